Background: an optimization exercise with open tools, aiming at small area and a short achievable clock period. Do not read the settings as production practice.
Where RTL was checked, it was by simulation tests only, not by an equivalence proof against the original.
Runs are listed by start time; runs that overlapped did not see each other's results, and the first one shown may already differ from the original design.
The series may have gaps, and a smaller design here may also do less where the tests do not look.
Function not checked in run 2: the RTL went through the layout flow alone.
No activity file was given, so power comes from the tool's default toggle rates.

$ cat design/flow/design.v
    localparam int DATA_W        = 16;
    localparam int BANK_AW       = 6;
    localparam int BANK_DEPTH    = 1 << BANK_AW;
    localparam int LVL_W         = BANK_AW + 1;
    localparam int NUM_BANKS     = 6;
    localparam int NUM_IN_BANKS  = 4;
    localparam int NUM_OUT_BANKS = 2;
    localparam int OUT_IDX_W     = 1;
    localparam int BURST_LEN = 8;
    localparam int CFG_LEN   = 4;
    localparam int CNT_W     = 3;
    localparam logic [3:0] SEL_CFG    = 4'd0;
    localparam logic [3:0] SEL_ACT    = 4'd2;
    localparam logic [3:0] SEL_FLGACT = 4'd4;
    localparam logic [3:0] SEL_WEI    = 4'd6;
    localparam logic [3:0] SEL_FLGWEI = 4'd8;
    localparam logic [3:0] SEL_FLGOFM = 4'd10;
    localparam logic [3:0] SEL_OFM    = 4'd11;
    function automatic logic [NUM_BANKS-1:0] sel_onehot(input logic [3:0] sel);
        logic [NUM_BANKS-1:0] oh;
        oh = '0;
        case (sel)
            SEL_FLGWEI: oh[0] = 1'b1;
            SEL_WEI:    oh[1] = 1'b1;
            SEL_FLGACT: oh[2] = 1'b1;
            SEL_ACT:    oh[3] = 1'b1;
            SEL_FLGOFM: oh[4] = 1'b1;
            SEL_OFM:    oh[5] = 1'b1;
            default:    oh = '0;
        endcase
        sel_onehot = oh;
    endfunction
    function automatic logic [3:0] bank_sel(input int idx);
        logic [3:0] sel;
        case (idx)
            0:       sel = SEL_FLGWEI;
            1:       sel = SEL_WEI;
            2:       sel = SEL_FLGACT;
            3:       sel = SEL_ACT;
            4:       sel = SEL_FLGOFM;
            5:       sel = SEL_OFM;
            default: sel = SEL_CFG;
        endcase
        bank_sel = sel;
    endfunction
`timescale 1ns/10ps
`default_nettype none
module gbuf_bank (
    input  wire logic               clk,
    input  wire logic               rst_n,
    input  wire logic               clear,
    input  wire logic               wr_en,
    input  wire logic [15:0]  wr_data,
    input  wire logic               rd_en,
    output logic [15:0]       rd_data,
    output logic                    rd_valid,
    output logic [6:0]        level
);
    localparam int DATA_W        = 16;
    localparam int BANK_AW       = 6;
    localparam int BANK_DEPTH    = 1 << BANK_AW;
    localparam int LVL_W         = BANK_AW + 1;
    localparam int NUM_BANKS     = 6;
    localparam int NUM_IN_BANKS  = 4;
    localparam int NUM_OUT_BANKS = 2;
    localparam int OUT_IDX_W     = 1;
    localparam int BURST_LEN = 8;
    localparam int CFG_LEN   = 4;
    localparam int CNT_W     = 3;
    localparam logic [3:0] SEL_CFG    = 4'd0;
    localparam logic [3:0] SEL_ACT    = 4'd2;
    localparam logic [3:0] SEL_FLGACT = 4'd4;
    localparam logic [3:0] SEL_WEI    = 4'd6;
    localparam logic [3:0] SEL_FLGWEI = 4'd8;
    localparam logic [3:0] SEL_FLGOFM = 4'd10;
    localparam logic [3:0] SEL_OFM    = 4'd11;
    function automatic logic [NUM_BANKS-1:0] sel_onehot(input logic [3:0] sel);
        logic [NUM_BANKS-1:0] oh;
        oh = '0;
        case (sel)
            SEL_FLGWEI: oh[0] = 1'b1;
            SEL_WEI:    oh[1] = 1'b1;
            SEL_FLGACT: oh[2] = 1'b1;
            SEL_ACT:    oh[3] = 1'b1;
            SEL_FLGOFM: oh[4] = 1'b1;
            SEL_OFM:    oh[5] = 1'b1;
            default:    oh = '0;
        endcase
        sel_onehot = oh;
    endfunction
    function automatic logic [3:0] bank_sel(input int idx);
        logic [3:0] sel;
        case (idx)
            0:       sel = SEL_FLGWEI;
            1:       sel = SEL_WEI;
            2:       sel = SEL_FLGACT;
            3:       sel = SEL_ACT;
            4:       sel = SEL_FLGOFM;
            5:       sel = SEL_OFM;
            default: sel = SEL_CFG;
        endcase
        bank_sel = sel;
    endfunction
    logic [DATA_W-1:0]  mem [BANK_DEPTH];
    logic [BANK_AW-1:0] wr_ptr;
    logic [BANK_AW-1:0] rd_ptr;
    logic [BANK_AW:0]   count;
    logic               full;
    logic               empty;
    logic               wr_ok;
    logic               rd_ok;
    assign full  = count[BANK_AW];
    assign empty = (count == '0);
    assign wr_ok = wr_en & ~full;
    assign rd_ok = rd_en & ~empty;
    assign level = count;
    always_ff @(posedge clk or negedge rst_n) begin
        if (!rst_n) begin
            wr_ptr   <= '0;
            rd_ptr   <= '0;
            count    <= '0;
            rd_valid <= 1'b0;
        end else if (clear) begin
            wr_ptr   <= '0;
            rd_ptr   <= '0;
            count    <= '0;
            rd_valid <= 1'b0;
        end else begin
            rd_valid <= rd_ok;
            if (wr_ok) begin
                wr_ptr <= wr_ptr + 1'b1;
            end
            if (rd_ok) begin
                rd_ptr <= rd_ptr + 1'b1;
            end
            case ({wr_ok, rd_ok})
                2'b10:   count <= count + 1'b1;
                2'b01:   count <= count - 1'b1;
                default: count <= count;
            endcase
        end
    end
    always_ff @(posedge clk) begin
        if (wr_ok) begin
            mem[wr_ptr] <= wr_data;
        end
        if (rd_ok) begin
            rd_data <= mem[rd_ptr];
        end
    end
endmodule
`default_nettype wire
`timescale 1ns/10ps
`default_nettype none
module link_scheduler (
    input  wire logic                       clk,
    input  wire logic                       rst_n,
    input  wire logic                       clear,
    input  wire logic                       cfg_req,
    input  wire logic [41:0] level,
    input  wire logic                       link_in_valid,
    input  wire logic                       upload_step,
    output logic                            grant_active,
    output logic [3:0]                      grant_sel,
    output logic                            grant_upload,
    output logic                            link_req,
    output logic                            link_done
);
    localparam int DATA_W        = 16;
    localparam int BANK_AW       = 6;
    localparam int BANK_DEPTH    = 1 << BANK_AW;
    localparam int LVL_W         = BANK_AW + 1;
    localparam int NUM_BANKS     = 6;
    localparam int NUM_IN_BANKS  = 4;
    localparam int NUM_OUT_BANKS = 2;
    localparam int OUT_IDX_W     = 1;
    localparam int BURST_LEN = 8;
    localparam int CFG_LEN   = 4;
    localparam int CNT_W     = 3;
    localparam logic [3:0] SEL_CFG    = 4'd0;
    localparam logic [3:0] SEL_ACT    = 4'd2;
    localparam logic [3:0] SEL_FLGACT = 4'd4;
    localparam logic [3:0] SEL_WEI    = 4'd6;
    localparam logic [3:0] SEL_FLGWEI = 4'd8;
    localparam logic [3:0] SEL_FLGOFM = 4'd10;
    localparam logic [3:0] SEL_OFM    = 4'd11;
    function automatic logic [NUM_BANKS-1:0] sel_onehot(input logic [3:0] sel);
        logic [NUM_BANKS-1:0] oh;
        oh = '0;
        case (sel)
            SEL_FLGWEI: oh[0] = 1'b1;
            SEL_WEI:    oh[1] = 1'b1;
            SEL_FLGACT: oh[2] = 1'b1;
            SEL_ACT:    oh[3] = 1'b1;
            SEL_FLGOFM: oh[4] = 1'b1;
            SEL_OFM:    oh[5] = 1'b1;
            default:    oh = '0;
        endcase
        sel_onehot = oh;
    endfunction
    function automatic logic [3:0] bank_sel(input int idx);
        logic [3:0] sel;
        case (idx)
            0:       sel = SEL_FLGWEI;
            1:       sel = SEL_WEI;
            2:       sel = SEL_FLGACT;
            3:       sel = SEL_ACT;
            4:       sel = SEL_FLGOFM;
            5:       sel = SEL_OFM;
            default: sel = SEL_CFG;
        endcase
        bank_sel = sel;
    endfunction
    logic             cfg_pend;
    logic [CNT_W-1:0] word_cnt;
    logic             step;
    logic             last_word;
    logic             pick_valid;
    logic [3:0]       pick_sel;
    logic             pick_upload;
    always_comb begin
        pick_valid  = 1'b0;
        pick_sel    = SEL_CFG;
        pick_upload = 1'b0;
        for (int i = NUM_IN_BANKS - 1; i >= 0; i--) begin
            if (level[i*LVL_W +: LVL_W] <= LVL_W'(BANK_DEPTH - BURST_LEN)) begin
                pick_valid  = 1'b1;
                pick_sel    = bank_sel(i);
                pick_upload = 1'b0;
            end
        end
        for (int i = NUM_BANKS - 1; i >= NUM_IN_BANKS; i--) begin
            if (level[i*LVL_W +: LVL_W] >= LVL_W'(BURST_LEN)) begin
                pick_valid  = 1'b1;
                pick_sel    = bank_sel(i);
                pick_upload = 1'b1;
            end
        end
        if (cfg_pend) begin
            pick_valid  = 1'b1;
            pick_sel    = SEL_CFG;
            pick_upload = 1'b0;
        end
    end
    assign step      = grant_upload ? upload_step : link_in_valid;
    assign last_word = (grant_sel == SEL_CFG) ? (word_cnt == CNT_W'(CFG_LEN - 1))
                                              : (word_cnt == CNT_W'(BURST_LEN - 1));
    assign link_done = grant_active & step & last_word;
    always_ff @(posedge clk or negedge rst_n) begin
        if (!rst_n) begin
            grant_active <= 1'b0;
            grant_sel    <= SEL_CFG;
            grant_upload <= 1'b0;
            link_req     <= 1'b0;
            word_cnt     <= '0;
            cfg_pend     <= 1'b0;
        end else if (clear) begin
            grant_active <= 1'b0;
            grant_sel    <= SEL_CFG;
            grant_upload <= 1'b0;
            link_req     <= 1'b0;
            word_cnt     <= '0;
            cfg_pend     <= 1'b0;
        end else begin
            link_req <= 1'b0;
            if (!grant_active) begin
                word_cnt <= '0;
                if (pick_valid) begin
                    grant_active <= 1'b1;
                    grant_sel    <= pick_sel;
                    grant_upload <= pick_upload;
                    link_req     <= 1'b1;
                end
            end else if (step) begin
                if (last_word) begin
                    grant_active <= 1'b0;
                    word_cnt     <= '0;
                end else begin
                    word_cnt <= word_cnt + 1'b1;
                end
            end
            if (cfg_req) begin
                cfg_pend <= 1'b1;
            end else if (!grant_active && pick_valid && pick_sel == SEL_CFG) begin
                cfg_pend <= 1'b0;
            end
        end
    end
endmodule
`default_nettype wire
`timescale 1ns/10ps
`default_nettype none
module link_demux (
    input  wire logic                              grant_active,
    input  wire logic [3:0]                        grant_sel,
    input  wire logic                              grant_upload,
    input  wire logic                              link_in_valid,
    input  wire logic [15:0]                 link_in_data,
    input  wire logic [1:0]          core_wr,
    input  wire logic [31:0]   core_wr_data,
    output logic [5:0]                   bank_wr_en,
    output logic [95:0]            bank_wr_data,
    output logic                                   cfg_valid,
    output logic [15:0]                      cfg_word
);
    localparam int DATA_W        = 16;
    localparam int BANK_AW       = 6;
    localparam int BANK_DEPTH    = 1 << BANK_AW;
    localparam int LVL_W         = BANK_AW + 1;
    localparam int NUM_BANKS     = 6;
    localparam int NUM_IN_BANKS  = 4;
    localparam int NUM_OUT_BANKS = 2;
    localparam int OUT_IDX_W     = 1;
    localparam int BURST_LEN = 8;
    localparam int CFG_LEN   = 4;
    localparam int CNT_W     = 3;
    localparam logic [3:0] SEL_CFG    = 4'd0;
    localparam logic [3:0] SEL_ACT    = 4'd2;
    localparam logic [3:0] SEL_FLGACT = 4'd4;
    localparam logic [3:0] SEL_WEI    = 4'd6;
    localparam logic [3:0] SEL_FLGWEI = 4'd8;
    localparam logic [3:0] SEL_FLGOFM = 4'd10;
    localparam logic [3:0] SEL_OFM    = 4'd11;
    function automatic logic [NUM_BANKS-1:0] sel_onehot(input logic [3:0] sel);
        logic [NUM_BANKS-1:0] oh;
        oh = '0;
        case (sel)
            SEL_FLGWEI: oh[0] = 1'b1;
            SEL_WEI:    oh[1] = 1'b1;
            SEL_FLGACT: oh[2] = 1'b1;
            SEL_ACT:    oh[3] = 1'b1;
            SEL_FLGOFM: oh[4] = 1'b1;
            SEL_OFM:    oh[5] = 1'b1;
            default:    oh = '0;
        endcase
        sel_onehot = oh;
    endfunction
    function automatic logic [3:0] bank_sel(input int idx);
        logic [3:0] sel;
        case (idx)
            0:       sel = SEL_FLGWEI;
            1:       sel = SEL_WEI;
            2:       sel = SEL_FLGACT;
            3:       sel = SEL_ACT;
            4:       sel = SEL_FLGOFM;
            5:       sel = SEL_OFM;
            default: sel = SEL_CFG;
        endcase
        bank_sel = sel;
    endfunction
    logic                 inbound;
    logic                 is_cfg;
    logic [NUM_BANKS-1:0] sel_oh;
    assign inbound = grant_active & ~grant_upload & link_in_valid;
    assign is_cfg  = (grant_sel == SEL_CFG);
    assign sel_oh  = sel_onehot(grant_sel);
    assign cfg_valid = inbound & is_cfg;
    assign cfg_word  = is_cfg ? link_in_data : '0;
    always_comb begin
        for (int i = 0; i < NUM_IN_BANKS; i++) begin
            bank_wr_en[i]                     = inbound & sel_oh[i];
            bank_wr_data[i*DATA_W +: DATA_W]  = link_in_data;
        end
        for (int j = 0; j < NUM_OUT_BANKS; j++) begin
            bank_wr_en[NUM_IN_BANKS + j]                     = core_wr[j];
            bank_wr_data[(NUM_IN_BANKS + j)*DATA_W +: DATA_W] = core_wr_data[j*DATA_W +: DATA_W];
        end
    end
endmodule
`default_nettype wire
`timescale 1ns/10ps
`default_nettype none
module link_upload (
    input  wire logic                              clk,
    input  wire logic                              rst_n,
    input  wire logic                              clear,
    input  wire logic                              grant_active,
    input  wire logic [3:0]                        grant_sel,
    input  wire logic                              grant_upload,
    input  wire logic [3:0]           core_rd,
    input  wire logic [95:0]       bank_rd_data,
    input  wire logic [5:0]              bank_rd_valid,
    output logic [5:0]                   bank_rd_en,
    output logic                                   upload_step,
    output logic                                   link_out_valid,
    output logic [15:0]                      link_out_data,
    output logic [3:0]                core_rd_valid,
    output logic [63:0]         core_rd_data
);
    localparam int DATA_W        = 16;
    localparam int BANK_AW       = 6;
    localparam int BANK_DEPTH    = 1 << BANK_AW;
    localparam int LVL_W         = BANK_AW + 1;
    localparam int NUM_BANKS     = 6;
    localparam int NUM_IN_BANKS  = 4;
    localparam int NUM_OUT_BANKS = 2;
    localparam int OUT_IDX_W     = 1;
    localparam int BURST_LEN = 8;
    localparam int CFG_LEN   = 4;
    localparam int CNT_W     = 3;
    localparam logic [3:0] SEL_CFG    = 4'd0;
    localparam logic [3:0] SEL_ACT    = 4'd2;
    localparam logic [3:0] SEL_FLGACT = 4'd4;
    localparam logic [3:0] SEL_WEI    = 4'd6;
    localparam logic [3:0] SEL_FLGWEI = 4'd8;
    localparam logic [3:0] SEL_FLGOFM = 4'd10;
    localparam logic [3:0] SEL_OFM    = 4'd11;
    function automatic logic [NUM_BANKS-1:0] sel_onehot(input logic [3:0] sel);
        logic [NUM_BANKS-1:0] oh;
        oh = '0;
        case (sel)
            SEL_FLGWEI: oh[0] = 1'b1;
            SEL_WEI:    oh[1] = 1'b1;
            SEL_FLGACT: oh[2] = 1'b1;
            SEL_ACT:    oh[3] = 1'b1;
            SEL_FLGOFM: oh[4] = 1'b1;
            SEL_OFM:    oh[5] = 1'b1;
            default:    oh = '0;
        endcase
        sel_onehot = oh;
    endfunction
    function automatic logic [3:0] bank_sel(input int idx);
        logic [3:0] sel;
        case (idx)
            0:       sel = SEL_FLGWEI;
            1:       sel = SEL_WEI;
            2:       sel = SEL_FLGACT;
            3:       sel = SEL_ACT;
            4:       sel = SEL_FLGOFM;
            5:       sel = SEL_OFM;
            default: sel = SEL_CFG;
        endcase
        bank_sel = sel;
    endfunction
    logic [NUM_BANKS-1:0] grant_oh;
    logic [OUT_IDX_W-1:0] grant_idx;
    logic [OUT_IDX_W-1:0] ret_idx;
    assign grant_oh    = sel_onehot(grant_sel);
    assign upload_step = grant_active & grant_upload;
    always_comb begin
        grant_idx = '0;
        for (int j = 0; j < NUM_OUT_BANKS; j++) begin
            if (grant_oh[NUM_IN_BANKS + j]) begin
                grant_idx = OUT_IDX_W'(j);
            end
        end
    end
    always_comb begin
        for (int i = 0; i < NUM_IN_BANKS; i++) begin
            bank_rd_en[i] = core_rd[i];
        end
        for (int j = 0; j < NUM_OUT_BANKS; j++) begin
            bank_rd_en[NUM_IN_BANKS + j] = upload_step & grant_oh[NUM_IN_BANKS + j];
        end
    end
    always_ff @(posedge clk or negedge rst_n) begin
        if (!rst_n) begin
            ret_idx <= '0;
        end else if (clear) begin
            ret_idx <= '0;
        end else if (upload_step) begin
            ret_idx <= grant_idx;
        end
    end
    assign link_out_valid = ret_idx ? bank_rd_valid[NUM_IN_BANKS + 1] : bank_rd_valid[NUM_IN_BANKS];
    assign link_out_data  = ret_idx ? bank_rd_data[(NUM_IN_BANKS + 1)*DATA_W +: DATA_W]
                                    : bank_rd_data[NUM_IN_BANKS*DATA_W +: DATA_W];
    assign core_rd_valid = bank_rd_valid[NUM_IN_BANKS-1:0];
    assign core_rd_data  = bank_rd_data[NUM_IN_BANKS*DATA_W-1:0];
endmodule
`default_nettype wire
`timescale 1ns/10ps
`default_nettype none
module gbuf_link_top (
    input  wire logic                              clk,
    input  wire logic                              rst_n,
    input  wire logic                              clear,
    input  wire logic                              cfg_req,
    output logic                                   link_req,
    output logic [3:0]                             link_sel,
    output logic                                   link_upload,
    output logic                                   link_done,
    input  wire logic                              link_in_valid,
    input  wire logic [15:0]                 link_in_data,
    output logic                                   link_out_valid,
    output logic [15:0]                      link_out_data,
    output logic                                   cfg_valid,
    output logic [15:0]                      cfg_word,
    input  wire logic [3:0]           core_rd,
    output logic [3:0]                core_rd_valid,
    output logic [63:0]         core_rd_data,
    input  wire logic [1:0]          core_wr,
    input  wire logic [31:0]   core_wr_data,
    output logic [41:0]             level
);
    localparam int DATA_W        = 16;
    localparam int BANK_AW       = 6;
    localparam int BANK_DEPTH    = 1 << BANK_AW;
    localparam int LVL_W         = BANK_AW + 1;
    localparam int NUM_BANKS     = 6;
    localparam int NUM_IN_BANKS  = 4;
    localparam int NUM_OUT_BANKS = 2;
    localparam int OUT_IDX_W     = 1;
    localparam int BURST_LEN = 8;
    localparam int CFG_LEN   = 4;
    localparam int CNT_W     = 3;
    localparam logic [3:0] SEL_CFG    = 4'd0;
    localparam logic [3:0] SEL_ACT    = 4'd2;
    localparam logic [3:0] SEL_FLGACT = 4'd4;
    localparam logic [3:0] SEL_WEI    = 4'd6;
    localparam logic [3:0] SEL_FLGWEI = 4'd8;
    localparam logic [3:0] SEL_FLGOFM = 4'd10;
    localparam logic [3:0] SEL_OFM    = 4'd11;
    function automatic logic [NUM_BANKS-1:0] sel_onehot(input logic [3:0] sel);
        logic [NUM_BANKS-1:0] oh;
        oh = '0;
        case (sel)
            SEL_FLGWEI: oh[0] = 1'b1;
            SEL_WEI:    oh[1] = 1'b1;
            SEL_FLGACT: oh[2] = 1'b1;
            SEL_ACT:    oh[3] = 1'b1;
            SEL_FLGOFM: oh[4] = 1'b1;
            SEL_OFM:    oh[5] = 1'b1;
            default:    oh = '0;
        endcase
        sel_onehot = oh;
    endfunction
    function automatic logic [3:0] bank_sel(input int idx);
        logic [3:0] sel;
        case (idx)
            0:       sel = SEL_FLGWEI;
            1:       sel = SEL_WEI;
            2:       sel = SEL_FLGACT;
            3:       sel = SEL_ACT;
            4:       sel = SEL_FLGOFM;
            5:       sel = SEL_OFM;
            default: sel = SEL_CFG;
        endcase
        bank_sel = sel;
    endfunction
    logic                        grant_active;
    logic [3:0]                  grant_sel;
    logic                        grant_upload;
    logic                        upload_step;
    logic [NUM_BANKS-1:0]        bank_wr_en;
    logic [NUM_BANKS*DATA_W-1:0] bank_wr_data;
    logic [NUM_BANKS-1:0]        bank_rd_en;
    logic [NUM_BANKS*DATA_W-1:0] bank_rd_data;
    logic [NUM_BANKS-1:0]        bank_rd_valid;
    assign link_sel    = grant_sel;
    assign link_upload = grant_upload;
    link_scheduler u_scheduler (
        .clk           (clk),
        .rst_n         (rst_n),
        .clear         (clear),
        .cfg_req       (cfg_req),
        .level         (level),
        .link_in_valid (link_in_valid),
        .upload_step   (upload_step),
        .grant_active  (grant_active),
        .grant_sel     (grant_sel),
        .grant_upload  (grant_upload),
        .link_req      (link_req),
        .link_done     (link_done)
    );
    link_demux u_demux (
        .grant_active  (grant_active),
        .grant_sel     (grant_sel),
        .grant_upload  (grant_upload),
        .link_in_valid (link_in_valid),
        .link_in_data  (link_in_data),
        .core_wr       (core_wr),
        .core_wr_data  (core_wr_data),
        .bank_wr_en    (bank_wr_en),
        .bank_wr_data  (bank_wr_data),
        .cfg_valid     (cfg_valid),
        .cfg_word      (cfg_word)
    );
    link_upload u_upload (
        .clk            (clk),
        .rst_n          (rst_n),
        .clear          (clear),
        .grant_active   (grant_active),
        .grant_sel      (grant_sel),
        .grant_upload   (grant_upload),
        .core_rd        (core_rd),
        .bank_rd_data   (bank_rd_data),
        .bank_rd_valid  (bank_rd_valid),
        .bank_rd_en     (bank_rd_en),
        .upload_step    (upload_step),
        .link_out_valid (link_out_valid),
        .link_out_data  (link_out_data),
        .core_rd_valid  (core_rd_valid),
        .core_rd_data   (core_rd_data)
    );
    for (genvar b = 0; b < NUM_BANKS; b++) begin : g_bank
        gbuf_bank u_bank (
            .clk      (clk),
            .rst_n    (rst_n),
            .clear    (clear),
            .wr_en    (bank_wr_en[b]),
            .wr_data  (bank_wr_data[b*DATA_W +: DATA_W]),
            .rd_en    (bank_rd_en[b]),
            .rd_data  (bank_rd_data[b*DATA_W +: DATA_W]),
            .rd_valid (bank_rd_valid[b]),
            .level    (level[b*LVL_W +: LVL_W])
        );
    end
endmodule
`default_nettype wire
$ cat design/flow/run.sh
#!/bin/bash
# synth_recipe.tcl (not shown) runs the flow's synth.tcl, then flattens the netlist and writes it again
# the make line also repeats each setting of config.mk as NAME=value (left out here)
make -C /OpenROAD-flow-scripts/flow DESIGN_CONFIG=/design/flow/config.mk WORK_HOME=/design/flow/orfs CLKGATE_MAP_FILE= SYNTH_SCRIPT=/design/flow/synth_recipe.tcl finish
$ cat design/flow/config.mk
export PLATFORM = sky130hd
export DESIGN_NAME = gbuf_link_top
export DESIGN_NICKNAME = gbuf_link_top
export VERILOG_FILES = /design/flow/design.v
export SDC_FILE = /design/flow/constraint.sdc
export NUM_CORES = 4
export LEC_CHECK = 0
export CAP_MARGIN = 20
export CORE_MARGIN = 2
export CORE_UTILIZATION = 40
export SLEW_MARGIN = 20
$ cat design/flow/constraint.sdc
create_clock -name core_clock -period 5.0 [get_ports {clk}]
set_input_delay 1.0000 -clock core_clock [delete_from_list [all_inputs] [get_ports {clk}]]
set_output_delay 1.0000 -clock core_clock [all_outputs]
set_load 0.01 [all_outputs]
==> results.ini, run 1 <==
[final_layout]
final_nets = 11455
instances_no_fill = 20026
syn_to_final_growth_pct = 15.2
finalInstanceArea_mm2 = 0.283
utilization_pct = 46.3
multi_input_area_mm2 = 0.0517
ff_latch_area_mm2 = 0.191
fillers = 49441
drive_gt1_share_pct = 31.2

[timing]
slew_headroom_pct = 11.7
fin_crit_ps = 4450
worst_slew_pin_slew_ps = 1330
period_share_pct = 89.1
max_freq_mhz = 225
slew_violations = 0
rsz0062_at_grt = no
tns_ps = 0
setup_viol = 0
finalClockSkew_ps = 92.9
hold_viol = 0

[synth]
synth_edf_count = 6240
synth_flop_cell = edfxtp_1
synth_comb_area_leader = multiplexers
syn-mean-instance-area_um2 = 23.5
synth_warnings = 4
synth-compound-area-share_pct = 0.864
yosysSeqAreaShare_pct = 77.6
muxShareOfSynthArea_pct = 17.9
syn_nets = 10529
yosys.area_share.adder_pct = 0.127
synth-simple-area-share_pct = 1.85
syn-instance-count = 10445
synthArstFlopShare_pct = 2.07
synth-xor-area-share_pct = 0.289
synthDistinctLibCells = 72
netlist_area_mm2 = 0.246
yosys_register_bits = 6372

[die]
die_h_um = 788
die_area_mm2 = 0.620
coreArea_mm2 = 0.611
io_pins = 210
die_x_um = 788
std_cell_rows = 287
initial_core_util_pct = 40.2

[power]
p_total_mw = 126
power.density_mw_per_mm2 = 445
p_leak_nw = 85.8
max-vdd-ir-drop_uv = 366

[cts]
tritoncts = built
cts_resized = 0
cts_root_buf = clkbuf_16
clk_pin_slew_worst_paths_ps = 60
post-cts-setup-buffers = 0
cts_inserted_buffers = 650
cts_max_path_buffers = 4
clock_latency_ps = 1110
h-tree-depth = 6
ctsHoldBuffers = 1
cts.sinks = 6372

[place]
place_area_mm2 = 0.261
place_congestion = 0.855
dp_hpwl_um = 378000
place_inst = 18805
numPortBuffers = 209

[routing]
firstDrtPassIters = 6
route.detailed.drc = 0
drtIter0Drc = 13830
viasPerCell = 5.67
vias = 113496
wl_per_cell_um = 30.7
antenna_left = 0
wl_um = 615000

[critical_path]
worstSetupEndpointType = output port
cp-start-kind = register
worstPathRequired_ps = 4000
crit_fanout = 18
criticalPathCategory = register to output port
crit_arrival_ps = 3450

[global_route]
grt-ovfl-total = 0
track_usage_pct = 19.4
antenna_found_initial = 47
grt_max_degree = 152
grt_pass1_vias = 115188
grt_pass1_wl_um = 875000

[job]
max_cap_viol_count = 0

[worst_hold_path]
hold_class = input pin to register

[status]
status = timing/DRC/antenna clean

placed cells by master (no fill, tap or decap), types with 18 or more instances in the layout:
| cell | instances |
|---|---|
| edfxtp_1 | 6240 |
| mux4_2 | 1928 |
| clkbuf_16 | 655 |
| buf_4 | 608 |
| nor2_1 | 503 |
| nand2_1 | 206 |
| clkdlybuf4s50_1 | 158 |
| clkbuf_1 | 157 |
| clkinv_1 | 121 |
| buf_12 | 115 |
| dfrtp_1 | 106 |
| clkinv_2 | 90 |
| a22oi_1 | 74 |
| a21oi_1 | 74 |
| bufinv_16 | 56 |
| nand3_1 | 48 |
| xor2_1 | 43 |
| xnor2_1 | 38 |
| mux2i_1 | 32 |
| diode_2 | 31 |
| nand2b_1 | 29 |
| and2_1 | 28 |
| ha_1 | 25 |
| a32oi_1 | 23 |
| nand4_1 | 22 |
| dfrtp_4 | 22 |
| buf_2 | 22 |
| nor2b_1 | 21 |
| or3_1 | 21 |
| o21ai_0 | 21 |
| clkinvlp_4 | 20 |
| nor3_1 | 19 |
| o21ai_1 | 19 |
| clkbuf_8 | 18 |
worst max-delay path, cell delays in order, from the launching register on:
cell and delay, ps:
dfrtp_1 610, nor4_4 290, buf_4 380, xnor2_1 150, nor3b_1 310, clkdlybuf4s50_1 600
sequential cells by signal, indices dropped and copies added, names as in the netlist:
name,count
g_bank.u_bank.mem,6144
g_bank.u_bank.rd_data,96
g_bank.u_bank.count,42
g_bank.u_bank.rd_ptr,36
g_bank.u_bank.wr_ptr,36
g_bank.u_bank.rd_valid,6
u_scheduler.grant_sel,4
u_scheduler.word_cnt,3
u_scheduler.cfg_pend,1
u_scheduler.grant_active,1
u_scheduler.grant_upload,1
u_scheduler.link_req,1
u_upload.ret_idx,1
layer usage:
metal / global-route usage [%] / share of wire [%] / wire [um] / up-vias
li1: - / - / - / 46348
met3: 3.45 / 7.7 / 47200 / 895
met2: 31.6 / 49 / 299000 / 4752
met4: 5.57 / 3.2 / 19600 / 24
met5: 0 / 0.030 / 184 / -
met1: 27.0 / 41 / 249000 / 61477
path summary, 6_finish.rpt:
path,cells after the start,end,startpoint,slack [ps]
worst max-delay path,5,link_done,u_scheduler.grant_sel[2],550
worst min-delay path,1,g_bank[4].u_bank.mem[28][15],core_wr_data[15],290
worst max register to register,8,g_bank[2].u_bank.mem[43][8],u_scheduler.grant_sel[3],950
worst min register to register,2,u_scheduler.word_cnt[1],u_scheduler.word_cnt[1],550
max in group asynchronous,3,g_bank[2].u_bank.rd_ptr[4],rst_n,3230
min in group asynchronous,2,g_bank[1].u_bank.count[6],rst_n,620
stage by stage:
| step | setup WS [ps] | hold slack, ps |
|---|---|---|
| 6_report | 546 | 293 |
| 3_5_place_dp | 548 | 541 |
| 2_1_floorplan | 1540 | 502 |
| 3_3_place_gp | 564 | 511 |
| 5_1_grt | 271 | 246 |
| 4_1_cts | 451 | 235 |
kinds of logic (layout without fill, tap and decap cells):
group	Yosys count	count (layout)
AO/OA/AOI/OAI	304	304
adder cells (fa/ha/maj)	25	25
buffers and inverters	676	2134
flip-flops	6372	6372
multiplexers	1977	1977
other	0	31
AND/OR/NAND/NOR	1010	1010
XOR/XNOR	81	81
layout make-up:
type,instances,share of cell area [%]
diodes,31,0.0274
clock buffers,829,6.09
clock inverters,355,1.38
inverters,24,0.0318
multi-input cells,3397,18.3
flip-flops and latches,6372,67.4
well taps,8092,3.58
repair buffers,926,3.16
cells in the mapped netlist, drive strengths merged, types with 3 or more instances:
library cell	number	area, um2
edfxtp	6240	187000
mux4	1928	43400
nor2	516	1940
buf	355	2060
clkbuf	297	1110
nand2	208	786
dfrtp	132	3300
a21oi	74	370
a22oi	74	556
nand3	49	250
xor2	43	377
o21ai	40	200
xnor2	38	333
mux2i	32	320
and2	31	194
nand2b	30	190
ha	25	313
a32oi	23	201
inv	23	86.3
nor2b	23	144
nor3	23	115
nand4	22	138
or3	21	131
mux2	17	191
nand3b	17	128
o211ai	17	128
nor4	16	106
or2	15	93.8
or3b	13	114
a211oi	12	90.1
o22ai	11	68.8
or4	10	78.8
o221ai	9	78.8
a22o	7	61.3
a31oi	7	43.8
a221o	6	60.1
and3	6	37.5
o41ai	5	100
a211o	3	26.3
a41oi	3	26.3
nand4b	3	26.3
o31ai	3	22.5
power breakdown:
group	switching, mW	total [mW]	internal, mW
Combinational	9.56	17.8	8.22
Clock	20.5	48.0	27.5
Sequential	0.920	60.1	59.2
==> inputs of run 2 (changes only) <==
==> design/flow/design.v (replaced) <==
    localparam int DATA_W        = 16;
    localparam int BANK_AW       = 6;
    localparam int BANK_DEPTH    = 1 << BANK_AW;
    localparam int LVL_W         = BANK_AW + 1;
    localparam int NUM_BANKS     = 6;
    localparam int NUM_IN_BANKS  = 4;
    localparam int NUM_OUT_BANKS = 2;
    localparam int OUT_IDX_W     = 1;
    localparam int BURST_LEN = 8;
    localparam int CFG_LEN   = 4;
    localparam int CNT_W     = 3;
    localparam logic [3:0] SEL_CFG    = 4'd0;
    localparam logic [3:0] SEL_ACT    = 4'd2;
    localparam logic [3:0] SEL_FLGACT = 4'd4;
    localparam logic [3:0] SEL_WEI    = 4'd6;
    localparam logic [3:0] SEL_FLGWEI = 4'd8;
    localparam logic [3:0] SEL_FLGOFM = 4'd10;
    localparam logic [3:0] SEL_OFM    = 4'd11;
    function automatic logic [NUM_BANKS-1:0] sel_onehot(input logic [3:0] sel);
        logic [NUM_BANKS-1:0] oh;
        oh = '0;
        case (sel)
            SEL_FLGWEI: oh[0] = 1'b1;
            SEL_WEI:    oh[1] = 1'b1;
            SEL_FLGACT: oh[2] = 1'b1;
            SEL_ACT:    oh[3] = 1'b1;
            SEL_FLGOFM: oh[4] = 1'b1;
            SEL_OFM:    oh[5] = 1'b1;
            default:    oh = '0;
        endcase
        sel_onehot = oh;
    endfunction
    function automatic logic [3:0] bank_sel(input int idx);
        logic [3:0] sel;
        case (idx)
            0:       sel = SEL_FLGWEI;
            1:       sel = SEL_WEI;
            2:       sel = SEL_FLGACT;
            3:       sel = SEL_ACT;
            4:       sel = SEL_FLGOFM;
            5:       sel = SEL_OFM;
            default: sel = SEL_CFG;
        endcase
        bank_sel = sel;
    endfunction
`timescale 1ns/10ps
`default_nettype none
module gbuf_bank #(
    parameter bit BYPASS = 1'b1
) (
    input  wire logic         clk,
    input  wire logic         rst_n,
    input  wire logic         clear,
    input  wire logic         wr_en,
    input  wire logic [15:0]  st_data,
    input  wire logic         rd_en,
    output logic [15:0]       rd_word,
    output logic              rd_ok,
    output logic [6:0]        level
);
    localparam int DATA_W        = 16;
    localparam int BANK_AW       = 6;
    localparam int BANK_DEPTH    = 1 << BANK_AW;
    localparam int LVL_W         = BANK_AW + 1;
    localparam int NUM_BANKS     = 6;
    localparam int NUM_IN_BANKS  = 4;
    localparam int NUM_OUT_BANKS = 2;
    localparam int OUT_IDX_W     = 1;
    localparam int BURST_LEN = 8;
    localparam int CFG_LEN   = 4;
    localparam int CNT_W     = 3;
    localparam logic [3:0] SEL_CFG    = 4'd0;
    localparam logic [3:0] SEL_ACT    = 4'd2;
    localparam logic [3:0] SEL_FLGACT = 4'd4;
    localparam logic [3:0] SEL_WEI    = 4'd6;
    localparam logic [3:0] SEL_FLGWEI = 4'd8;
    localparam logic [3:0] SEL_FLGOFM = 4'd10;
    localparam logic [3:0] SEL_OFM    = 4'd11;
    function automatic logic [NUM_BANKS-1:0] sel_onehot(input logic [3:0] sel);
        logic [NUM_BANKS-1:0] oh;
        oh = '0;
        case (sel)
            SEL_FLGWEI: oh[0] = 1'b1;
            SEL_WEI:    oh[1] = 1'b1;
            SEL_FLGACT: oh[2] = 1'b1;
            SEL_ACT:    oh[3] = 1'b1;
            SEL_FLGOFM: oh[4] = 1'b1;
            SEL_OFM:    oh[5] = 1'b1;
            default:    oh = '0;
        endcase
        sel_onehot = oh;
    endfunction
    function automatic logic [3:0] bank_sel(input int idx);
        logic [3:0] sel;
        case (idx)
            0:       sel = SEL_FLGWEI;
            1:       sel = SEL_WEI;
            2:       sel = SEL_FLGACT;
            3:       sel = SEL_ACT;
            4:       sel = SEL_FLGOFM;
            5:       sel = SEL_OFM;
            default: sel = SEL_CFG;
        endcase
        bank_sel = sel;
    endfunction
    logic [DATA_W-1:0]  mem [BANK_DEPTH];
    logic [BANK_AW-1:0] wr_ptr;
    logic [BANK_AW-1:0] rd_ptr;
    logic [BANK_AW:0]   count;
    logic               st_we;
    logic               full;
    logic               empty;
    logic               wr_ok;
    assign full  = count[BANK_AW];
    assign empty = (count == '0);
    assign wr_ok = wr_en & ~full;
    assign rd_ok = rd_en & ~empty;
    assign level = count;
    always_ff @(posedge clk or negedge rst_n) begin
        if (!rst_n) begin
            wr_ptr <= '0;
            rd_ptr <= '0;
            count  <= '0;
            st_we  <= 1'b0;
        end else if (clear) begin
            wr_ptr <= '0;
            rd_ptr <= '0;
            count  <= '0;
            st_we  <= 1'b0;
        end else begin
            st_we <= wr_ok;
            if (st_we) begin
                wr_ptr <= wr_ptr + 1'b1;
            end
            if (rd_ok) begin
                rd_ptr <= rd_ptr + 1'b1;
            end
            case ({wr_ok, rd_ok})
                2'b10:   count <= count + 1'b1;
                2'b01:   count <= count - 1'b1;
                default: count <= count;
            endcase
        end
    end
    always_ff @(posedge clk) begin
        if (st_we) begin
            mem[wr_ptr] <= st_data;
        end
    end
    generate
        if (BYPASS) begin : g_byp
            assign rd_word = (st_we && count == LVL_W'(1)) ? st_data : mem[rd_ptr];
        end else begin : g_nobyp
            assign rd_word = mem[rd_ptr];
        end
    endgenerate
endmodule
`default_nettype wire
`timescale 1ns/10ps
`default_nettype none
module link_scheduler (
    input  wire logic                       clk,
    input  wire logic                       rst_n,
    input  wire logic                       clear,
    input  wire logic                       cfg_req,
    input  wire logic [41:0]                level,
    input  wire logic                       link_in_valid,
    output logic [3:0]                      grant_sel,
    output logic                            grant_upload,
    output logic                            link_req,
    output logic                            link_done,
    output logic                            cfg_valid,
    output logic [NUM_IN_BANKS-1:0]         in_bank,     
    output logic [NUM_OUT_BANKS-1:0]        up_bank      
);
    localparam int DATA_W        = 16;
    localparam int BANK_AW       = 6;
    localparam int BANK_DEPTH    = 1 << BANK_AW;
    localparam int LVL_W         = BANK_AW + 1;
    localparam int NUM_BANKS     = 6;
    localparam int NUM_IN_BANKS  = 4;
    localparam int NUM_OUT_BANKS = 2;
    localparam int OUT_IDX_W     = 1;
    localparam int BURST_LEN = 8;
    localparam int CFG_LEN   = 4;
    localparam int CNT_W     = 3;
    localparam logic [3:0] SEL_CFG    = 4'd0;
    localparam logic [3:0] SEL_ACT    = 4'd2;
    localparam logic [3:0] SEL_FLGACT = 4'd4;
    localparam logic [3:0] SEL_WEI    = 4'd6;
    localparam logic [3:0] SEL_FLGWEI = 4'd8;
    localparam logic [3:0] SEL_FLGOFM = 4'd10;
    localparam logic [3:0] SEL_OFM    = 4'd11;
    function automatic logic [NUM_BANKS-1:0] sel_onehot(input logic [3:0] sel);
        logic [NUM_BANKS-1:0] oh;
        oh = '0;
        case (sel)
            SEL_FLGWEI: oh[0] = 1'b1;
            SEL_WEI:    oh[1] = 1'b1;
            SEL_FLGACT: oh[2] = 1'b1;
            SEL_ACT:    oh[3] = 1'b1;
            SEL_FLGOFM: oh[4] = 1'b1;
            SEL_OFM:    oh[5] = 1'b1;
            default:    oh = '0;
        endcase
        sel_onehot = oh;
    endfunction
    function automatic logic [3:0] bank_sel(input int idx);
        logic [3:0] sel;
        case (idx)
            0:       sel = SEL_FLGWEI;
            1:       sel = SEL_WEI;
            2:       sel = SEL_FLGACT;
            3:       sel = SEL_ACT;
            4:       sel = SEL_FLGOFM;
            5:       sel = SEL_OFM;
            default: sel = SEL_CFG;
        endcase
        bank_sel = sel;
    endfunction
    logic             grant_active;
    logic             cfg_pend;
    logic [CNT_W-1:0] word_cnt;
    logic             pick_valid;
    logic [3:0]       pick_sel;
    logic             pick_upload;
    logic             in_last;     
    logic             up_last;     
    logic             cfg_act;     
    logic             n_active;
    logic [3:0]       n_sel;
    logic             n_upload;
    logic [CNT_W-1:0] n_cnt;
    logic             step;
    logic             last_word;
    always_comb begin
        pick_valid  = 1'b0;
        pick_sel    = SEL_CFG;
        pick_upload = 1'b0;
        for (int i = NUM_IN_BANKS - 1; i >= 0; i--) begin
            if (level[i*LVL_W +: LVL_W] <= LVL_W'(BANK_DEPTH - BURST_LEN)) begin
                pick_valid  = 1'b1;
                pick_sel    = bank_sel(i);
                pick_upload = 1'b0;
            end
        end
        for (int i = NUM_BANKS - 1; i >= NUM_IN_BANKS; i--) begin
            if (level[i*LVL_W +: LVL_W] >= LVL_W'(BURST_LEN)) begin
                pick_valid  = 1'b1;
                pick_sel    = bank_sel(i);
                pick_upload = 1'b1;
            end
        end
        if (cfg_pend) begin
            pick_valid  = 1'b1;
            pick_sel    = SEL_CFG;
            pick_upload = 1'b0;
        end
    end
    assign step      = grant_upload | link_in_valid;
    assign last_word = (grant_sel == SEL_CFG) ? (word_cnt == CNT_W'(CFG_LEN - 1))
                                              : (word_cnt == CNT_W'(BURST_LEN - 1));
    assign link_done = up_last | (in_last & link_in_valid);
    assign cfg_valid = cfg_act & link_in_valid;
    always_comb begin
        n_active = grant_active;
        n_sel    = grant_sel;
        n_upload = grant_upload;
        n_cnt    = word_cnt;
        if (!grant_active) begin
            n_cnt = '0;
            if (pick_valid) begin
                n_active = 1'b1;
                n_sel    = pick_sel;
                n_upload = pick_upload;
            end
        end else if (step) begin
            if (last_word) begin
                n_active = 1'b0;
                n_cnt    = '0;
            end else begin
                n_cnt = word_cnt + 1'b1;
            end
        end
    end
    always_ff @(posedge clk or negedge rst_n) begin
        if (!rst_n) begin
            grant_active <= 1'b0;
            grant_sel    <= SEL_CFG;
            grant_upload <= 1'b0;
            link_req     <= 1'b0;
            word_cnt     <= '0;
            cfg_pend     <= 1'b0;
            in_last      <= 1'b0;
            up_last      <= 1'b0;
            cfg_act      <= 1'b0;
            in_bank      <= '0;
            up_bank      <= '0;
        end else if (clear) begin
            grant_active <= 1'b0;
            grant_sel    <= SEL_CFG;
            grant_upload <= 1'b0;
            link_req     <= 1'b0;
            word_cnt     <= '0;
            cfg_pend     <= 1'b0;
            in_last      <= 1'b0;
            up_last      <= 1'b0;
            cfg_act      <= 1'b0;
            in_bank      <= '0;
            up_bank      <= '0;
        end else begin
            grant_active <= n_active;
            grant_sel    <= n_sel;
            grant_upload <= n_upload;
            word_cnt     <= n_cnt;
            link_req     <= ~grant_active & pick_valid;
            cfg_pend     <= cfg_req | (cfg_pend & grant_active);
            cfg_act <= n_active & ~n_upload & (n_sel == SEL_CFG);
            in_last <= n_active & ~n_upload &
                       ((n_sel == SEL_CFG) ? (n_cnt == CNT_W'(CFG_LEN - 1))
                                           : (n_cnt == CNT_W'(BURST_LEN - 1)));
            up_last <= n_active & n_upload & (n_cnt == CNT_W'(BURST_LEN - 1));
            for (int i = 0; i < NUM_IN_BANKS; i++) begin
                in_bank[i] <= n_active & ~n_upload & (n_sel == bank_sel(i));
            end
            for (int j = 0; j < NUM_OUT_BANKS; j++) begin
                up_bank[j] <= n_active & n_upload & (n_sel == bank_sel(NUM_IN_BANKS + j));
            end
        end
    end
endmodule
`default_nettype wire
`timescale 1ns/10ps
`default_nettype none
module gbuf_link_top (
    input  wire logic                              clk,
    input  wire logic                              rst_n,
    input  wire logic                              clear,
    input  wire logic                              cfg_req,
    output logic                                   link_req,
    output logic [3:0]                             link_sel,
    output logic                                   link_upload,
    output logic                                   link_done,
    input  wire logic                              link_in_valid,
    input  wire logic [15:0]                 link_in_data,
    output logic                                   link_out_valid,
    output logic [15:0]                      link_out_data,
    output logic                                   cfg_valid,
    output logic [15:0]                      cfg_word,
    input  wire logic [3:0]           core_rd,
    output logic [3:0]                core_rd_valid,
    output logic [63:0]         core_rd_data,
    input  wire logic [1:0]          core_wr,
    input  wire logic [31:0]   core_wr_data,
    output logic [41:0]             level
);
    localparam int DATA_W        = 16;
    localparam int BANK_AW       = 6;
    localparam int BANK_DEPTH    = 1 << BANK_AW;
    localparam int LVL_W         = BANK_AW + 1;
    localparam int NUM_BANKS     = 6;
    localparam int NUM_IN_BANKS  = 4;
    localparam int NUM_OUT_BANKS = 2;
    localparam int OUT_IDX_W     = 1;
    localparam int BURST_LEN = 8;
    localparam int CFG_LEN   = 4;
    localparam int CNT_W     = 3;
    localparam logic [3:0] SEL_CFG    = 4'd0;
    localparam logic [3:0] SEL_ACT    = 4'd2;
    localparam logic [3:0] SEL_FLGACT = 4'd4;
    localparam logic [3:0] SEL_WEI    = 4'd6;
    localparam logic [3:0] SEL_FLGWEI = 4'd8;
    localparam logic [3:0] SEL_FLGOFM = 4'd10;
    localparam logic [3:0] SEL_OFM    = 4'd11;
    function automatic logic [NUM_BANKS-1:0] sel_onehot(input logic [3:0] sel);
        logic [NUM_BANKS-1:0] oh;
        oh = '0;
        case (sel)
            SEL_FLGWEI: oh[0] = 1'b1;
            SEL_WEI:    oh[1] = 1'b1;
            SEL_FLGACT: oh[2] = 1'b1;
            SEL_ACT:    oh[3] = 1'b1;
            SEL_FLGOFM: oh[4] = 1'b1;
            SEL_OFM:    oh[5] = 1'b1;
            default:    oh = '0;
        endcase
        sel_onehot = oh;
    endfunction
    function automatic logic [3:0] bank_sel(input int idx);
        logic [3:0] sel;
        case (idx)
            0:       sel = SEL_FLGWEI;
            1:       sel = SEL_WEI;
            2:       sel = SEL_FLGACT;
            3:       sel = SEL_ACT;
            4:       sel = SEL_FLGOFM;
            5:       sel = SEL_OFM;
            default: sel = SEL_CFG;
        endcase
        bank_sel = sel;
    endfunction
    logic [NUM_IN_BANKS-1:0]        in_bank;
    logic [NUM_OUT_BANKS-1:0]       up_bank;
    logic [DATA_W-1:0]              st_link;
    logic [NUM_OUT_BANKS*DATA_W-1:0] st_core;
    logic [NUM_BANKS*DATA_W-1:0]    rd_word;
    logic [NUM_BANKS-1:0]           rd_ok;
    assign cfg_word = link_in_data;
    link_scheduler u_scheduler (
        .clk           (clk),
        .rst_n         (rst_n),
        .clear         (clear),
        .cfg_req       (cfg_req),
        .level         (level),
        .link_in_valid (link_in_valid),
        .grant_sel     (link_sel),
        .grant_upload  (link_upload),
        .link_req      (link_req),
        .link_done     (link_done),
        .cfg_valid     (cfg_valid),
        .in_bank       (in_bank),
        .up_bank       (up_bank)
    );
    always_ff @(posedge clk) begin
        st_link <= link_in_data;
        st_core <= core_wr_data;
    end
    for (genvar b = 0; b < NUM_IN_BANKS; b++) begin : g_in
        gbuf_bank #(.BYPASS(1'b1)) u_bank (
            .clk      (clk),
            .rst_n    (rst_n),
            .clear    (clear),
            .wr_en    (link_in_valid & in_bank[b]),
            .st_data  (st_link),
            .rd_en    (core_rd[b]),
            .rd_word  (rd_word[b*DATA_W +: DATA_W]),
            .rd_ok    (rd_ok[b]),
            .level    (level[b*LVL_W +: LVL_W])
        );
    end
    for (genvar j = 0; j < NUM_OUT_BANKS; j++) begin : g_out
        gbuf_bank #(.BYPASS(1'b0)) u_bank (
            .clk      (clk),
            .rst_n    (rst_n),
            .clear    (clear),
            .wr_en    (core_wr[j]),
            .st_data  (st_core[j*DATA_W +: DATA_W]),
            .rd_en    (up_bank[j]),
            .rd_word  (rd_word[(NUM_IN_BANKS + j)*DATA_W +: DATA_W]),
            .rd_ok    (rd_ok[NUM_IN_BANKS + j]),
            .level    (level[(NUM_IN_BANKS + j)*LVL_W +: LVL_W])
        );
    end
    always_ff @(posedge clk) begin
        core_rd_data  <= rd_word[NUM_IN_BANKS*DATA_W-1:0];
        link_out_data <= up_bank[1] ? rd_word[(NUM_IN_BANKS + 1)*DATA_W +: DATA_W]
                                    : rd_word[NUM_IN_BANKS*DATA_W +: DATA_W];
    end
    always_ff @(posedge clk or negedge rst_n) begin
        if (!rst_n) begin
            core_rd_valid  <= '0;
            link_out_valid <= 1'b0;
        end else if (clear) begin
            core_rd_valid  <= '0;
            link_out_valid <= 1'b0;
        end else begin
            core_rd_valid  <= rd_ok[NUM_IN_BANKS-1:0];
            link_out_valid <= |rd_ok[NUM_BANKS-1:NUM_IN_BANKS];
        end
    end
endmodule
`default_nettype wire
==> results.ini, run 2 <==
[synth]
synth-compound-area-share_pct = 3.17  ; +2.3 points
synthDistinctLibCells = 67  ; -6.9%
syn-instance-count = 11525  ; +10%
muxShareOfSynthArea_pct = 16.2  ; -1.7 points
synth_flop_cell = edfxtp_1
synth_warnings = 4  ; unchanged
synth_comb_area_leader = multiplexers
synth-xor-area-share_pct = 0.330  ; +0.041 points
synth_edf_count = 6144  ; -1.5%
yosys_register_bits = 6417  ; +0.71%
yosysSeqAreaShare_pct = 77.1  ; -0.50 points
synth-simple-area-share_pct = 1.61  ; -0.24 points
syn_nets = 11625  ; +10%
synthArstFlopShare_pct = 2.26  ; +0.19 points
synth_top_area_share_pct = 74.6  ; -1.7 points
syn-mean-instance-area_um2 = 21.4  ; -8.8%
netlist_area_mm2 = 0.247  ; +0.65%
yosys.area_share.adder_pct = 0.214  ; +0.086 points
synth_common_cells = 6144 x edfxtp_1, 1431 x mux4_2, 742 x mux2i_1
synthTopCellsByArea = edfxtp_1 75%, mux4_2 13%, mux2i_1 3.0%
synth_largest_area_cell = edfxtp_1
yosysMostFrequentCell = edfxtp_1

[die]
initial_core_util_pct = 40.2  ; about the same
die_area_mm2 = 0.624  ; +0.65%
coreArea_mm2 = 0.615  ; +0.70%
io_pins = 210  ; unchanged
die_h_um = 790  ; +0.32%
std_cell_rows = 288  ; +0.35%
die_x_um = 790  ; +0.32%

[timing]
period_share_pct = 77.5  ; -12 points
slew_headroom_pct = 24.2  ; +13 points
hold_viol = 0  ; unchanged
fin_crit_ps = 3870  ; -580 ps
rsz0062_at_grt = no
worst_slew_pin_slew_ps = 1140  ; -188 ps
finalClockSkew_ps = 46.6  ; -46.3 ps
slew_violations = 0  ; unchanged
max_freq_mhz = 258  ; +15%
setup_viol = 0  ; unchanged
tns_ps = 0  ; unchanged

[critical_path]
worstPathRequired_ps = 5890  ; +1890 ps
crit_slowest_cell = or4_1
crit_arrival_ps = 4760  ; +1310 ps
criticalPathCategory = register to register
cp-start-kind = register
critPathMaxStageDelay_ps = 960  ; +350 ps
worstSetupEndpointType = register
crit_chain = or4_1 > nor2_1 > and3_1 > a21oi_1 > mux2i_1 > nor4_2
crit_buf_inv = 0  ; -2
crit_fanout = 8  ; -10
cp_top_family = simple AND/OR/NAND/NOR gates

[final_layout]
syn_to_final_growth_pct = 14.4
utilization_pct = 45.9  ; -0.35 points
final_nets = 12339  ; +7.7%
largest_reg_flops = 4096  ; -33%
fillers = 50445  ; +2.0%
largest-register = g_in.u_bank.mem
drive_gt1_share_pct = 24.2  ; -6.9 points
reg.largest.list = g_in.u_bank.mem: 4096 flops, g_out.u_bank.mem: 2048 flops, core_rd_data: 64 flops
final_common_cell = edfxtp_1
finalInstanceArea_mm2 = 0.283  ; about the same
final_cell_mix = 6144 x edfxtp_1, 1431 x mux4_2, 742 x mux2i_1

[status]
status = timing/DRC/antenna clean

[global_route]
antenna_found_initial = 16  ; -66%
grt-ovfl-total = 0  ; unchanged
grt_pass1_vias = 120515  ; +4.6%
grt_pass1_wl_um = 863000  ; -1.4%
grt_max_degree = 200  ; +32%
track_usage_pct = 18.7  ; -0.69 points

[cts]
clk_pin_slew_worst_paths_ps = 60  ; about the same
ctsHoldBuffers = 1  ; unchanged
tritoncts = built
cts.sinks = 6417  ; +0.71%
cts_resized = 0  ; unchanged
cts_root_buf = clkbuf_16
h-tree-depth = 6  ; unchanged
cts_inserted_buffers = 637  ; -2.0%
clock_latency_ps = 1080  ; -30 ps
cts_max_path_buffers = 4  ; unchanged
post-cts-setup-buffers = 0  ; unchanged

[place]
place_congestion = 0.799  ; -6.6%
numPortBuffers = 209  ; unchanged
place_area_mm2 = 0.262  ; +0.19%
dp_hpwl_um = 348000  ; -7.8%

[routing]
vias = 119273  ; +5.1%
drtIter0Drc = 13215  ; -4.4%
firstDrtPassIters = 6  ; unchanged
route.detailed.drc = 0  ; unchanged
viasPerCell = 5.71  ; +0.73%
wl_um = 599000  ; -2.7%
wl_per_cell_um = 28.6  ; -6.8%
antenna_left = 0  ; unchanged

[worst_hold_path]
hold_class = input pin to register

[power]
max-vdd-ir-drop_uv = 376  ; +2.6%
p_leak_nw = 85.7  ; -0.15%
power.density_mw_per_mm2 = 426  ; -4.3%

[job]
max_cap_viol_count = 0  ; unchanged

run 2: cell count changes after synthesis, moves of 135 or more:
cell / change
mux2i_1: +710
mux4_2: -497
o221ai_1: +217
a21oi_1: +189
o22ai_1: +170
o32ai_1: +135
run 2: cell families after synthesis:
logic type                 after synthesis
AOI/OAI and AO/OA                     1143
xor gates and xnor gates                93
adders and majority gates               41
buffers and inverters                  716
DFF                                   6417
muxes                                 2208
and+or+nand+nor                        907
run 2: metrics by stage:
| stage | total power [mW] | hold WS (ps) | setup WS [ps] | cells |
|---|---|---|---|---|
| 4_1_cts | 122 | 261 | 960 | 20876 |
| 3_3_place_gp | 74.4 | 526 | 862 | 19709 |
| 6_report | 120 | 370 | 1130 | 20892 |
| 2_1_floorplan | 70.1 | 516 | 694 | 11525 |
| 5_1_grt | 124 | 313 | 1050 | 20883 |
| 3_5_place_dp | 74.7 | 542 | 1210 | 19713 |
run 2: per-layer routing:
metal	track usage, %	vias to the layer above	routed length (um)
met2	30.7	4513	292000
li1	-	49958	-
met3	2.45	881	39000
met5	0	-	0
met1	26.4	63921	249000
met4	5.32	0	17800
run 2: worst paths after layout:
kind | from | cells past startpoint | slack [ps] | end
min reg2reg | u_scheduler.word_cnt[1] | 2 | 560 | u_scheduler.word_cnt[1]
min in group asynchronous | rst_n | 2 | 520 | g_in[3].u_bank.rd_ptr[5]
max in group asynchronous | rst_n | 3 | 3510 | g_in[2].u_bank.rd_ptr[1]
max reg2reg | g_out[1].u_bank.count[3] | 6 | 1130 | u_scheduler.up_bank[0]
max | g_out[1].u_bank.count[3] | 6 | 1130 | u_scheduler.up_bank[0]
min | core_wr_data[25] | 1 | 370 | st_core[25]
run 2: report_power, final:
part | switching [mW] | internal (mW)
logic | 6.88 | 6.21
clock network | 20.1 | 26.9
registers | 1.05 | 59.2
run 2: area by class of cell:
class / count / area, um2 / share of cell area, %
Inverter: 24 / 90.1 / 0.0319
Multi-Input combinational cell: 4392 / 53600 / 19.0
Clock buffer: 832 / 17200 / 6.09
Antenna cell: 10 / 25.0 / 0.00885
Clock inverter: 330 / 3250 / 1.15
Timing Repair Buffer: 767 / 7360 / 2.60
Tap cell: 8120 / 10200 / 3.59
Sequential cell: 6417 / 191000 / 67.5
==> inputs of run 3 (changes only) <==
--- a/design/flow/design.v
+++ b/design/flow/design.v
@@ -45,18 +45,19 @@
     endfunction
 `timescale 1ns/10ps
 `default_nettype none
-module gbuf_bank #(
-    parameter bit BYPASS = 1'b1
-) (
+module gbuf_bank (
     input  wire logic         clk,
     input  wire logic         rst_n,
     input  wire logic         clear,
     input  wire logic         wr_en,
-    input  wire logic [15:0]  st_data,
+    input  wire logic [15:0]  wr_data,
     input  wire logic         rd_en,
+    input  wire logic         rd_sel,      
     output logic [15:0]       rd_word,
     output logic              rd_ok,
-    output logic [6:0]        level
+    output logic [6:0]        level,
+    output logic              room,        
+    output logic              ready        
 );
     localparam int DATA_W        = 16;
     localparam int BANK_AW       = 6;
@@ -105,55 +106,108 @@
     endfunction
     logic [DATA_W-1:0]  mem [BANK_DEPTH];
     logic [BANK_AW-1:0] wr_ptr;
-    logic [BANK_AW-1:0] rd_ptr;
     logic [BANK_AW:0]   count;
-    logic               st_we;
+    logic [BANK_AW:0]   count_n;
+    logic [BANK_AW:0]   count_inc;
+    logic [BANK_AW:0]   count_dec;
+    logic               carry;
+    logic               borrow;
+    logic               nonempty;    
     logic               full;
     logic               empty;
     logic               wr_ok;
+    logic [7:0]         rd_col;      
+    logic [7:0]         rd_col_hi;   
+    logic [7:0]         rd_row;      
+    logic [DATA_W-1:0]  row_word [8];
     assign full  = count[BANK_AW];
-    assign empty = (count == '0);
+    assign empty = ~nonempty;
     assign wr_ok = wr_en & ~full;
     assign rd_ok = rd_en & ~empty;
     assign level = count;
+    always_comb begin
+        carry  = 1'b1;
+        borrow = 1'b1;
+        for (int i = 0; i <= BANK_AW; i++) begin
+            count_inc[i] = count[i] ^ carry;
+            count_dec[i] = count[i] ^ borrow;
+            carry        = carry & count[i];
+            borrow       = borrow & ~count[i];
+        end
+        case ({wr_ok, rd_ok})
+            2'b10:   count_n = count_inc;
+            2'b01:   count_n = count_dec;
+            default: count_n = count;
+        endcase
+    end
     always_ff @(posedge clk or negedge rst_n) begin
         if (!rst_n) begin
             wr_ptr <= '0;
-            rd_ptr <= '0;
+            rd_col <= 8'd1;
+            rd_col_hi <= 8'd1;
+            rd_row <= 8'd1;
             count  <= '0;
-            st_we  <= 1'b0;
+            nonempty <= 1'b0;
+            room   <= 1'b1;
+            ready  <= 1'b0;
         end else if (clear) begin
             wr_ptr <= '0;
-            rd_ptr <= '0;
+            rd_col <= 8'd1;
+            rd_col_hi <= 8'd1;
+            rd_row <= 8'd1;
             count  <= '0;
-            st_we  <= 1'b0;
+            nonempty <= 1'b0;
+            room   <= 1'b1;
+            ready  <= 1'b0;
         end else begin
-            st_we <= wr_ok;
-            if (st_we) begin
+            if (wr_ok) begin
                 wr_ptr <= wr_ptr + 1'b1;
             end
             if (rd_ok) begin
-                rd_ptr <= rd_ptr + 1'b1;
+                rd_col <= {rd_col[6:0], rd_col[7]};
+                rd_col_hi <= {rd_col_hi[6:0], rd_col_hi[7]};
+                if (rd_col[7]) begin
+                    rd_row <= {rd_row[6:0], rd_row[7]};
+                end
             end
+            count <= count_n;
             case ({wr_ok, rd_ok})
-                2'b10:   count <= count + 1'b1;
-                2'b01:   count <= count - 1'b1;
-                default: count <= count;
+                2'b10: begin
+                    nonempty <= 1'b1;
+                    room  <= (count <= LVL_W'(BANK_DEPTH - BURST_LEN - 1));
+                    ready <= (count >= LVL_W'(BURST_LEN - 1));
+                end
+                2'b01: begin
+                    nonempty <= (count != LVL_W'(1));
+                    room  <= (count <= LVL_W'(BANK_DEPTH - BURST_LEN + 1));
+                    ready <= (count >= LVL_W'(BURST_LEN + 1));
+                end
+                default: begin
+                    nonempty <= (count != '0);
+                    room  <= (count <= LVL_W'(BANK_DEPTH - BURST_LEN));
+                    ready <= (count >= LVL_W'(BURST_LEN));
+                end
             endcase
         end
     end
     always_ff @(posedge clk) begin
-        if (st_we) begin
-            mem[wr_ptr] <= st_data;
+        if (wr_ok) begin
+            mem[wr_ptr] <= wr_data;
         end
     end
-    generate
-        if (BYPASS) begin : g_byp
-            assign rd_word = (st_we && count == LVL_W'(1)) ? st_data : mem[rd_ptr];
-        end else begin : g_nobyp
-            assign rd_word = mem[rd_ptr];
+    always_comb begin
+        for (int r = 0; r < 8; r++) begin
+            row_word[r] = '0;
+            for (int c = 0; c < 8; c++) begin
+                row_word[r] = row_word[r] | ({{(DATA_W/2){rd_col_hi[c]}}, {(DATA_W/2){rd_col[c]}}}
+                                             & mem[r*8 + c]);
+            end
+        end
+        rd_word = '0;
+        for (int r = 0; r < 8; r++) begin
+            rd_word = rd_word | ({DATA_W{rd_row[r] & rd_sel}} & row_word[r]);
         end
-    endgenerate
+    end
 endmodule
 `default_nettype wire
 `timescale 1ns/10ps
@@ -163,7 +217,8 @@
     input  wire logic                       rst_n,
     input  wire logic                       clear,
     input  wire logic                       cfg_req,
-    input  wire logic [41:0]                level,
+    input  wire logic [NUM_IN_BANKS-1:0]    room,        
+    input  wire logic [NUM_OUT_BANKS-1:0]   ready,       
     input  wire logic                       link_in_valid,
     output logic [3:0]                      grant_sel,
     output logic                            grant_upload,
@@ -238,14 +293,14 @@
         pick_sel    = SEL_CFG;
         pick_upload = 1'b0;
         for (int i = NUM_IN_BANKS - 1; i >= 0; i--) begin
-            if (level[i*LVL_W +: LVL_W] <= LVL_W'(BANK_DEPTH - BURST_LEN)) begin
+            if (room[i]) begin
                 pick_valid  = 1'b1;
                 pick_sel    = bank_sel(i);
                 pick_upload = 1'b0;
             end
         end
         for (int i = NUM_BANKS - 1; i >= NUM_IN_BANKS; i--) begin
-            if (level[i*LVL_W +: LVL_W] >= LVL_W'(BURST_LEN)) begin
+            if (ready[i - NUM_IN_BANKS]) begin
                 pick_valid  = 1'b1;
                 pick_sel    = bank_sel(i);
                 pick_upload = 1'b1;
@@ -401,17 +456,18 @@
     endfunction
     logic [NUM_IN_BANKS-1:0]        in_bank;
     logic [NUM_OUT_BANKS-1:0]       up_bank;
-    logic [DATA_W-1:0]              st_link;
-    logic [NUM_OUT_BANKS*DATA_W-1:0] st_core;
     logic [NUM_BANKS*DATA_W-1:0]    rd_word;
     logic [NUM_BANKS-1:0]           rd_ok;
+    logic [NUM_IN_BANKS-1:0]        room;
+    logic [NUM_OUT_BANKS-1:0]       ready;
     assign cfg_word = link_in_data;
     link_scheduler u_scheduler (
         .clk           (clk),
         .rst_n         (rst_n),
         .clear         (clear),
         .cfg_req       (cfg_req),
-        .level         (level),
+        .room          (room),
+        .ready         (ready),
         .link_in_valid (link_in_valid),
         .grant_sel     (link_sel),
         .grant_upload  (link_upload),
@@ -421,40 +477,42 @@
         .in_bank       (in_bank),
         .up_bank       (up_bank)
     );
-    always_ff @(posedge clk) begin
-        st_link <= link_in_data;
-        st_core <= core_wr_data;
-    end
     for (genvar b = 0; b < NUM_IN_BANKS; b++) begin : g_in
-        gbuf_bank #(.BYPASS(1'b1)) u_bank (
+        gbuf_bank u_bank (
             .clk      (clk),
             .rst_n    (rst_n),
             .clear    (clear),
             .wr_en    (link_in_valid & in_bank[b]),
-            .st_data  (st_link),
+            .wr_data  (link_in_data),
             .rd_en    (core_rd[b]),
+            .rd_sel   (1'b1),
             .rd_word  (rd_word[b*DATA_W +: DATA_W]),
             .rd_ok    (rd_ok[b]),
-            .level    (level[b*LVL_W +: LVL_W])
+            .level    (level[b*LVL_W +: LVL_W]),
+            .room     (room[b]),
+            .ready    ()
         );
     end
     for (genvar j = 0; j < NUM_OUT_BANKS; j++) begin : g_out
-        gbuf_bank #(.BYPASS(1'b0)) u_bank (
+        gbuf_bank u_bank (
             .clk      (clk),
             .rst_n    (rst_n),
             .clear    (clear),
             .wr_en    (core_wr[j]),
-            .st_data  (st_core[j*DATA_W +: DATA_W]),
+            .wr_data  (core_wr_data[j*DATA_W +: DATA_W]),
             .rd_en    (up_bank[j]),
+            .rd_sel   (up_bank[j]),
             .rd_word  (rd_word[(NUM_IN_BANKS + j)*DATA_W +: DATA_W]),
             .rd_ok    (rd_ok[NUM_IN_BANKS + j]),
-            .level    (level[(NUM_IN_BANKS + j)*LVL_W +: LVL_W])
+            .level    (level[(NUM_IN_BANKS + j)*LVL_W +: LVL_W]),
+            .room     (),
+            .ready    (ready[j])
         );
     end
     always_ff @(posedge clk) begin
         core_rd_data  <= rd_word[NUM_IN_BANKS*DATA_W-1:0];
-        link_out_data <= up_bank[1] ? rd_word[(NUM_IN_BANKS + 1)*DATA_W +: DATA_W]
-                                    : rd_word[NUM_IN_BANKS*DATA_W +: DATA_W];
+        link_out_data <= rd_word[(NUM_IN_BANKS + 1)*DATA_W +: DATA_W]
+                       | rd_word[NUM_IN_BANKS*DATA_W +: DATA_W];
     end
     always_ff @(posedge clk or negedge rst_n) begin
         if (!rst_n) begin
--- a/design/flow/config.mk
+++ b/design/flow/config.mk
@@ -7,5 +7,8 @@
 export LEC_CHECK = 0
 export CAP_MARGIN = 20
 export CORE_MARGIN = 2
-export CORE_UTILIZATION = 40
+export CORE_UTILIZATION = 42
+export CTS_CLUSTER_DIAMETER = 60
+export CTS_CLUSTER_SIZE = 20
+export SETUP_SLACK_MARGIN = 2.4
 export SLEW_MARGIN = 20
==> results.ini, run 3 <==
[synth]
netlist_area_mm2 = 0.234  ; -5.2%
yosysSeqAreaShare_pct = 82.2  ; +5.0 points
syn_nets = 13139  ; +13%
synth-xor-area-share_pct = 0.258  ; -0.072 points
synthDistinctLibCells = 69  ; +3.0%
synth_warnings = 4  ; unchanged
synthTopCellsByArea = edfxtp_1 79%, a22oi_1 11%, dfrtp_1 2.5%
muxShareOfSynthArea_pct = 0.0320  ; -16 points
syn-instance-count = 13061  ; +13%
synth_top_area_share_pct = 78.7  ; +4.1 points
synth-compound-area-share_pct = 12.2  ; +9.0 points
synth_comb_area_leader = compound AO/OA/AOI/OAI gates
syn-mean-instance-area_um2 = 17.9  ; -16%
synth_common_cells = 6144 x edfxtp_1, 3328 x a22oi_1, 628 x clkbuf_1
synth_flop_cell = edfxtp_1
yosys_register_bits = 6483  ; +1.0%
yosysMostFrequentCell = edfxtp_1
synthArstFlopShare_pct = 4.00  ; +1.7 points
synth_edf_count = 6144  ; unchanged
synth-simple-area-share_pct = 3.77  ; +2.2 points
synth_largest_area_cell = edfxtp_1
yosys.area_share.adder_pct = 0.101  ; -0.11 points

[routing]
antenna_left = 0  ; unchanged
wl_met1_um = 295000  ; +18%
drtIter0Drc = 22625  ; +71%
vias = 137016  ; +15%
route.detailed.drc = 0  ; unchanged
wl_um = 751000  ; +25%
viasPerCell = 6.37  ; +12%
firstDrtPassIters = 8  ; +2
dr_wl_met2_um = 339000  ; +16%
top_layer = met5
wl_per_cell_um = 34.9  ; +22%
wl_met3_um = 91600  ; +130%

[cts]
clock_latency_ps = 1100  ; +20 ps
cts.sinks = 6483  ; +1.0%
cts_inserted_buffers = 428  ; -33%
tritoncts = built
clk_pin_slew_worst_paths_ps = 80  ; +20 ps
cts_max_path_buffers = 4  ; unchanged
cts_root_buf = clkbuf_16
h-tree-depth = 5  ; -1

[critical_path]
worstPathRequired_ps = 4000  ; -1890 ps
critPathMaxStageDelay_ps = 470  ; -490 ps
criticalPathCategory = register to output port
ff2ff_path_depth = 6  ; unchanged
worstSetupEndpointType = output port
cp-start-kind = register
crit_chain = a21o_4 > buf_6
crit_fanout = 1  ; -7
crit_arrival_ps = 1910  ; -2850 ps
crit_slowest_cell = dfrtp_2

[power]
p_clk_share_pct = 36.2  ; -2.9 points
sw_frac_of_total_pct = 23.0  ; -0.32 points
combPwrFrac_pct = 5.1  ; -5.8 points
p_seq_share_pct = 58.7  ; +8.6 points
power.internal_mw = 78.8  ; -15%
power.density_mw_per_mm2 = 381  ; -11%
p_leak_nw = 80.1  ; -6.6%
power_switching_mw = 23.5  ; -16%
p_total_mw = 102  ; -15%
max-vdd-ir-drop_uv = 322  ; -14%

[timing]
slew_violations = 0  ; unchanged
max_freq_mhz = 344  ; +33%
worst_slew_pin_slew_ps = 1230  ; +92.0 ps
finalClockSkew_ps = 101  ; +53.9 ps
setup_viol = 0  ; unchanged
tns_ps = 0  ; unchanged
hold_viol = 0  ; unchanged
fin_crit_ps = 2910  ; -967 ps
slew_headroom_pct = 17.0  ; -7.2 points
rsz0062_at_grt = yes
period_share_pct = 58.1  ; -19 points

[global_route]
grt_pass1_vias = 127643  ; +5.9%
antenna_found_initial = 54  ; +38
grt-ovfl-total = 0  ; unchanged
track_usage_pct = 25.2  ; +6.5 points
grt_pass1_wl_um = 1020000  ; +18%
grt_max_degree = 172  ; -14%

[worst_hold_path]
hold_depth = 1  ; unchanged
hold_class = input pin to register

[final_layout]
fillers = 45746  ; -9.3%
final_nets = 13791  ; +12%
finalInstanceArea_mm2 = 0.268  ; -5.0%
syn_to_final_growth_pct = 14.5
largest-register = g_in.u_bank.mem
instances_no_fill = 21516  ; +3.0%
largest_reg_flops = 4096  ; unchanged
drive_gt1_share_pct = 18.4  ; -5.9 points
final_cell_mix = 6144 x edfxtp_1, 3234 x a22oi_1, 713 x buf_4
final_common_cell = edfxtp_1
reg.largest.list = g_in.u_bank.mem: 4096 flops, g_out.u_bank.mem: 2048 flops, core_rd_data: 64 flops

[place]
place_inst = 20515  ; +4.1%
dp_hpwl_um = 425000  ; +22%
place_area_mm2 = 0.249  ; -4.9%
place_congestion = 0.916  ; +15%
numPortBuffers = 209  ; unchanged

[die]
coreArea_mm2 = 0.556  ; -9.6%
die_area_mm2 = 0.564  ; -9.6%
io_pins = 210  ; unchanged
initial_core_util_pct = 42.1  ; +2.0 points
std_cell_rows = 274  ; -4.9%
die_x_um = 751  ; -4.9%
die_h_um = 751  ; -4.9%

[status]
status = timing/DRC/antenna clean

[job]
max_cap_viol_count = 0  ; unchanged

-- run 3: changes by cell type after synthesis, moves of 253 or more --
cell	delta
a41oi_1	+253
mux2i_1	-739
nand4_1	+565
mux4_2	-1431
nand2_1	+279
a22oi_1	+3283
-- run 3: layer usage --
| layer | up-vias | global-route usage (%) |
|---|---|---|
| met5 | - | 0 |
| met4 | 36 | 7.38 |
| met3 | 1203 | 6.01 |
| met2 | 8606 | 38.2 |
| met1 | 71468 | 36.4 |
| li1 | 55703 | - |
-- run 3: path summary, 6_finish.rpt --
path,startpoint,to,slack [ps]
setup reg to reg,g_in[1].u_bank.rd_col_hi[7],core_rd_data[24],2310
hold / removal,link_in_data[3],g_in[0].u_bank.mem[8][3],260
min in group asynchronous,rst_n,link_out_valid,450
max in group asynchronous,rst_n,g_out[0].u_bank.rd_col[1],3050
hold reg to reg,g_out[1].u_bank.rd_row[0],g_out[1].u_bank.rd_row[0],530
setup / recovery,u_scheduler.in_last,link_done,2090
-- run 3: power groups by stage --
stage	Sequential (mW)	Combinational, mW	Clock (mW)
floorplan	61.0	1.86	0
global placement	61.5	4.40	0
detailed placement	61.5	4.46	0
CTS	60.2	4.82	37.4
global route	60.1	5.40	39.2
finish	60.1	5.18	37.0
-- run 3: kinds of logic (layout without fill, tap and decap cells) --
| kind of cell | count (synthesis) | in the layout |
|---|---|---|
| other | 0 | 17 |
| XOR/XNOR | 69 | 69 |
| multiplexers | 7 | 7 |
| adder cells (fa/ha/maj) | 19 | 19 |
| flip-flops | 6483 | 6483 |
| AND/OR/NAND/NOR | 1767 | 1767 |
| AO/OA/AOI/OAI | 3813 | 3813 |
| buffers and inverters | 903 | 1889 |
-- run 3: metrics by stage --
stage                     util (%)  hold slack, ps  setup WS [ps]
final                         48.3             263           2090
after global routing          48.2             231           2050
after CTS                     47.9             176           1980
after detailed placement      44.8             510            732
after global placement        44.8             485            748
after floorplan                  -             471           2130
-- run 3: timing repair --
action,in CTS,in global routing
setup endpoints to repair,3564,1615
hold buffers,1,0
hold endpoints to repair,6,0
pin swaps,49,56
setup buffers,117,93
resized for setup,1081,115
gates cloned,8,0
-- run 3: critical path: cells and delay by family (launching register included) --
family | cells | cell delay, ps
buffers and inverters | 1 | 120
flip-flops | 1 | 470
AO/OA/AOI/OAI | 1 | 250
-- run 3: layout make-up --
class / count / area (um2) / area share [%]
repair buffers: 1104 / 10900 / 4.05
inverters: 21 / 103 / 0.0382
clock inverters: 225 / 2660 / 0.989
well taps: 7452 / 9320 / 3.47
clock buffers: 539 / 11500 / 4.28
flip-flops and latches: 6483 / 193000 / 71.9
diodes: 17 / 42.5 / 0.0158
multi-input cells: 5675 / 40900 / 15.2
==> inputs of run 4 (changes only) <==
--- a/design/flow/config.mk
+++ b/design/flow/config.mk
@@ -8,7 +8,7 @@
 export CAP_MARGIN = 20
 export CORE_MARGIN = 2
 export CORE_UTILIZATION = 42
-export CTS_CLUSTER_DIAMETER = 60
-export CTS_CLUSTER_SIZE = 20
-export SETUP_SLACK_MARGIN = 2.4
+export CTS_CLUSTER_DIAMETER = 80
+export CTS_CLUSTER_SIZE = 26
+export SETUP_SLACK_MARGIN = 2.2
 export SLEW_MARGIN = 20
==> results.ini, run 4 <==
[place]
place_inst = 20566  ; +0.25%
dp_hpwl_um = 422000  ; -0.67%
place_congestion = 0.873  ; -4.8%
place_area_mm2 = 0.249  ; about the same
pre_cts_ws_ps = 730  ; -1.27 ps
numPortBuffers = 209  ; unchanged

[routing]
wl_per_cell_um = 34.0  ; -2.4%
route.detailed.drc = 0  ; unchanged
drtIter0Drc = 22470  ; -0.69%
vias = 134818  ; -1.6%
viasPerCell = 6.34  ; -0.43%
firstDrtPassIters = 6  ; -2
antenna_left = 0  ; unchanged
wl_um = 724000  ; -3.6%

[synth]
synth_flop_cell = edfxtp_1
syn-mean-instance-area_um2 = 17.9  ; unchanged
synthTopCellsByArea = edfxtp_1 79%, a22oi_1 11%, dfrtp_1 2.5%
synth_edf_count = 6144  ; unchanged
syn-instance-count = 13061  ; unchanged
syn_nets = 13139  ; unchanged
synth_largest_area_cell = edfxtp_1
yosys.area_share.adder_pct = 0.101  ; unchanged
synth_common_cells = 6144 x edfxtp_1, 3328 x a22oi_1, 628 x clkbuf_1
yosysMostFrequentCell = edfxtp_1
synth-simple-area-share_pct = 3.77  ; unchanged
yosys_register_bits = 6483  ; unchanged
synth-xor-area-share_pct = 0.258  ; unchanged
netlist_area_mm2 = 0.234  ; unchanged
synthArstFlopShare_pct = 4.00  ; unchanged
muxShareOfSynthArea_pct = 0.0320  ; unchanged
synth_warnings = 4  ; unchanged
yosysSeqAreaShare_pct = 82.2  ; unchanged
synth_comb_area_leader = compound AO/OA/AOI/OAI gates
synthDistinctLibCells = 69  ; unchanged
synth-compound-area-share_pct = 12.2  ; unchanged
synth_top_area_share_pct = 78.7  ; unchanged

[timing]
max_freq_mhz = 344  ; about the same
worst_slew_pin_slew_ps = 1420  ; +192 ps
period_share_pct = 58.2  ; about the same
tns_ps = 0  ; unchanged
setup_ws_ps = 2090  ; -0.670 ps
slew_headroom_pct = 5.22  ; -12 points
hold_viol = 0  ; unchanged
setup_viol = 0  ; unchanged
slew_violations = 0  ; unchanged
holdWs_ps = 199  ; -64.7 ps
rsz0062_at_grt = yes
fin_crit_ps = 2910  ; +0.670 ps
finalClockSkew_ps = 110  ; +9.98 ps

[critical_path]
critPathMaxStageDelay_ps = 590  ; +120 ps
worstSetupEndpointType = register
cp-start-kind = register
worstPathRequired_ps = 5720  ; +1720 ps
criticalPathCategory = register to register
crit_slowest_cell = dfrtp_2
cp_top_family = compound AO/OA/AOI/OAI gates
crit_buf_inv = 1  ; unchanged
crit_fanout = 49  ; +48
crit_chain = buf_6 > a22oi_1 > nand4_1 > a22oi_1 > nand4_1
crit_arrival_ps = 3620  ; +1710 ps

[die]
initial_core_util_pct = 42.1  ; unchanged
coreArea_mm2 = 0.556  ; unchanged
io_pins = 210  ; unchanged
std_cell_rows = 274  ; unchanged
die_h_um = 751  ; unchanged
die_area_mm2 = 0.564  ; unchanged
die_x_um = 751  ; unchanged

[cts]
clk_pin_slew_worst_paths_ps = 90  ; about the same
clock_latency_ps = 1040  ; -60 ps
h-tree-depth = 5  ; unchanged
cts_root_buf = clkbuf_16
cts_inserted_buffers = 325  ; -24%
cts.sinks = 6483  ; unchanged
cts_max_path_buffers = 4  ; unchanged
tritoncts = built

[final_layout]
largest_reg_flops = 4096  ; unchanged
instances_no_fill = 21262  ; -1.2%
final_nets = 13602  ; -1.4%
drive_gt1_share_pct = 13.8  ; -4.6 points
final_cell_mix = 6144 x edfxtp_1, 3296 x a22oi_1, 744 x buf_4
reg.largest.list = g_in.u_bank.mem: 4096 flops, g_out.u_bank.mem: 2048 flops, core_rd_data: 64 flops
finalInstanceArea_mm2 = 0.262  ; -2.5%
largest-register = g_in.u_bank.mem
final_common_cell = edfxtp_1
syn_to_final_growth_pct = 11.6

[power]
power_switching_mw = 21.9  ; -6.6%
power.internal_mw = 74.3  ; -5.7%
p_leak_nw = 77.5  ; -3.2%
sw_frac_of_total_pct = 22.8  ; -0.18 points
combPwrFrac_pct = 4.9  ; -0.2 points
p_seq_share_pct = 62.5  ; +3.8 points
p_clk_share_pct = 32.6  ; -3.6 points
max-vdd-ir-drop_uv = 386  ; +20%
power.density_mw_per_mm2 = 368  ; -3.5%

[global_route]
antenna_found_initial = 51  ; -5.6%
track_usage_pct = 24.8  ; -0.45 points
grt_max_degree = 164  ; -4.7%
grt_pass1_wl_um = 1000000  ; -1.4%
grt_pass1_vias = 126275  ; -1.1%
grt-ovfl-total = 0  ; unchanged

[status]
status = timing/DRC/antenna clean

[worst_hold_path]
hold_class = input pin to register

[job]
max_cap_viol_count = 0  ; unchanged

## run 4: cell counts after synthesis
Identical to the previous run, type by type.
## run 4: metrics by stage
stage                     utilization (%)  total power [mW]
after floorplan                         -              62.9
after global placement               44.7              66.1
after detailed placement             44.7              66.1
after CTS                            46.9              96.5
after global routing                 47.0              98.6
final                                47.0              96.3
## run 4: logic make-up after synthesis
logic type | Yosys count
buffers and inverters | 903
AO/OA/AOI/OAI | 3813
multiplexers | 7
adder cells (fa/ha/maj) | 19
XOR/XNOR | 69
AND/OR/NAND/NOR | 1767
flip-flops | 6483
## run 4: what timing repair did
item	4_1_cts	5_1_grt
pin swaps	15	20
hold endpoints to repair	30	0
cloned	3	2
hold buffers	1	0
setup endpoints to repair	2874	405
setup buffers	58	19
resized for setup	541	62
## run 4: final cells by class
cell class / count / area [um2]
timing repair buffer: 1018 / 9060
antenna: 37 / 92.6
sequential: 6483 / 193000
clock inverter: 140 / 1760
multi-input combinational: 5675 / 39600
fill: 46412 / 295000
inverter: 21 / 104
clock buffer: 436 / 8800
tap: 7452 / 9320
## run 4: layer usage
layer  global-route usage (%)  part of all wire, %  wire length [um]  up-vias
met2                     38.3                   46            332000     7990
met4                     7.46                  3.4             24600       16
li1                         -                    -                 -    55195
met5                        0                0.015               112        -
met3                     4.49                   11             78000      941
met1                     35.9                   40            289000    70676
## run 4: final timing paths
check,end,from,slack (ps),depth (start not counted)
min reg2reg,g_out[0].u_bank.rd_row[0],g_out[0].u_bank.rd_row[0],510,2
max reg2reg,core_rd_data[52],g_in[3].u_bank.rd_col[4],2090,5
max,core_rd_data[52],g_in[3].u_bank.rd_col[4],2090,5
min in group asynchronous,g_in[3].u_bank.wr_ptr[5],rst_n,550,2
min,g_out[0].u_bank.mem[30][2],core_wr_data[2],200,1
max in group asynchronous,g_out[1].u_bank.rd_col_hi[1],rst_n,3060,3
## run 4: power groups by stage
stage / combinational (mW) / clock (mW) / sequential [mW]
floorplan: 1.84 / 0 / 61.0
global placement: 4.60 / 0 / 61.5
detailed placement: 4.64 / 0 / 61.5
CTS: 4.63 / 31.7 / 60.2
global route: 4.94 / 33.4 / 60.3
finish: 4.71 / 31.3 / 60.2
==> inputs of run 5 (changes only) <==
--- a/design/flow/design.v
+++ b/design/flow/design.v
@@ -117,7 +117,6 @@
     logic               empty;
     logic               wr_ok;
     logic [7:0]         rd_col;      
-    logic [7:0]         rd_col_hi;   
     logic [7:0]         rd_row;      
     logic [DATA_W-1:0]  row_word [8];
     assign full  = count[BANK_AW];
@@ -144,7 +143,6 @@
         if (!rst_n) begin
             wr_ptr <= '0;
             rd_col <= 8'd1;
-            rd_col_hi <= 8'd1;
             rd_row <= 8'd1;
             count  <= '0;
             nonempty <= 1'b0;
@@ -153,7 +151,6 @@
         end else if (clear) begin
             wr_ptr <= '0;
             rd_col <= 8'd1;
-            rd_col_hi <= 8'd1;
             rd_row <= 8'd1;
             count  <= '0;
             nonempty <= 1'b0;
@@ -165,7 +162,6 @@
             end
             if (rd_ok) begin
                 rd_col <= {rd_col[6:0], rd_col[7]};
-                rd_col_hi <= {rd_col_hi[6:0], rd_col_hi[7]};
                 if (rd_col[7]) begin
                     rd_row <= {rd_row[6:0], rd_row[7]};
                 end
@@ -199,8 +195,7 @@
         for (int r = 0; r < 8; r++) begin
             row_word[r] = '0;
             for (int c = 0; c < 8; c++) begin
-                row_word[r] = row_word[r] | ({{(DATA_W/2){rd_col_hi[c]}}, {(DATA_W/2){rd_col[c]}}}
-                                             & mem[r*8 + c]);
+                row_word[r] = row_word[r] | ({DATA_W{rd_col[c]}} & mem[r*8 + c]);
             end
         end
         rd_word = '0;
==> results.ini, run 5 <==
[cts]
cts_inserted_buffers = 318  ; -2.2%
cts_max_path_buffers = 4  ; unchanged
clock_latency_ps = 1040  ; about the same
cts.sinks = 6435  ; -0.74%
tritoncts = built
clk_pin_slew_worst_paths_ps = 100  ; about the same
h-tree-depth = 5  ; unchanged
cts_root_buf = clkbuf_16

[timing]
slew_violations = 0  ; unchanged
rsz0062_at_grt = yes
max_freq_mhz = 346  ; +0.73%
slew_headroom_pct = 19.3  ; +14 points
period_share_pct = 57.7  ; -0.42 points
finalClockSkew_ps = 126  ; +15.8 ps
tns_ps = 0  ; unchanged
worst_slew_pin_slew_ps = 1210  ; -215 ps
hold_viol = 0  ; unchanged
fin_crit_ps = 2890  ; -21.2 ps
setup_viol = 0  ; unchanged

[power]
p_total_mw = 95.3  ; -0.97%
power_switching_mw = 21.5  ; -1.8%
sw_frac_of_total_pct = 22.6  ; -0.18 points
combPwrFrac_pct = 5.2  ; +0.3 points
p_leak_nw = 76.7  ; -0.96%
p_clk_share_pct = 32.3  ; -0.3 points
power.internal_mw = 73.8  ; -0.74%
power.density_mw_per_mm2 = 366  ; -0.54%
p_seq_share_pct = 62.5  ; about the same
max-vdd-ir-drop_uv = 367  ; -4.9%

[global_route]
grt_pass1_wl_um = 976000  ; -2.5%
track_usage_pct = 24.2  ; -0.58 points
grt_max_degree = 145  ; -12%
antenna_found_initial = 28  ; -45%
grt_pass1_vias = 124159  ; -1.7%
grt-ovfl-total = 0  ; unchanged

[final_layout]
syn_to_final_growth_pct = 12.0
fillers = 45918  ; -1.1%
multi_input_area_mm2 = 0.0398  ; +0.54%
instances_no_fill = 20828  ; -2.0%
largest_reg_flops = 4096  ; unchanged
drive_gt1_share_pct = 14.5  ; +0.76 points
final_common_cell = edfxtp_1
final_cell_mix = 6144 x edfxtp_1, 3276 x a22oi_1, 670 x buf_4
final_nets = 13381  ; -1.6%
utilization_pct = 47.2  ; +0.14 points
ff_latch_area_mm2 = 0.192  ; -0.66%
largest-register = g_in.u_bank.mem
reg.largest.list = g_in.u_bank.mem: 4096 flops, g_out.u_bank.mem: 2048 flops, core_rd_data: 64 flops

[die]
initial_core_util_pct = 42.1  ; about the same
io_pins = 210  ; unchanged
die_x_um = 748  ; -0.38%
die_h_um = 748  ; -0.38%
std_cell_rows = 273  ; -0.36%
coreArea_mm2 = 0.552  ; -0.73%
die_area_mm2 = 0.560  ; -0.76%

[synth]
synth_flop_cell = edfxtp_1
syn_nets = 12928  ; -1.6%
yosysSeqAreaShare_pct = 82.3  ; +0.12 points
syn-mean-instance-area_um2 = 18.1  ; +0.86%
synthArstFlopShare_pct = 3.28  ; -0.72 points
syn-instance-count = 12850  ; -1.6%
synth_edf_count = 6144  ; unchanged
synth_largest_area_cell = edfxtp_1
synthDistinctLibCells = 72  ; +4.3%
synth_top_area_share_pct = 79.3  ; +0.61 points
netlist_area_mm2 = 0.233  ; -0.77%
synth_warnings = 4  ; unchanged
yosys_register_bits = 6435  ; -0.74%
synthTopCellsByArea = edfxtp_1 79%, a22oi_1 11%, dfrtp_1 2.1%
yosysMostFrequentCell = edfxtp_1
synth_common_cells = 6144 x edfxtp_1, 3328 x a22oi_1, 760 x clkbuf_1

[routing]
vias = 131858  ; -2.2%
firstDrtPassIters = 6  ; unchanged
viasPerCell = 6.33  ; -0.16%
drtIter0Drc = 19688  ; -12%
wl_per_cell_um = 33.9  ; -0.54%
route.detailed.drc = 0  ; unchanged
antenna_left = 0  ; unchanged
wl_um = 705000  ; -2.6%

[critical_path]
reg2reg_slack_ps = 2150  ; +60 ps
r2r-start = g_out[0].u_bank.rd_col[2]
criticalPathCategory = input pin to register
worstPathRequired_ps = 5750  ; +30 ps
reg2reg_to = link_out_data[1]
ff2ff_path_depth = 5  ; unchanged
crit_fanout = 10  ; -80%
crit_arrival_ps = 3630  ; about the same
worstSetupEndpointType = register
cp-start-kind = input pin

[job]
max_cap_viol_count = 0  ; unchanged

[place]
numPortBuffers = 209  ; unchanged
place_inst = 20117  ; -2.2%
place_congestion = 0.896  ; +2.7%
dp_hpwl_um = 413000  ; -2.3%

[worst_hold_path]
hold_depth = 1  ; unchanged
hold_class = input pin to register
min_from = link_in_data[4]
hold_end = g_in[3].u_bank.mem[33][4]

[status]
status = timing/DRC/antenna clean

[run 5: cell types whose count changed in the layout (fill, tap and decap cells not counted), sizes merged, moves of 11 or more]
cell	change
clkbuf	-31
dlygate4sd2	-11
dfrtp	-42
buf	-17
nand2	-110
diode	-13
a21oi	-36
[run 5: power groups by stage]
stage / Clock (mW) / Combinational, mW / Sequential (mW)
after floorplan: 0 / 1.82 / 60.6
after global placement: 0 / 4.59 / 60.9
after detailed placement: 0 / 4.63 / 60.9
after CTS: 31.1 / 4.89 / 59.6
after global routing: 32.9 / 5.16 / 59.6
final: 30.8 / 4.98 / 59.6
[run 5: metal layers]
| metal | track usage [%] | wire [um] |
|---|---|---|
| met1 | 34.4 | 281000 |
| met2 | 38.5 | 331000 |
| met3 | 3.65 | 65200 |
| met4 | 7.86 | 27700 |
| met5 | 0 | 132 |
[run 5: worst max-delay path, cell delays in order]
cell             delay (ps)
clkdlybuf4s50_1         790
nand2b_1                310
nor2_1                  390
nand2_1                 450
nor2_4                  390
buf_4                   280
[run 5: cell families (layout without fill, tap and decap cells)]
family | Yosys count | in the layout | synth area share [%]
muxes | 12 | 12 | 0.0543
adders and majority gates | 19 | 19 | 0.102
and+or+nand+nor | 1655 | 1655 | 3.62
xor gates and xnor gates | 66 | 66 | 0.249
AOI/OAI and AO/OA | 3775 | 3775 | 12.2
DFF | 6435 | 6435 | 82.3
buffers and inverters | 888 | 1555 | 1.50
other | 0 | 24 | 0
[run 5: how the worst max path moves through the flow]
stage / depth (start not counted) / end / start
final: 6 / g_out[1].u_bank.mem[3][1] / core_wr[1]
after global routing: 7 / g_out[0].u_bank.mem[37][1] / g_out[0].u_bank.count[6]
after CTS: 4 / g_in[0].u_bank.mem[18][13] / u_scheduler.in_bank[0]
after detailed placement: 7 / g_in[3].u_bank.mem[26][11] / link_in_valid
after global placement: 6 / u_scheduler.in_bank[3] / link_in_valid
after floorplan: 6 / g_in[3].u_bank.mem[40][0] / link_in_valid
[run 5: final cells by class]
| class | count | area share [%] |
|---|---|---|
| Sequential cell | 6435 | 73.6 |
| Antenna cell | 24 | 0.0231 |
| Tap cell | 7287 | 3.50 |
| Multi-Input combinational cell | 5527 | 15.3 |
| Clock buffer | 405 | 3.27 |
| Timing Repair Buffer | 1002 | 3.67 |
| Inverter | 19 | 0.0307 |
| Clock inverter | 129 | 0.654 |
[run 5: timing repair]
action | 4_1_cts | 5_1_grt
endpoints found under the hold margin | 39 | 0
endpoints found under the setup margin | 1798 | 1064
hold buffers | 1 | 0
pin swaps | 28 | 29
resized for setup | 563 | 105
setup buffers | 103 | 42
cloned | 4 | 3
[run 5: through the flow]
| step | hold WS, ps | cell area, um2 | setup WS (ps) |
|---|---|---|---|
| floorplan | 471 | 233000 | 1980 |
| global placement | 486 | 247000 | 307 |
| detailed placement | 498 | 247000 | 484 |
| CTS | 204 | 259000 | 1930 |
| global route | 234 | 260000 | 2140 |
| finish | 245 | 261000 | 2110 |
==> inputs of run 6 (changes only) <==
--- a/design/flow/config.mk
+++ b/design/flow/config.mk
@@ -7,7 +7,7 @@
 export LEC_CHECK = 0
 export CAP_MARGIN = 20
 export CORE_MARGIN = 2
-export CORE_UTILIZATION = 42
+export CORE_UTILIZATION = 50
 export CTS_CLUSTER_DIAMETER = 80
 export CTS_CLUSTER_SIZE = 26
 export SETUP_SLACK_MARGIN = 2.2
==> results.ini, run 6 <==
[global_route]
grt-ovfl-total = 0  ; unchanged
grt_max_degree = 173  ; +19%
antenna_found_initial = 26  ; -7.1%
track_usage_pct = 28.2  ; +4.1 points
grt_pass1_vias = 125981  ; +1.5%
grt_pass1_wl_um = 958000  ; -1.8%

[timing]
period_share_pct = 57.3  ; -0.49 points
rsz0062_at_grt = yes
tns_ps = 0  ; unchanged
fin_crit_ps = 2860  ; -24.2 ps
slew_headroom_pct = 20.7  ; +1.4 points
hold_viol = 0  ; unchanged
holdWs_ps = 192  ; -53.3 ps
setup_ws_ps = 2140  ; +24.2 ps
worst_slew_pin_slew_ps = 1170  ; -33.2 ps
max_freq_mhz = 349  ; +0.85%
finalClockSkew_ps = 62.7  ; -63.6 ps
setup_viol = 0  ; unchanged
slew_violations = 0  ; unchanged

[power]
sw_frac_of_total_pct = 22.1  ; -0.49 points
power.density_mw_per_mm2 = 363  ; -0.85%
p_clk_share_pct = 31.1  ; -1.2 points
power_switching_mw = 20.6  ; -4.2%
p_leak_nw = 76.3  ; -0.63%
combPwrFrac_pct = 5.0  ; -0.2 points
power.internal_mw = 72.7  ; -1.4%
max-vdd-ir-drop_uv = 283  ; -23%
p_seq_share_pct = 63.9  ; +1.4 points
p_total_mw = 93.4  ; -2.1%

[final_layout]
largest-register = g_in.u_bank.mem
drive_gt1_share_pct = 12.7  ; -1.9 points
largest_reg_flops = 4096  ; unchanged
utilization_pct = 55.5  ; +8.3 points
instances_no_fill = 19666  ; -5.6%
final_nets = 13338  ; -0.32%
finalInstanceArea_mm2 = 0.257  ; -1.2%
final_cell_mix = 6144 x edfxtp_1, 3293 x a22oi_1, 647 x buf_4
reg.largest.list = g_in.u_bank.mem: 4096 flops, g_out.u_bank.mem: 2048 flops, core_rd_data: 64 flops
syn_to_final_growth_pct = 10.6
final_common_cell = edfxtp_1

[synth]
synthDistinctLibCells = 72  ; unchanged
synthTopCellsByArea = edfxtp_1 79%, a22oi_1 11%, dfrtp_1 2.1%
synth_warnings = 4  ; unchanged
synthArstFlopShare_pct = 3.28  ; unchanged
syn-mean-instance-area_um2 = 18.1  ; unchanged
synth_flop_cell = edfxtp_1
synth_common_cells = 6144 x edfxtp_1, 3328 x a22oi_1, 760 x clkbuf_1
yosys_register_bits = 6435  ; unchanged
yosysMostFrequentCell = edfxtp_1
syn-instance-count = 12850  ; unchanged
netlist_area_mm2 = 0.233  ; unchanged
syn_nets = 12928  ; unchanged
yosysSeqAreaShare_pct = 82.3  ; unchanged
synth_largest_area_cell = edfxtp_1
synth_edf_count = 6144  ; unchanged
synth_top_area_share_pct = 79.3  ; unchanged

[routing]
firstDrtPassIters = 6  ; unchanged
antenna_left = 0  ; unchanged
viasPerCell = 6.73  ; +6.3%
wl_um = 693000  ; -1.7%
wl_per_cell_um = 35.2  ; +4.1%
route.detailed.drc = 0  ; unchanged
drtIter0Drc = 20173  ; +2.5%
vias = 132394  ; +0.41%

[critical_path]
cp_top_family = compound AO/OA/AOI/OAI gates
worstPathRequired_ps = 5750  ; about the same
cp.depth = 5  ; -1
worstSetupEndpointType = register
crit_arrival_ps = 3620  ; about the same
criticalPathCategory = register to register
crit_fanout = 60  ; +50
crit_buf_inv = 1  ; -1
critPathMaxStageDelay_ps = 790  ; about the same
crit_slowest_cell = dfrtp_4
cp-start-kind = register
reg2reg_slack_ps = 2140  ; about the same
ff2ff_path_depth = 5  ; unchanged
crit_chain = buf_12 > a22oi_1 > nand4_1 > a22oi_1 > nand4_1

[job]
max_cap_viol_count = 0  ; unchanged

[die]
std_cell_rows = 250  ; -8.4%
die_h_um = 686  ; -8.3%
io_pins = 210  ; unchanged
initial_core_util_pct = 50.2  ; +8.1 points
die_x_um = 686  ; -8.3%
coreArea_mm2 = 0.464  ; -16%
die_area_mm2 = 0.471  ; -16%

[place]
place_area_mm2 = 0.245  ; -0.69%
dp_hpwl_um = 400000  ; -3.0%
place_inst = 18994  ; -5.6%
pre_cts_ws_ps = 744  ; +261 ps
place_congestion = 0.911  ; +1.7%
numPortBuffers = 209  ; unchanged

[cts]
tritoncts = built
clock_latency_ps = 1020  ; -20 ps
clk_pin_slew_worst_paths_ps = 100  ; about the same
cts_max_path_buffers = 4  ; unchanged
h-tree-depth = 5  ; unchanged
cts_inserted_buffers = 303  ; -4.7%
cts_root_buf = clkbuf_16
cts.sinks = 6435  ; unchanged

[worst_hold_path]
hold_depth = 1  ; unchanged
hold_class = input pin to register

[status]
status = timing/DRC/antenna clean

[run 6: timing repair]
| action | 4_1_cts | 5_1_grt |
|---|---|---|
| cloned | 3 | 0 |
| endpoints found under the setup margin | 1419 | 844 |
| hold buffers | 1 | 0 |
| gates resized for setup | 489 | 69 |
| pin swaps | 20 | 16 |
| endpoints found under the hold margin | 15 | 0 |
| setup buffers | 74 | 57 |
[run 6: final timing paths]
kind	startpoint	endpoint
worst max-delay path	g_in[2].u_bank.rd_col[2]	core_rd_data[32]
worst min-delay path	core_wr_data[23]	g_out[1].u_bank.mem[23][7]
worst max register to register	g_in[2].u_bank.rd_col[2]	core_rd_data[32]
worst min register to register	g_out[1].u_bank.rd_row[0]	g_out[1].u_bank.rd_row[0]
max in group asynchronous	rst_n	g_out[0].u_bank.rd_col[5]
min in group asynchronous	rst_n	g_in[3].u_bank.rd_row[1]
[run 6: worst reg2reg max path, cell delays in order, from the launching register on]
cell     delay (ps)
dfrtp_4         790
buf_12          360
a22oi_1         370
nand4_1         140
a22oi_1         560
nand4_1         410
[run 6: cells by family (layout without fill, tap and decap cells)]
family          count (synthesis)  in the layout  synth area share, %
other cells                     0             19                    0
flops                        6435           6435                 82.3
simple gates                 1655           1655                 3.62
fa+ha+maj                      19             19                0.102
xor+xnor                       66             66                0.249
buf+inv                       888           1511                 1.50
compound gates               3775           3775                 12.2
mux                            12             12               0.0543
[run 6: cell type report]
| cell class | instances | area (um2) |
|---|---|---|
| Antenna cell | 19 | 47.5 |
| Clock buffer | 449 | 8330 |
| Clock inverter | 69 | 961 |
| Fill cell | 35191 | 206000 |
| Inverter | 19 | 80.1 |
| Multi-Input combinational cell | 5527 | 39200 |
| Sequential cell | 6435 | 192000 |
| Tap cell | 6174 | 7720 |
| Timing Repair Buffer | 974 | 9270 |
[run 6: per-layer routing]
metal | track usage [%] | part of all wire (%) | vias to the layer above
li1 | - | - | 54314
met1 | 40.8 | 39 | 69219
met2 | 44.3 | 47 | 7925
met3 | 5.16 | 11 | 930
met4 | 8.53 | 3.6 | 6
met5 | 0 | 0.0049 | -
[run 6: power groups by stage]
stage	Clock, mW	Combinational, mW	Sequential [mW]
3_3_place_gp	0	4.31	61.0
2_1_floorplan	0	1.82	60.6
3_5_place_dp	0	4.39	61.0
6_report	29.0	4.71	59.6
5_1_grt	31.0	4.94	59.7
4_1_cts	29.3	4.54	59.7
==> inputs of run 7 (changes only) <==
==> design/flow/flow/run.sh (new file) <==
#!/bin/bash
# The standard layout (standard.sh, all steps), except that the port buffers are
# buf_4 cells: left to itself, buffer_ports picks a delay cell on this platform,
# which then sits on every path from an input or to an output.
# The full output of the layout goes to standard.log in the work folder; ORFS keeps
# each step's own log under orfs/logs.
set -euo pipefail
cd "$(dirname "$0")/.."
export BUFFER_PORTS_ARGS="-buffer_cell sky130_fd_sc_hd__buf_4"
bash standard.sh > standard.log 2>&1
==> design/flow/standard.sh (new file) <==
#!/bin/bash
# synth_recipe.tcl (not shown) runs the flow's synth.tcl, then flattens the netlist and writes it again
# the make line also repeats each setting of config.mk as NAME=value (left out here)
make -C /OpenROAD-flow-scripts/flow DESIGN_CONFIG=/design/flow/config.mk WORK_HOME=/design/flow/orfs CLKGATE_MAP_FILE= SYNTH_SCRIPT=/design/flow/synth_recipe.tcl "${@:-finish}"
--- a/design/flow/config.mk
+++ b/design/flow/config.mk
@@ -7,7 +7,7 @@
 export LEC_CHECK = 0
 export CAP_MARGIN = 20
 export CORE_MARGIN = 2
-export CORE_UTILIZATION = 50
+export CORE_UTILIZATION = 42
 export CTS_CLUSTER_DIAMETER = 80
 export CTS_CLUSTER_SIZE = 26
 export SETUP_SLACK_MARGIN = 2.2
removed: design/flow/run.sh
==> results.ini, run 7 <==
[synth]
synth_warnings = 4  ; unchanged
synth_largest_area_cell = edfxtp_1
yosysSeqAreaShare_pct = 82.3  ; unchanged
syn_nets = 12928  ; unchanged
yosys_register_bits = 6435  ; unchanged
syn-mean-instance-area_um2 = 18.1  ; unchanged
yosysMostFrequentCell = edfxtp_1
synthDistinctLibCells = 72  ; unchanged
synth_flop_cell = edfxtp_1
synth_top_area_share_pct = 79.3  ; unchanged
netlist_area_mm2 = 0.233  ; unchanged
synthTopCellsByArea = edfxtp_1 79%, a22oi_1 11%, dfrtp_1 2.1%
synth_edf_count = 6144  ; unchanged
synthArstFlopShare_pct = 3.28  ; unchanged
synth_common_cells = 6144 x edfxtp_1, 3328 x a22oi_1, 760 x clkbuf_1
syn-instance-count = 12850  ; unchanged

[final_layout]
largest_reg_flops = 4096  ; unchanged
drive_gt1_share_pct = 13.3  ; +0.65 points
instances_no_fill = 20618  ; +4.8%
final_common_cell = edfxtp_1
syn_to_final_growth_pct = 11.1
utilization_pct = 46.8  ; -8.7 points
final_nets = 13166  ; -1.3%
reg.largest.list = g_in.u_bank.mem: 4096 flops, g_out.u_bank.mem: 2048 flops, core_rd_data: 64 flops
largest-register = g_in.u_bank.mem
final_cell_mix = 6144 x edfxtp_1, 3309 x a22oi_1, 645 x buf_4
finalInstanceArea_mm2 = 0.258  ; +0.39%

[timing]
slew_headroom_pct = 8.34  ; -12 points
hold_viol = 0  ; unchanged
worst_slew_pin_slew_ps = 1370  ; +197 ps
slew_violations = 0  ; unchanged
tns_ps = 0  ; unchanged
max_freq_mhz = 347  ; -0.64%
fin_crit_ps = 2880  ; +18.4 ps
period_share_pct = 57.6  ; +0.37 points
setup_viol = 0  ; unchanged
rsz0062_at_grt = yes
finalClockSkew_ps = 86.1  ; +23.4 ps

[routing]
wl_um = 674000  ; -2.7%
viasPerCell = 6.30  ; -6.5%
wl_met3_um = 57200  ; -22%
wl_met1_um = 277000  ; +2.2%
antenna_left = 0  ; unchanged
wl_per_cell_um = 32.7  ; -7.2%
dr_wl_met2_um = 317000  ; -1.9%
route.detailed.drc = 0  ; unchanged
vias = 129831  ; -1.9%
firstDrtPassIters = 6  ; unchanged
top_layer = met5
drtIter0Drc = 18734  ; -7.1%

[global_route]
grt-ovfl-total = 0  ; unchanged
grt_pass1_vias = 121739  ; -3.4%
grt_max_degree = 171  ; -1.2%
antenna_found_initial = 25  ; -3.8%
grt_pass1_wl_um = 941000  ; -1.8%
track_usage_pct = 23.1  ; -5.2 points

[critical_path]
cp-start-kind = register
r2r-start = u_scheduler.in_bank[1]
ff2ff_path_depth = 4  ; -1
worstSetupEndpointType = register
crit_chain = nand3b_4 > nor2_1 > nand2_1 > nor2_2
crit_fanout = 16  ; -73%
crit_slowest_cell = nor2_2
worstPathRequired_ps = 5640  ; -110 ps
crit_arrival_ps = 3520  ; -100 ps
critPathMaxStageDelay_ps = 910  ; +120 ps
reg2reg_slack_ps = 2120  ; -20 ps
reg2reg_to = g_in[1].u_bank.mem[40][5]
criticalPathCategory = register to register

[worst_hold_path]
min_from = link_in_data[0]
hold_depth = 1  ; unchanged
hold_class = input pin to register
hold_end = g_in[3].u_bank.mem[9][0]

[cts]
clk_pin_slew_worst_paths_ps = 100  ; about the same
h-tree-depth = 5  ; unchanged
clock_latency_ps = 1030  ; about the same
tritoncts = built
cts_root_buf = clkbuf_16
cts_inserted_buffers = 320  ; +5.6%
cts.sinks = 6435  ; unchanged
cts_max_path_buffers = 4  ; unchanged

[power]
p_leak_nw = 75.5  ; -1.0%
power.density_mw_per_mm2 = 368  ; +1.4%
max-vdd-ir-drop_uv = 266  ; -5.7%
p_total_mw = 95.1  ; +1.8%

[status]
status = timing/DRC/antenna clean

[die]
std_cell_rows = 273  ; +9.2%
coreArea_mm2 = 0.552  ; +19%
die_area_mm2 = 0.560  ; +19%
die_x_um = 748  ; +9.1%
initial_core_util_pct = 42.1  ; -8.1 points
die_h_um = 748  ; +9.1%
io_pins = 210  ; unchanged

[place]
numPortBuffers = 209  ; unchanged
place_area_mm2 = 0.246  ; +0.18%
place_congestion = 0.870  ; -4.5%
dp_hpwl_um = 392000  ; -2.1%
place_inst = 19982  ; +5.2%

[job]
max_cap_viol_count = 0  ; unchanged

run 7: kinds of logic after synthesis:
family                     count (synthesis)  share of synthesized area, %
adders and majority gates                 19                         0.102
and+or+nand+nor                         1655                          3.62
muxes                                     12                        0.0543
buffers and inverters                    888                          1.50
AOI/OAI and AO/OA                       3775                          12.2
xor gates and xnor gates                  66                         0.249
DFF                                     6435                          82.3
run 7: metrics by stage:
stage                     setup WS, ps  hold WS, ps
after global routing              2050          259
after floorplan                   1980          471
after CTS                         1910          239
final                             2120          298
after global placement             188          482
after detailed placement           891          508
run 7: critical path, delay by kind of cell, from the launching register on:
kind	cells	cell delay, ps
flops	1	580
simple gates	4	1970
run 7: what timing repair did:
item / CTS / global route
hold buffers: 1 / 0
setup buffers: 12 / 58
pin swaps: 7 / 42
hold endpoints to repair: 30 / 0
endpoints found under the setup margin: 2026 / 1319
gates resized for setup: 160 / 82
run 7: worst max path at each step:
stage	from	end	slack (ps)	cells past startpoint
global placement	link_in_valid	u_scheduler.in_bank[2]	190	6
CTS	g_in[2].u_bank.count[6]	level[20]	1910	2
finish	u_scheduler.in_bank[1]	g_in[1].u_bank.mem[40][5]	2120	4
detailed placement	link_in_valid	g_in[3].u_bank.mem[15][11]	890	5
global route	u_scheduler.in_bank[1]	g_in[1].u_bank.mem[8][3]	2050	4
floorplan	link_in_valid	g_in[3].u_bank.mem[40][0]	1980	6
run 7: metal layers:
metal | GRT usage (%) | vias up
li1 | - | 54037
met1 | 33.9 | 68318
met2 | 36.2 | 6648
met3 | 2.85 | 814
met4 | 7.01 | 14
met5 | 0 | -
run 7: where the power goes:
part | internal, mW | total, mW | leakage (nW) | switching, mW
clock network | 13.1 | 30.8 | 4.97 | 17.7
registers | 59.2 | 59.7 | 58.7 | 0.501
logic | 1.26 | 4.54 | 11.9 | 3.28
run 7: area by class of cell:
type                    instances  area, um2
repair buffers                785       7500
flip-flops and latches       6435     192000
fillers                     45943     294000
multi-input cells            5527      39700
inverters                      19       90.1
clock inverters               133       1760
diodes                         19       47.5
clock buffers                 413       8550
well taps                    7287       9120
==> inputs of run 8 (changes only) <==
--- a/design/flow/design.v
+++ b/design/flow/design.v
@@ -117,6 +117,7 @@
     logic               empty;
     logic               wr_ok;
     logic [7:0]         rd_col;      
+    logic [7:0]         rd_col_hi;   
     logic [7:0]         rd_row;      
     logic [DATA_W-1:0]  row_word [8];
     assign full  = count[BANK_AW];
@@ -143,6 +144,7 @@
         if (!rst_n) begin
             wr_ptr <= '0;
             rd_col <= 8'd1;
+            rd_col_hi <= 8'd1;
             rd_row <= 8'd1;
             count  <= '0;
             nonempty <= 1'b0;
@@ -151,6 +153,7 @@
         end else if (clear) begin
             wr_ptr <= '0;
             rd_col <= 8'd1;
+            rd_col_hi <= 8'd1;
             rd_row <= 8'd1;
             count  <= '0;
             nonempty <= 1'b0;
@@ -162,6 +165,7 @@
             end
             if (rd_ok) begin
                 rd_col <= {rd_col[6:0], rd_col[7]};
+                rd_col_hi <= {rd_col_hi[6:0], rd_col_hi[7]};
                 if (rd_col[7]) begin
                     rd_row <= {rd_row[6:0], rd_row[7]};
                 end
@@ -195,7 +199,8 @@
         for (int r = 0; r < 8; r++) begin
             row_word[r] = '0;
             for (int c = 0; c < 8; c++) begin
-                row_word[r] = row_word[r] | ({DATA_W{rd_col[c]}} & mem[r*8 + c]);
+                row_word[r] = row_word[r] | ({{(DATA_W/2){rd_col_hi[c]}}, {(DATA_W/2){rd_col[c]}}}
+                                             & mem[r*8 + c]);
             end
         end
         rd_word = '0;
==> design/flow/run.sh (new file) <==
#!/bin/bash
# synth_recipe.tcl (not shown) runs the flow's synth.tcl, then flattens the netlist and writes it again
# the make line also repeats each setting of config.mk as NAME=value (left out here)
make -C /OpenROAD-flow-scripts/flow DESIGN_CONFIG=/design/flow/config.mk WORK_HOME=/design/flow/orfs CLKGATE_MAP_FILE= SYNTH_SCRIPT=/design/flow/synth_recipe.tcl finish
--- a/design/flow/config.mk
+++ b/design/flow/config.mk
@@ -7,7 +7,7 @@
 export LEC_CHECK = 0
 export CAP_MARGIN = 20
 export CORE_MARGIN = 2
-export CORE_UTILIZATION = 42
+export CORE_UTILIZATION = 50
 export CTS_CLUSTER_DIAMETER = 80
 export CTS_CLUSTER_SIZE = 26
 export SETUP_SLACK_MARGIN = 2.2
removed: design/flow/flow/run.sh
removed: design/flow/standard.sh
==> results.ini, run 8 <==
[power]
max-vdd-ir-drop_uv = 287  ; +7.6%
power.density_mw_per_mm2 = 365  ; -0.83%
p_leak_nw = 77.1  ; +2.1%

[timing]
tns_ps = 0  ; unchanged
max_freq_mhz = 344  ; -0.80%
slew_violations = 0  ; unchanged
setup_viol = 0  ; unchanged
slew_headroom_pct = 22.4  ; +14 points
hold_viol = 0  ; unchanged
worst_slew_pin_slew_ps = 1160  ; -207 ps
finalClockSkew_ps = 82.2  ; -3.84 ps
fin_crit_ps = 2900  ; +23.3 ps
rsz0062_at_grt = yes
period_share_pct = 58.1  ; +0.47 points

[synth]
synth_flop_cell = edfxtp_1
synthArstFlopShare_pct = 4.00  ; +0.72 points
yosys_register_bits = 6483  ; +0.75%
yosysSeqAreaShare_pct = 82.2  ; -0.12 points
synth_top_area_share_pct = 78.7  ; -0.61 points
synthTopCellsByArea = edfxtp_1 79%, a22oi_1 11%, dfrtp_1 2.5%
yosysMostFrequentCell = edfxtp_1
synth_common_cells = 6144 x edfxtp_1, 3328 x a22oi_1, 628 x clkbuf_1
syn_nets = 13139  ; +1.6%
synth_largest_area_cell = edfxtp_1
netlist_area_mm2 = 0.234  ; +0.77%
synthDistinctLibCells = 69  ; -4.2%
syn-mean-instance-area_um2 = 17.9  ; -0.85%
synth_edf_count = 6144  ; unchanged
syn-instance-count = 13061  ; +1.6%
synth_warnings = 4  ; unchanged

[die]
coreArea_mm2 = 0.467  ; -15%
initial_core_util_pct = 50.2  ; +8.1 points
die_area_mm2 = 0.474  ; -15%
die_x_um = 689  ; -8.0%
io_pins = 210  ; unchanged
std_cell_rows = 251  ; -8.1%
die_h_um = 689  ; -8.0%

[final_layout]
largest_reg_flops = 4096  ; unchanged
fillers = 35536  ; -23%
drive_gt1_share_pct = 11.7  ; -1.6 points
largest-register = g_in.u_bank.mem
syn_to_final_growth_pct = 10.2
reg.largest.list = g_in.u_bank.mem: 4096 flops, g_out.u_bank.mem: 2048 flops, core_rd_data: 64 flops
final_nets = 13578  ; +3.1%
utilization_pct = 55.3  ; +8.6 points
final_cell_mix = 6144 x edfxtp_1, 3289 x a22oi_1, 731 x buf_4
finalInstanceArea_mm2 = 0.258  ; about the same
final_common_cell = edfxtp_1

[cts]
h-tree-depth = 5  ; unchanged
cts_root_buf = clkbuf_16
clk_pin_slew_worst_paths_ps = 100  ; about the same
clock_latency_ps = 1010  ; -20 ps
cts.sinks = 6483  ; +0.75%
tritoncts = built
cts_inserted_buffers = 302  ; -5.6%
cts_max_path_buffers = 4  ; unchanged

[global_route]
grt_max_degree = 124  ; -27%
track_usage_pct = 30.4  ; +7.3 points
grt-ovfl-total = 0  ; unchanged
grt_pass1_wl_um = 1020000  ; +8.3%
grt_pass1_vias = 129352  ; +6.3%
antenna_found_initial = 44  ; +76%

[place]
place_congestion = 0.918  ; +5.5%
place_area_mm2 = 0.247  ; +0.62%
numPortBuffers = 209  ; unchanged
dp_hpwl_um = 451000  ; +15%

[routing]
antenna_left = 0  ; unchanged
drtIter0Drc = 23817  ; +27%
viasPerCell = 6.85  ; +8.8%
firstDrtPassIters = 6  ; unchanged
route.detailed.drc = 0  ; unchanged
vias = 136755  ; +5.3%
wl_per_cell_um = 37.2  ; +14%
wl_um = 741000  ; +9.9%

[critical_path]
criticalPathCategory = register to register
cp-start-kind = register
worstSetupEndpointType = register
worstPathRequired_ps = 5680  ; +40 ps
crit_fanout = 37  ; +21
crit_arrival_ps = 3580  ; +60 ps

[worst_hold_path]
hold_class = input pin to register

[job]
max_cap_viol_count = 0  ; unchanged

[status]
status = timing/DRC/antenna clean

[run 8: cell type report]
class	instances	area, um2	area share (%)
well taps	6198	7750	3.00
inverters	21	95.1	0.0368
flip-flops and latches	6483	193000	74.7
clock buffers	474	8500	3.29
clock inverters	59	781	0.302
repair buffers	1017	9090	3.52
multi-input cells	5675	39200	15.2
diodes	28	70.1	0.0271
[run 8: per-layer routing]
layer	track usage (%)	up-vias	part of all wire (%)
li1	-	55053	-
met1	43.3	71078	38
met5	0	-	0.017
met3	6.19	1233	12
met2	47.3	9373	46
met4	9.72	18	3.9
[run 8: logic make-up (layout without fill, tap and decap cells)]
group	after synthesis	after routing	synth area share (%)
and+or+nand+nor	1767	1767	3.77
AOI/OAI and AO/OA	3813	3813	12.2
buffers and inverters	903	1571	1.49
adders and majority gates	19	19	0.101
other	0	28	0
xor gates and xnor gates	69	69	0.258
muxes	7	7	0.0320
DFF	6483	6483	82.2
[run 8: what timing repair did]
| action | in CTS | in global routing |
|---|---|---|
| hold buffers | 1 | 0 |
| endpoints found under the hold margin | 51 | 0 |
| setup buffers | 37 | 22 |
| pin swaps | 15 | 27 |
| setup endpoints to repair | 1161 | 255 |
| gates resized for setup | 486 | 97 |
| cloned | 6 | 2 |
[run 8: path summary, 6_finish.rpt]
path / cells after the start / endpoint / startpoint / slack [ps]
worst max-delay path: 6 / core_rd_data[27] / g_in[1].u_bank.rd_col_hi[3] / 2100
worst min-delay path: 1 / g_in[2].u_bank.mem[1][12] / link_in_data[12] / 340
worst max register to register: 6 / core_rd_data[27] / g_in[1].u_bank.rd_col_hi[3] / 2100
worst min register to register: 2 / g_in[3].u_bank.rd_row[6] / g_in[3].u_bank.rd_row[5] / 530
max in group asynchronous: 3 / g_out[0].u_bank.rd_col_hi[6] / rst_n / 2920
min in group asynchronous: 2 / g_out[0].u_bank.rd_col_hi[4] / rst_n / 670
[run 8: through the flow]
stage / total power, mW / hold WS, ps / worst slack (ps) / std cells
after detailed placement: 66.1 / 506 / 884 / 19326
final: 94.3 / 338 / 2100 / 19955
after CTS: 94.4 / 264 / 2160 / 19903
after global routing: 96.5 / 292 / 2060 / 19947
after floorplan: 62.9 / 471 / 2130 / 13061
after global placement: 66.1 / 482 / 801 / 19324
[run 8: worst max-delay path, cell delays in order (launching register included)]
cell and delay, ps:
dfrtp_2 430, buf_4 290, buf_6 320, a22oi_1 260, nand4_1 260, a22oi_1 380, nand4_1 590
[run 8: where the power goes]
part / switching (mW) / internal (mW)
combinational: 3.71 / 1.28
clock: 16.9 / 12.3
sequential: 0.466 / 59.6
total: 21.1 / 73.2

==> port drivers added, routing unchanged <==
The results above use ideal ports. As a check the final layouts listed here were re-extracted and re-timed, cells and wires unchanged. Step 1: set_driving_cell puts a clkbuf_16 on clk and a buf_2 on each other input, an assumption about the parent block. Step 2 also shifts input and output timing later by t, the mid clock arrival at the registers, as if the neighbouring blocks saw the same clock. Three values: ideal, step 1, step 2; two values: the first two.
| run | t, ns | setup WS [ns] | slew at the worst register clock pin (ns) | worst slew at a driven data input, ns | pins driven straight from the clock port |
|---|---|---|---|---|---|
| run 1 | 1.191 | 0.546 / 0.425 / 0.487 | 0.07 / 0.07 | 0.38 | 1 |
| run 2 | 1.175 | 1.126 / 1.126 / 1.126 | 0.07 / 0.07 | 0.30 | 1 |
| run 3 | 1.174 | 2.093 / 1.962 / 1.161 | 0.09 / 0.09 | 0.48 | 1 |
| run 4 | 1.121 | 2.092 / 1.915 / 1.168 | 0.11 / 0.11 | 0.51 | 1 |
| run 5 | 1.115 | 2.113 / 1.867 / 1.099 | 0.11 / 0.11 | 0.38 | 1 |
| run 6 | 1.095 | 2.137 / 2.071 / 1.189 | 0.11 / 0.11 | 0.20 | 1 |
| run 7 | 1.115 | 2.119 / 2.045 / 1.270 | 0.11 / 0.11 | 0.16 | 1 |
| run 8 | 1.102 | 2.096 / 1.901 / 1.109 | 0.11 / 0.11 | 0.42 | 1 |
After both steps every run listed still meets setup and hold. For run 5, which loses most, drivers alone change the setup slack by -0.246 ns; drivers and shift together by -1.014 ns.
